From an optimization exercise on the open Yosys and OpenROAD flow, aimed at small area, a short achievable clock period and few clock cycles per item; shortcuts taken in it are not production practice. RTL that was checked went through simulation tests only; none was proved equivalent to the original. Runs are listed by start time; runs that overlapped did not see each other's results, and the first one shown may already differ from the original design. Not every run is shown, and edits may drop behaviour that the tests do not exercise. For runs 3 and 4, only the layout was checked, not whether the RTL still works. No activity file was given, so power comes from the tool's default toggle rates.

### flow/design.v
module mant_norm_pipe #(
  parameter int unsigned LANE_SCALE_W = 10
) (
  input  logic                        clk,
  input  logic                        rst,
  input  logic                        flush,
  input  logic                        in_valid,
  output logic                        in_ready,
  input  logic [67:0]                 mant_pl,
  input  logic [4*LANE_SCALE_W-1:0]   scale_in,
  input  logic [1:0]                  in_pre,
  output logic                        out_valid,
  input  logic                        out_ready,
  output logic [67:0]                 mant_norm,
  output logic [4*LANE_SCALE_W-1:0]   scale_out,
  output logic [3:0]                  lane_zero,
  output logic [1:0]                  pre_out
);
  localparam int unsigned MANT_W  = 68;
  localparam int unsigned SCALE_W = 4 * LANE_SCALE_W;
  localparam int unsigned CNT_W   = 7;
  localparam int unsigned LANES   = 4;
  function automatic logic [CNT_W-1:0] lane_width(input logic [1:0] pre);
    case (pre)
      2'b00:   lane_width = CNT_W'(17);
      2'b01:   lane_width = CNT_W'(34);
      2'b10:   lane_width = CNT_W'(57);
      default: lane_width = '0;
    endcase
  endfunction
  function automatic logic [2:0] lane_count(input logic [1:0] pre);
    case (pre)
      2'b00:   lane_count = 3'd4;
      2'b01:   lane_count = 3'd2;
      2'b10:   lane_count = 3'd1;
      default: lane_count = 3'd0;
    endcase
  endfunction
  function automatic logic [MANT_W-1:0] lane_mask(input logic [CNT_W-1:0] w);
    lane_mask = (MANT_W'(1) << w) - MANT_W'(1);
  endfunction
  function automatic logic [MANT_W-1:0] lane_get(input logic [MANT_W-1:0] v,
                                                 input logic [1:0] idx,
                                                 input logic [CNT_W-1:0] w);
    lane_get = (v >> (CNT_W'(idx) * w)) & lane_mask(w);
  endfunction
  function automatic logic [CNT_W-1:0] lzc(input logic [MANT_W-1:0] v,
                                           input logic [CNT_W-1:0] w);
    logic [CNT_W-1:0] n;
    logic             found;
    n     = w;
    found = 1'b0;
    for (int i = int'(MANT_W) - 1; i >= 0; i--) begin
      if (!found && (CNT_W'(i) < w) && v[i]) begin
        n     = w - CNT_W'(1) - CNT_W'(i);
        found = 1'b1;
      end
    end
    lzc = n;
  endfunction
  logic                        s1_valid;
  logic [MANT_W-1:0]           s1_mant;
  logic [SCALE_W-1:0]          s1_scale;
  logic [1:0]                  s1_pre;
  logic [LANES-1:0][CNT_W-1:0] s1_lzc;
  logic [LANES-1:0][CNT_W-1:0] lzc_c;
  logic                        s1_adv;
  logic                        s2_adv;
  logic [MANT_W-1:0]           mant_d;
  logic [SCALE_W-1:0]          scale_d;
  logic [LANES-1:0]            zero_d;
  logic [CNT_W-1:0]            w_s2;
  logic [MANT_W-1:0]           mask_s2;
  logic [MANT_W-1:0]           lane_s2;
  assign s2_adv   = !out_valid || out_ready;
  assign s1_adv   = !s1_valid || s2_adv;
  assign in_ready = s1_adv;
  always_comb begin
    lzc_c = '0;
    for (int i = 0; i < int'(LANES); i++) begin
      if (3'(i) < lane_count(in_pre))
        lzc_c[i] = lzc(lane_get(mant_pl, 2'(i), lane_width(in_pre)), lane_width(in_pre));
    end
  end
  always_comb begin
    mant_d  = '0;
    scale_d = '0;
    zero_d  = (s1_pre == 2'b11) ? '1 : '0;
    w_s2    = lane_width(s1_pre);
    mask_s2 = lane_mask(w_s2);
    lane_s2 = '0;
    for (int i = 0; i < int'(LANES); i++) begin
      lane_s2 = lane_get(s1_mant, 2'(i), w_s2);
      if (3'(i) < lane_count(s1_pre)) begin
        if (s1_lzc[i] == w_s2) begin
          zero_d[i] = 1'b1;
        end else begin
          mant_d = mant_d | (((lane_s2 << s1_lzc[i]) & mask_s2) << (CNT_W'(i) * w_s2));
          scale_d[i*LANE_SCALE_W +: LANE_SCALE_W] =
            s1_scale[i*LANE_SCALE_W +: LANE_SCALE_W] + LANE_SCALE_W'(1)
            - LANE_SCALE_W'(s1_lzc[i]);
        end
      end
    end
  end
  always_ff @(posedge clk or posedge rst) begin
    if (rst) begin
      s1_valid  <= 1'b0;
      s1_mant   <= '0;
      s1_scale  <= '0;
      s1_pre    <= '0;
      s1_lzc    <= '0;
      out_valid <= 1'b0;
      mant_norm <= '0;
      scale_out <= '0;
      lane_zero <= '0;
      pre_out   <= '0;
    end else if (flush) begin
      s1_valid  <= 1'b0;
      out_valid <= 1'b0;
    end else begin
      if (s1_adv) begin
        s1_valid <= in_valid;
        if (in_valid) begin
          s1_mant  <= mant_pl;
          s1_scale <= scale_in;
          s1_pre   <= in_pre;
          s1_lzc   <= lzc_c;
        end
      end
      if (s2_adv) begin
        out_valid <= s1_valid;
        if (s1_valid) begin
          mant_norm <= mant_d;
          scale_out <= scale_d;
          lane_zero <= zero_d;
          pre_out   <= s1_pre;
        end
      end
    end
  end
endmodule
### flow/run.sh
#!/bin/bash
# synth_recipe.tcl (not shown) runs the flow's synth.tcl, then flattens the netlist and writes it again
# the make line also repeats each setting of config.mk as NAME=value (left out here)
make -C /OpenROAD-flow-scripts/flow DESIGN_CONFIG=/design/flow/config.mk WORK_HOME=/design/flow/orfs CLKGATE_MAP_FILE= SYNTH_SCRIPT=/design/flow/synth_recipe.tcl finish
### flow/config.mk
export PLATFORM = sky130hd
export DESIGN_NAME = mant_norm_pipe
export DESIGN_NICKNAME = mant_norm_pipe
export VERILOG_FILES = /design/flow/design.v
export SDC_FILE = /design/flow/constraint.sdc
export NUM_CORES = 4
export LEC_CHECK = 0
export CAP_MARGIN = 20
export CORE_MARGIN = 2
export CORE_UTILIZATION = 20
export SLEW_MARGIN = 20
### flow/constraint.sdc
create_clock -name core_clock -period 7.0 [get_ports {clk}]
set_input_delay 1.4000 -clock core_clock [delete_from_list [all_inputs] [get_ports {clk}]]
set_output_delay 1.4000 -clock core_clock [all_outputs]
set_load 0.01 [all_outputs]
==> summary.md, run 1 <==
| Metric | Value |
|---|---|
| Min cycle time layout | 6744 ps |
| I/O Pins | 231 |
| Layout filler cell count | 31120 |
| Mean area per synthesized cell | 7.075 sq um |
| Number of levels in the clock H-tree | 2 |
| Async S/R FF share, synth | 1.000 |
| Total count of hold-check failures in the final report | 0 |
| Die area | 285000 sq um |
| Relative area change from synthesis to final layout | 20.78% |
| Clock Tree Root | clkbuf_16 |
| Clock net sink count | 254 |
| Number of violations of the max-capacitance limit | 0 |
| Vias after detailed routing | 76310 |
| Cts bufs inserted | 35 |
| DR WL/cell | 31.31 um |
| Number of nets in the finished design | 8427 |
| Actual slew at the worst max-slew pin | 1203 ps |
| Clock tree from TritonCTS | done |
| Detailed-routing iteration count for the pre-antenna-repair pass | 17 |
| Global router's overall resource usage | 0.2484 |
| Area inside the core boundary | 279400 sq um |
| Dominant synthesized flop cell | dfrtp_1 |
| Resized Gates After CTS | 0 |
| Number of distinct standard cells referenced by the synthesized netlist | 107 |
| Number of flops mapped to enable cells by yosys | 0 |
| Number of cells after detailed placement | 11920 |
| Final total negative setup slack | 0 ps |
| Final estimated routing congestion in global placement | 1.078 |
| Antenna-violating nets left | 0 |
| Remaining global-route overflow | 0 |
| Crit-path most repeated cell | buf_4 |
| Critical-path cell list | inv_1, ha_4, buf_4, mux2i_1, mux4_2, and2_1, o41ai_2, a221oi_1, o2bb2ai_1, mux2i_1, mux4_2, mux2_2, o2bb2ai_1, buf_4, o21ai_0, a2111oi_0, buf_4, a211o_1 |
| Placement Rows | 194 |
| Type of element launching the critical path | flip-flop |
| Routed wire length | 375.5 mm |
| PD cells | 269.8 nW/um^2 |
| Data required, critical path | 7540 ps |
| Arrival time of the worst setup path | 7280 ps |
| Worst Setup Slack, final | 256.1 ps |
| Relative slew slack | 0.1910 |
| Largest delay share family, worst path | compound AO/OA/AOI/OAI gates |
| Via count of the first global-routing pass | 68940 |
| Synthesis Warnings | 1 |
| Result of the run | timing/DRC/antenna clean |
| Clock latency on the worst-skew pair | 610 ps |
| Setup skew after layout | 19.85 ps |
| CTS Hold Bufs | 0 |
| Starting density of the core | 0.2010 |
| Most frequent standard cell in the layout excluding fill and tap cells | nand2_1 |
| Maximum fanout count along the critical path | 44 |
| Syn Inst Count | 7936 |
| Most frequent cells in the layout | 1130 x nand2_1, 815 x buf_4, 731 x nor2_1 |
| Class of the tightest hold or removal check | reg -> reg |
| Clock-pin transition on the worst setup and hold timing paths | 60 ps |
| Max clock buf depth | 3 |
| Leakage | 0.02514 uW |
| Pre-CTS worst setup slack | 42.47 ps |
| Global-route wire length before repair | 526.8 mm |
| Worst path max stage delay | 760 ps |
| Final instance count without filler cells | 11990 |
| Total DRC errors in the routed layout | 0 |
| Max IR drop VDD | 160.5 uV |
| Register bit count reported by yosys | 254 |
| Category of the most critical setup path | reg -> reg |
| Pin count of the biggest net entering global routing | 118 |
| Number of setup violations in the final report | 0 |
| Die extent in y | 533.8 um |
| Master of the slowest instance on the critical path | a2111oi_0 |
| Layout cell share with drive strength beyond 1 | 0.1790 |
| Total count of max-transition violations in the final report | 0 |
| Width of the die | 533.8 um |
| Syn_nets | 8132 |
| Number of DRC violations after detailed-routing iteration 0 | 14780 |
| Share of the cycle needed by the critical path after routing | 0.9634 |
| Initial antenna violation count | 28 |
| Number of buffers inserted by post-CTS setup repair | 0 |
| Ratio of routed vias to standard cells | 6.363 |
| Worst Setup End Kind | flip-flop |
| Highest clock rate | 0.1483 GHz |
| Cell Area, Synth | 56140 sq um |
| Setup repair after global routing missed its margin | false |
| Sequential element share of the synthesized area | 0.1132 |
| Number of I/O port buffers | 230 |
| Placed wire-length estimate | 290.3 mm |
| Buf+Inv Stages, Crit Path | 4 |
-- sequential cells by signal, summed over array words and instances, names as in the netlist --
register   flops
s1_valid       1
scale_out     40
s1_mant       68
mant_norm     68
s1_lzc        28
pre_out        2
lane_zero      4
s1_scale      40
out_valid      1
s1_pre         2
-- cell type report --
cell class | instances | area (sq um) | area share
inverter | 140 | 531.8 | 0.007842
multi-input combinational | 6735 | 46200 | 0.6813
timing repair buffer | 1065 | 8821 | 0.1301
clock inverter | 18 | 232.7 | 0.003432
tap | 3724 | 4659 | 0.06871
clock buffer | 44 | 960.9 | 0.01417
antenna | 13 | 32.53 | 0.0004797
sequential | 254 | 6371 | 0.09395
-- stage by stage --
step / util / hold slack [ps] / instance area, sq um / power, uW
after detailed placement: 0.2383 / 464.6 / 66580 / 15560
after floorplan: - / 452.3 / 56150 / 9559
after global routing: 0.2426 / 501.4 / 67780 / 18760
final: 0.2427 / 471.6 / 67810 / 18300
after CTS: 0.2426 / 477.6 / 67780 / 17560
after global placement: 0.2383 / 456.8 / 66580 / 15660
-- per-layer routing --
metal / global-route usage / wire length, um
met1: 0.3382 / 147900
met2: 0.3424 / 144800
met3: 0.08436 / 57360
met4: 0.1277 / 25260
met5: 0.0006662 / 188
-- cell usage after synthesis, types with 66 or more instances --
library cell  count  area share
a211oi_1        164       0.022
o221ai_1         92       0.014
mux2_2          160       0.032
nor4_1           67      0.0075
nand3_1         316       0.028
mux4_2          247       0.099
buf_1           120      0.0080
dfrtp_1         254        0.11
buf_2            68      0.0061
inv_1           119      0.0080
nand2_1        1130       0.076
ha_1             77       0.017
o22ai_1         141       0.016
a22oi_1         136       0.018
o31ai_1          85       0.011
o211ai_1        156       0.021
o21a_1           66      0.0088
a31oi_1         128       0.014
a221oi_1         79       0.012
nand4_1          78      0.0087
nor3_1          197       0.018
a21oi_1         518       0.046
nor2_1          735       0.049
mux2i_1         386       0.069
clkbuf_1        592       0.040
o21ai_0         471       0.042
nand2b_1         88      0.0098
-- kinds of logic after synthesis --
group | share of synthesized area
adders and majority gates | 0.01859
buffers and inverters | 0.06741
DFF | 0.1132
AOI/OAI and AO/OA | 0.3415
xor gates and xnor gates | 0.008112
muxes | 0.2007
and+or+nand+nor | 0.2504
-- power breakdown --
part	internal, uW	switching [uW]	total [uW]	leakage [uW]
Combinational	4890	9160	14000	0.0214
Clock	1130	786	1920	0.000581
Sequential	1790	537	2330	0.00316
-- tightest hold or removal path, delay by kind of cell, from the launching register on --
kind | cells | cell delay, ps
flip-flops | 1 | 340
AND/OR/NAND/NOR | 2 | 100
-- path summary, 6_finish.rpt --
check	start	to	slack, ps	depth (start not counted)
worst max-delay path	s1_pre[1]	mant_norm[32]	260	18
worst min register to register	lane_zero[2]	lane_zero[2]	470	2
max in group asynchronous	rst	lane_zero[1]	4470	3
worst min-delay path	lane_zero[2]	lane_zero[2]	470	2
worst max register to register	s1_pre[1]	mant_norm[32]	260	18
min in group asynchronous	rst	scale_out[9]	1240	2
Testbench counts, summed over its fixed seeds: cycles 8,016, items 8,000.
==> run 2: changes to the inputs <==
==> flow/design.v (replaced) <==
module mnp_lzc17 (
  input  logic [16:0] v,
  output logic        z,
  output logic [4:0]  c
);
  logic [3:0] c16;
  logic       z16;
  mnp_lzc16 u16 (.v(v[15:0]), .z(z16), .c(c16));
  assign z = z16 & ~v[16];
  assign c = v[16] ? 5'd0 : 5'(c16) + 5'd1;
endmodule
module mnp_lzc16 (
  input  logic [15:0] v,
  output logic        z,
  output logic [3:0]  c
);
  logic [7:0] z2;
  logic [7:0] c2;
  logic [3:0] z4;
  logic [7:0] c4;
  logic [1:0] z8;
  logic [5:0] c8;
  for (genvar i = 0; i < 8; i++) begin : g2
    assign z2[i] = ~(v[2*i+1] | v[2*i]);
    assign c2[i] = ~v[2*i+1];
  end
  for (genvar i = 0; i < 4; i++) begin : g4
    assign z4[i] = z2[2*i+1] & z2[2*i];
    assign c4[2*i+1 -: 2] = z2[2*i+1] ? {1'b1, c2[2*i]} : {1'b0, c2[2*i+1]};
  end
  for (genvar i = 0; i < 2; i++) begin : g8
    assign z8[i] = z4[2*i+1] & z4[2*i];
    assign c8[3*i+2 -: 3] = z4[2*i+1] ? {1'b1, c4[2*(2*i)+1 -: 2]} : {1'b0, c4[2*(2*i+1)+1 -: 2]};
  end
  assign z = z8[1] & z8[0];
  assign c = z8[1] ? {1'b1, c8[2:0]} : {1'b0, c8[5:3]};
endmodule
module mnp_core (
  input  logic [67:0] m,
  input  logic [1:0]  p,
  input  logic [39:0] s,
  output logic [67:0] mn,
  output logic [39:0] so,
  output logic [3:0]  lz
);
  logic m00, m01, m10;
  assign m00 = (p == 2'b00);
  assign m01 = (p == 2'b01);
  assign m10 = (p == 2'b10);
  logic [3:0]      zs;
  logic [3:0][4:0] cs;
  for (genvar j = 0; j < 4; j++) begin : gseg
    mnp_lzc17 u (.v(m[17*j+16 : 17*j]), .z(zs[j]), .c(cs[j]));
  end
  logic       z6;
  logic [2:0] c6;
  always_comb begin
    z6 = ~|m[56:51];
    casez (m[56:51])
      6'b1?????: c6 = 3'd0;
      6'b01????: c6 = 3'd1;
      6'b001???: c6 = 3'd2;
      6'b0001??: c6 = 3'd3;
      6'b00001?: c6 = 3'd4;
      default:   c6 = 3'd5;
    endcase
  end
  logic [5:0] n01_0, n01_1, n10;
  logic       z01_0, z01_1, z10;
  assign n01_0 = zs[1] ? 6'd17 + 6'(cs[0]) : 6'(cs[1]);
  assign n01_1 = zs[3] ? 6'd17 + 6'(cs[2]) : 6'(cs[3]);
  assign z01_0 = zs[1] & zs[0];
  assign z01_1 = zs[3] & zs[2];
  assign n10   = !z6    ? 6'(c6)
               : !zs[2] ? 6'd6 + 6'(cs[2])
               : !zs[1] ? 6'd23 + 6'(cs[1])
               :          6'd40 + 6'(cs[0]);
  assign z10   = z6 & zs[2] & zs[1] & zs[0];
  logic [3:0][5:0] sc;
  always_comb begin
    for (int j = 0; j < 4; j++) begin
      sc[j] = m00 ? 6'(cs[j]) : m01 ? (j < 2 ? n01_0 : n01_1) : n10;
    end
  end
  logic [6:0][67:0] x;
  assign x[0] = m;
  for (genvar st = 0; st < 6; st++) begin : gst
    localparam int K = 32 >> st;
    localparam int B = 5 - st;
    for (genvar i = 0; i < 68; i++) begin : gb
      localparam int SEG = (i / 17 > 3) ? 3 : i / 17;
      localparam bit OK00 = (i % 17) >= K;
      localparam bit OK01 = (i % 34) >= K;
      localparam bit OK10 = (i < 57) && (i >= K);
      localparam bit IN10 = (i < 57);
      logic sh, take, keep;
      assign sh = sc[SEG][B];
      if (st == 0) begin : gfirst
        assign take = sh & ((m00 & OK00) | (m01 & OK01) | (m10 & OK10));
        assign keep = ~sh & (m00 | m01 | (m10 & IN10));
      end else begin : grest
        assign take = sh & ((m00 & OK00) | (m01 & OK01) | (m10 & OK10));
        assign keep = ~sh;
      end
      if (i >= K) begin : gsrc
        assign x[st+1][i] = (take & x[st][i-K]) | (keep & x[st][i]);
      end else begin : gnosrc
        assign x[st+1][i] = keep & x[st][i];
      end
    end
  end
  assign mn = x[6];
  logic [3:0]      zl;
  logic [3:0][5:0] nl;
  always_comb begin
    case (p)
      2'b00:   begin zl = zs;                      nl = {6'(cs[3]), 6'(cs[2]), 6'(cs[1]), 6'(cs[0])}; end
      2'b01:   begin zl = {2'b00, z01_1, z01_0};   nl = {12'd0, n01_1, n01_0}; end
      2'b10:   begin zl = {3'b000, z10};           nl = {18'd0, n10}; end
      default: begin zl = 4'b1111;                 nl = '0; end
    endcase
  end
  logic [3:0] act;
  assign act = m00 ? 4'b1111 : m01 ? 4'b0011 : m10 ? 4'b0001 : 4'b0000;
  always_comb begin
    for (int j = 0; j < 4; j++) begin
      so[10*j +: 10] = (act[j] & ~zl[j]) ? s[10*j +: 10] + 10'd1 - 10'(nl[j]) : 10'd0;
    end
  end
  assign lz = zl;
endmodule
module mant_norm_pipe #(
  parameter int unsigned LANE_SCALE_W = 10
) (
  input  logic                        clk,
  input  logic                        rst,
  input  logic                        flush,
  input  logic                        in_valid,
  output logic                        in_ready,
  input  logic [67:0]                 mant_pl,
  input  logic [4*LANE_SCALE_W-1:0]   scale_in,
  input  logic [1:0]                  in_pre,
  output logic                        out_valid,
  input  logic                        out_ready,
  output logic [67:0]                 mant_norm,
  output logic [4*LANE_SCALE_W-1:0]   scale_out,
  output logic [3:0]                  lane_zero,
  output logic [1:0]                  pre_out
);
  logic        a_valid;
  logic [67:0] a_mant;
  logic [39:0] a_scale;
  logic [1:0]  a_pre;
  logic        a_adv, b_adv;
  logic [67:0] mant_d;
  logic [39:0] scale_d;
  logic [3:0]  zero_d;
  assign b_adv    = !out_valid || out_ready;
  assign a_adv    = !a_valid || b_adv;
  assign in_ready = a_adv;
  mnp_core u_core (.m(a_mant), .p(a_pre), .s(a_scale), .mn(mant_d), .so(scale_d), .lz(zero_d));
  always_ff @(posedge clk or posedge rst) begin
    if (rst) begin
      a_valid   <= 1'b0;
      out_valid <= 1'b0;
    end else if (flush) begin
      a_valid   <= 1'b0;
      out_valid <= 1'b0;
    end else begin
      if (a_adv) a_valid <= in_valid;
      if (b_adv) out_valid <= a_valid;
    end
  end
  always_ff @(posedge clk) begin
    if (a_adv) begin
      a_mant  <= mant_pl;
      a_scale <= scale_in;
      a_pre   <= in_pre;
    end
    if (b_adv) begin
      mant_norm <= mant_d;
      scale_out <= scale_d;
      lane_zero <= zero_d;
      pre_out   <= a_pre;
    end
  end
endmodule
--- a/flow/config.mk
+++ b/flow/config.mk
@@ -5,7 +5,8 @@
 export SDC_FILE = /design/flow/constraint.sdc
 export NUM_CORES = 4
 export LEC_CHECK = 0
+export ABC_AREA = 1
 export CAP_MARGIN = 20
 export CORE_MARGIN = 2
-export CORE_UTILIZATION = 20
+export CORE_UTILIZATION = 40
 export SLEW_MARGIN = 20
==> run 2 against run 1 <==
Register-to-register slack improved by 1500 ps. Area after synthesis decreased by 72%. Combinational power decreased by 92%. Design area decreased by 71%. Sequential cell count decreased by 28.
==> summary.md, run 2 <==
| Metric | Value |
|---|---|
| Routed wire length | 47.40 mm (-87%) |
| Final estimated routing congestion in global placement | 0.9241 (-14%) |
| Total DRC errors in the routed layout | 0 (unchanged) |
| Power share of the sequential group | 0.406 (+0.279) |
| Category of the most critical setup path | reg -> reg |
| Number of distinct standard cells referenced by the synthesized netlist | 55 (-49%) |
| Clock group share of total power | 0.344 (+0.239) |
| R2R Setup Slk | 1760 ps (+1510 ps) |
| Clock latency on the worst-skew pair | 590 ps (-20 ps) |
| Arrival time of the worst setup path | 5560 ps (-1720 ps) |
| Top-area cell type share of the netlist area | 0.4256 (+0.3124) |
| Maximum fanout count along the critical path | 17 (-61%) |
| Cell Area, Synth | 15810 sq um (-72%) |
| Antenna-violating nets left | 0 (unchanged) |
| Most frequent cells in the layout | 975 x nand2_1, 230 x clkdlybuf4s50_1, 224 x edfxtp_1 |
| Largest regs | a_mant x68, mant_norm x68 |
| Die area | 41120 sq um (-86%) |
| Clock tree from TritonCTS | done |
| Via count of the first global-routing pass | 13970 (-80%) |
| Remaining global-route overflow | 0 (unchanged) |
| Dominant synthesized flop cell | edfxtp_1 |
| Internal cell power | 2978 uW (-62%) |
| Layout cell share with drive strength beyond 1 | 0.06311 (-0.1159) |
| Final total negative setup slack | 0 ps (unchanged) |
| Global router's overall resource usage | 0.2329 (-0.01552) |
| Data required, critical path | 7330 ps (-210 ps) |
| Logic gate share of total power | 0.250 (-0.518) |
| Launch point of the critical path | a_pre[1] |
| Setup repair after global routing missed its margin | false |
| Clock-pin transition on the worst setup and hold timing paths | 50 ps (about the same) |
| Syn_nets | 2318 (-71%) |
| Sw Share | 0.2966 (-0.2764) |
| Cts bufs inserted | 27 (-23%) |
| Actual slew at the worst max-slew pin | 1170 ps (-32.85 ps) |
| DR WL/cell | 16.56 um (-47%) |
| Yosys top cell by area | edfxtp_1 |
| Min cycle time layout | 5235 ps (-1509 ps) |
| Number of DRC violations after detailed-routing iteration 0 | 1183 (-92%) |
| Relative area change from synthesis to final layout | 22.51% |
| Max clock buf depth | 3 (unchanged) |
| Biggest area contributors in the synthesized netlist | edfxtp_1 43%, nand2_1 23%, ha_1 5.2%, inv_1 4.1%, nor2_1 3.9% |
| Most frequent standard cell in the layout excluding fill and tap cells | nand2_1 |
| Syn Inst Count | 2133 (-73%) |
| Number of nets in the finished design | 2513 (-70%) |
| Placement Rows | 72 (-63%) |
| Number of violations of the max-capacitance limit | 0 (unchanged) |
| Max IR drop VDD | 228.1 uV (+42%) |
| Sequential element share of the synthesized area | 0.4288 (+0.3155) |
| Total count of hold-check failures in the final report | 0 (unchanged) |
| CTS Hold Bufs | 0 (unchanged) |
| Synthesis Warnings | 2 (+1) |
| Async S/R FF share, synth | 0.008850 (-0.9912) |
| Summed area of non-filler cells in the final layout | 19360 sq um (-71%) |
| Width of the die | 202.8 um (-62%) |
| Result of the run | timing/DRC/antenna clean |
| Placed wire-length estimate | 37.02 mm (-87%) |
| Starting density of the core | 0.4071 (+0.2061) |
| Total net switching power | 1256 uW (-88%) |
| Die extent in y | 202.8 um (-62%) |
| Resized Gates After CTS | 0 (unchanged) |
| Total count of max-transition violations in the final report | 0 (unchanged) |
| Register bit count reported by yosys | 226 (-11%) |
| PD cells | 218.7 nW/um^2 (-19%) |
| Number of setup violations in the final report | 0 (unchanged) |
| Startpoint of the worst-slack reg-to-reg timing path | a_pre[1] |
| I/O Pins | 231 (unchanged) |
| Share of the cycle needed by the critical path after routing | 0.7479 (-0.2155) |
| Number of diodes added for antenna fixing | 0 (-13) |
| Highest clock rate | 0.1910 GHz (+29%) |
| Initial antenna violation count | 0 (-100%) |
| Leakage | 0.009223 uW (-63%) |
| Vias after detailed routing | 14440 (-81%) |
| Worst Setup End Kind | flip-flop |
| Class of the tightest hold or removal check | reg -> reg |
| Detailed-routing iteration count for the pre-antenna-repair pass | 5 (-12) |
| Depth of the worst register-to-register path | 22 (+4) |
| Relative slew slack | 0.2145 (+0.02352) |
| Pin count of the biggest net entering global routing | 60 (-49%) |
| Number of levels in the clock H-tree | 1 (-1) |
| Mean area per synthesized cell | 7.410 sq um (+4.7%) |
| Number of buffers inserted by post-CTS setup repair | 0 (unchanged) |
| Most common cell in the synthesized netlist | nand2_1 |
| Setup skew after layout | 40.91 ps (+21.06 ps) |
| Number of flops mapped to enable cells by yosys | 224 (+224) |
| Cell area after placement | 18460 sq um (-72%) |
| Clock net sink count | 226 (-11%) |
| Ratio of routed vias to standard cells | 5.045 (-21%) |
| Clock Tree Root | clkbuf_16 |
| Global-route wire length before repair | 75.64 mm (-86%) |
| Commonest cells in the synthesized netlist | 976 x nand2_1, 224 x edfxtp_1, 173 x inv_1 |
| Source of the worst hold timing path | a_valid |
| R2r endpoint | scale_out[9] |
| Critical path capture point | scale_out[9] |
| Area inside the core boundary | 38830 sq um (-86%) |
| Number of I/O port buffers | 230 (unchanged) |
| Type of element launching the critical path | flip-flop |
run 2: cell types whose count changed after synthesis, moves of 252 or more:
cell / delta
a21oi_1: -468
o21ai_0: -433
dfrtp_1: -252
nor2_1: -571
clkbuf_1: -561
mux2i_1: -386
run 2: critical path: stages, from the launching register on:
cell and delay (ps):
edfxtp_1 460, inv_1 110, ha_1 710, inv_1 130
nor2_1 710, inv_1 250, o22ai_1 370, ha_1 300
inv_1 60, ha_1 160, inv_1 60, fa_1 380
nor2_1 150, nor2_1 50, o21bai_1 160, nand2_1 80
a21oi_1 190, nor2_1 60, nor2_1 120, nor2_1 50
o21bai_1 160, a21oi_1 90, o21a_1 140
run 2: cell families (layout without fill, tap and decap cells):
logic type,count (synthesis),count (layout),synth area share
compound gates,154,154,0.05898
fa+ha+maj,70,70,0.05731
buf+inv,268,480,0.07291
flops,226,226,0.4288
simple gates,1411,1411,0.3798
xor+xnor,4,4,0.002216
run 2: layout make-up:
class / count / area, sq um
repair buffers: 244 / 2407
inverters: 190 / 713.2
clock inverters: 15 / 211.5
fillers: 3886 / 19460
clock buffers: 31 / 690.7
multi-input cells: 1639 / 7915
flip-flops and latches: 226 / 6777
well taps: 518 / 648.1
run 2: power groups by stage:
stage	clock (uW)	combinational (uW)	sequential, uW
2_1_floorplan	0	568	1790
3_3_place_gp	0	1050	1750
3_5_place_dp	0	1050	1750
4_1_cts	1480	1060	1720
5_1_grt	1530	1190	1740
6_report	1460	1060	1720
run 2: worst min path at each step:
stage | slack [ps] | endpoint | cells after the start
global route | 590 | out_valid | 2
detailed placement | 560 | pre_out[1] | 0
finish | 560 | out_valid | 2
global placement | 550 | out_valid | 2
CTS | 560 | out_valid | 2
floorplan | 480 | pre_out[1] | 0
run 2: through the flow:
step / instances / total power [uW] / worst slack [ps] / utilization / hold slack [ps]
floorplan: 2133 / 2360 / 1572 / - / 481.6
global placement: 2817 / 2795 / 1710 / 0.4752 / 545.7
detailed placement: 2817 / 2802 / 1764 / 0.4754 / 555.4
CTS: 2863 / 4261 / 1726 / 0.4987 / 559.6
global route: 2863 / 4457 / 1143 / 0.4987 / 586.2
finish: 2863 / 4234 / 1765 / 0.4987 / 557.2
run 2: routing by layer:
layer  track usage  part of all wire
met1        0.3257              0.47
met3       0.03242             0.064
met2        0.3798              0.44
met5             0                 0
met4       0.06126             0.024
Testbench counts for the RTL of run 2, summed over its fixed seeds: cycles 8,016, items 8,000.
==> run 3: changes to the inputs <==
==> flow/design.v (replaced) <==
module mnp_lzc16 (
  input  logic [15:0] v,
  output logic [3:0]  c
);
  logic [7:0] z2;
  logic [7:0] c2;
  logic [3:0] z4;
  logic [7:0] c4;
  logic [5:0] c8;
  for (genvar i = 0; i < 8; i++) begin : g2
    assign z2[i] = ~(v[2*i+1] | v[2*i]);
    assign c2[i] = ~v[2*i+1];
  end
  for (genvar i = 0; i < 4; i++) begin : g4
    assign z4[i] = z2[2*i+1] & z2[2*i];
    assign c4[2*i+1 -: 2] = z2[2*i+1] ? {1'b1, c2[2*i]} : {1'b0, c2[2*i+1]};
  end
  for (genvar i = 0; i < 2; i++) begin : g8
    assign c8[3*i+2 -: 3] = z4[2*i+1] ? {1'b1, c4[2*(2*i)+1 -: 2]} : {1'b0, c4[2*(2*i+1)+1 -: 2]};
  end
  assign c = (z4[3] & z4[2]) ? {1'b1, c8[2:0]} : {1'b0, c8[5:3]};
endmodule
module mnp_add10 (
  input  logic [9:0] a,
  input  logic [9:0] b,
  input  logic       ci,
  output logic [9:0] y
);
  logic [10:0] g0, p0;
  assign g0 = {a & b, ci};
  assign p0 = {a ^ b, 1'b0};
  logic [4:0][10:0] g, pp;
  assign g[0]  = g0;
  assign pp[0] = p0;
  for (genvar k = 0; k < 4; k++) begin : glev
    for (genvar i = 0; i < 11; i++) begin : gbit
      if (((i >> k) & 1) == 1) begin : gcomb
        localparam int J = ((i >> k) << k) - 1;
        assign g[k+1][i]  = g[k][i] | (pp[k][i] & g[k][J]);
        assign pp[k+1][i] = pp[k][i] & pp[k][J];
      end else begin : gpass
        assign g[k+1][i]  = g[k][i];
        assign pp[k+1][i] = pp[k][i];
      end
    end
  end
  for (genvar i = 0; i < 10; i++) begin : gsum
    assign y[i] = p0[i+1] ^ g[4][i];
  end
endmodule
module mnp_shstage #(
  parameter int K = 1
) (
  input  logic [67:0] x,
  input  logic [3:0]  sh,
  input  logic        m00,
  input  logic        m01,
  input  logic        m10,
  output logic [67:0] y
);
  for (genvar i = 0; i < 68; i++) begin : gb
    localparam int SEG = (i / 17 > 3) ? 3 : i / 17;
    localparam bit OK00 = (i % 17) >= K;
    localparam bit OK01 = (i % 34) >= K;
    localparam bit OK10 = (i < 57) && (i >= K);
    logic take, keep;
    assign take = sh[SEG] & ((m00 & OK00) | (m01 & OK01) | (m10 & OK10));
    assign keep = ~sh[SEG];
    if (i >= K) begin : gsrc
      assign y[i] = (take & x[i-K]) | (keep & x[i]);
    end else begin : gnosrc
      assign y[i] = keep & x[i];
    end
  end
endmodule
module mnp_front (
  input  logic [67:0]      m,
  input  logic [1:0]       p,
  input  logic [39:0]      s,
  output logic [67:0]      xm,
  output logic [3:0][5:0]  sc,
  output logic [39:0]      so,
  output logic [3:0]       lz
);
  logic m00, m01, m10;
  assign m00 = (p == 2'b00);
  assign m01 = (p == 2'b01);
  assign m10 = (p == 2'b10);
  logic [3:0]       t;
  logic [3:0][3:0]  c16;
  logic [3:0]       zs;
  logic [3:0][4:0]  cs;
  for (genvar j = 0; j < 4; j++) begin : gseg
    assign t[j]  = m[17*j+16];
    mnp_lzc16 u (.v(m[17*j+15 : 17*j]), .c(c16[j]));
    assign zs[j] = ~|m[17*j+16 : 17*j];
    assign cs[j] = t[j] ? 5'd0 : 5'(c16[j]) + 5'd1;
  end
  logic       z6;
  logic [2:0] c6;
  always_comb begin
    z6 = ~|m[56:51];
    casez (m[56:51])
      6'b1?????: c6 = 3'd0;
      6'b01????: c6 = 3'd1;
      6'b001???: c6 = 3'd2;
      6'b0001??: c6 = 3'd3;
      6'b00001?: c6 = 3'd4;
      default:   c6 = 3'd5;
    endcase
  end
  logic [5:0] n01_0, n01_1, n10;
  assign n01_0 = zs[1] ? 6'd17 + 6'(cs[0]) : 6'(cs[1]);
  assign n01_1 = zs[3] ? 6'd17 + 6'(cs[2]) : 6'(cs[3]);
  assign n10   = !z6    ? 6'(c6)
               : !zs[2] ? 6'd6 + 6'(cs[2])
               : !zs[1] ? 6'd23 + 6'(cs[1])
               :          6'd40 + 6'(cs[0]);
  always_comb begin
    for (int j = 0; j < 4; j++) begin
      sc[j] = m00 ? 6'(cs[j]) : m01 ? (j < 2 ? n01_0 : n01_1) : n10;
    end
  end
  logic [3:0] b5, b4;
  always_comb begin
    logic [1:0] l5, l4;
    logic       t5, t4;
    l5[0] = ~|m[33:2];
    l4[0] = ~|m[33:18] & |m[17:2];
    l5[1] = ~|m[67:36];
    l4[1] = ~|m[67:52] & |m[51:36];
    t5 = ~|m[56:25];
    t4 = t5 ? ~|m[24:9] : ~|m[56:41];
    for (int j = 0; j < 4; j++) begin
      b5[j] = m01 ? l5[j/2] : (m10 & t5);
      b4[j] = m00 ? ~|m[17*j+1 +: 16] : m01 ? l4[j/2] : t4;
    end
  end
  logic [67:0] x0;
  always_comb begin
    case (p)
      2'b00, 2'b01: x0 = m;
      2'b10:        x0 = {11'd0, m[56:0]};
      default:      x0 = '0;
    endcase
  end
  logic [67:0] x1;
  mnp_shstage #(.K(32)) u32 (.x(x0), .sh(b5), .m00(m00), .m01(m01), .m10(m10), .y(x1));
  logic [67:0] x2;
  logic [3:0]  b3;
  mnp_shstage #(.K(16)) u16 (.x(x1), .sh(b4), .m00(m00), .m01(m01), .m10(m10), .y(x2));
  always_comb for (int j = 0; j < 4; j++) b3[j] = sc[j][3];
  mnp_shstage #(.K(8))  u8  (.x(x2), .sh(b3), .m00(m00), .m01(m01), .m10(m10), .y(xm));
  always_comb begin
    case (p)
      2'b00:   lz = zs;
      2'b01:   lz = {2'b00, zs[3] & zs[2], zs[1] & zs[0]};
      2'b10:   lz = {3'b000, z6 & zs[2] & zs[1] & zs[0]};
      default: lz = 4'b1111;
    endcase
  end
  logic [3:0]      act;
  logic [3:0][5:0] nl;
  assign act = m00 ? 4'b1111 : m01 ? 4'b0011 : m10 ? 4'b0001 : 4'b0000;
  assign nl  = {sc[3], sc[2], m01 ? sc[2] : sc[1], sc[0]};
  for (genvar j = 0; j < 4; j++) begin : gsc
    logic [9:0] s1, sum;
    assign s1 = s[10*j +: 10] + 10'd1;
    mnp_add10 ua (.a(s1), .b(~{4'b0000, nl[j]}), .ci(1'b1), .y(sum));
    assign so[10*j +: 10] = (act[j] & ~lz[j]) ? sum : 10'd0;
  end
endmodule
module mant_norm_pipe #(
  parameter int unsigned LANE_SCALE_W = 10
) (
  input  logic                        clk,
  input  logic                        rst,
  input  logic                        flush,
  input  logic                        in_valid,
  output logic                        in_ready,
  input  logic [67:0]                 mant_pl,
  input  logic [4*LANE_SCALE_W-1:0]   scale_in,
  input  logic [1:0]                  in_pre,
  output logic                        out_valid,
  input  logic                        out_ready,
  output logic [67:0]                 mant_norm,
  output logic [4*LANE_SCALE_W-1:0]   scale_out,
  output logic [3:0]                  lane_zero,
  output logic [1:0]                  pre_out
);
  logic             r_adv;
  logic [67:0]      xm_d;
  logic [3:0][5:0]  sc_d;
  logic [39:0]      so_d;
  logic [3:0]       zero_d;
  logic [67:0]      r_x;
  logic [3:0][2:0]  r_sc;
  assign r_adv    = !out_valid || out_ready;
  assign in_ready = r_adv;
  mnp_front u_front (.m(mant_pl), .p(in_pre), .s(scale_in), .xm(xm_d), .sc(sc_d), .so(so_d),
                     .lz(zero_d));
  logic m00, m01, m10;
  assign m00 = (pre_out == 2'b00);
  assign m01 = (pre_out == 2'b01);
  assign m10 = (pre_out == 2'b10);
  logic [3:0][67:0] x;
  assign x[0] = r_x;
  for (genvar st = 0; st < 3; st++) begin : gst
    logic [3:0] shb;
    for (genvar j = 0; j < 4; j++) begin : gj
      assign shb[j] = r_sc[j][2-st];
    end
    mnp_shstage #(.K(4 >> st)) u (.x(x[st]), .sh(shb), .m00(m00), .m01(m01), .m10(m10), .y(x[st+1]));
  end
  assign mant_norm = x[3];
  always_ff @(posedge clk or posedge rst) begin
    if (rst) begin
      out_valid <= 1'b0;
    end else if (flush) begin
      out_valid <= 1'b0;
    end else if (r_adv) begin
      out_valid <= in_valid;
    end
  end
  always_ff @(posedge clk) begin
    if (r_adv) begin
      r_x       <= xm_d;
      for (int j = 0; j < 4; j++) r_sc[j] <= sc_d[j][2:0];
      scale_out <= so_d;
      lane_zero <= zero_d;
      pre_out   <= in_pre;
    end
  end
endmodule
==> flow/flow/run.sh (new file) <==
#!/bin/bash
# Standard ORFS layout, with plain buffers (instead of delay buffers) on the ports.
set -euo pipefail
bash standard.sh "BUFFER_PORTS_ARGS=-buffer_cell sky130_fd_sc_hd__buf_1" finish > standard.log 2>&1
==> flow/standard.sh (new file) <==
#!/bin/bash
# synth_recipe.tcl (not shown) runs the flow's synth.tcl, then flattens the netlist and writes it again
# the make line also repeats each setting of config.mk as NAME=value (left out here)
make -C /OpenROAD-flow-scripts/flow DESIGN_CONFIG=/design/flow/config.mk WORK_HOME=/design/flow/orfs CLKGATE_MAP_FILE= SYNTH_SCRIPT=/design/flow/synth_recipe.tcl "${@:-finish}"
removed: flow/run.sh
==> run 3 against run 2 <==
Area after synthesis shrank 19%. Design area decreased by 25%. Via count is 6.2% lower. Core utilization is 3.9 points lower. Largest cell class unchanged. Clock power down 39%.
==> summary.md, run 3 <==
| Metric | Value |
|---|---|
| Yosys top cell by area | edfxtp_1 |
| Sequential element share of the synthesized area | 0.2964 (-0.1323) |
| Number of DRC violations after detailed-routing iteration 0 | 1174 (-0.76%) |
| Register bit count reported by yosys | 127 (-44%) |
| Width of the die | 183.2 um (-9.6%) |
| Number of flops mapped to enable cells by yosys | 126 (-44%) |
| Cell area after placement | 13910 sq um (-25%) |
| Leakage | 0.006319 uW (-31%) |
| Worst path max stage delay | 350 ps (-360 ps) |
| Placement Rows | 65 (-9.7%) |
| Via count of the first global-routing pass | 12740 (-8.8%) |
| Clock latency on the worst-skew pair | 440 ps (-150 ps) |
| Clock tree from TritonCTS | done |
| Async S/R FF share, synth | 0.007874 (-0.0009755) |
| Setup skew after layout | 15.80 ps (-25.11 ps) |
| PD cells | 193.9 nW/um^2 (-11%) |
| Vias after detailed routing | 13550 (-6.2%) |
| Ratio of routed vias to standard cells | 5.380 (+6.6%) |
| Global router's overall resource usage | 0.2580 (+0.02505) |
| Highest clock rate | 0.1794 GHz (-6.1%) |
| Placed wire-length estimate | 35.11 mm (-5.1%) |
| Most frequent cells in the layout | 409 x nand2_1, 386 x inv_1, 230 x buf_1 |
| Cell Area, Synth | 12850 sq um (-19%) |
| Data required, critical path | 7190 ps (-140 ps) |
| Layout filler cell count | 3460 (-11%) |
| Resized Gates After CTS | 0 (unchanged) |
| Global-route wire length before repair | 67.38 mm (-11%) |
| Most frequent standard cell in the layout excluding fill and tap cells | nand2_1 |
| Number of I/O port buffers | 230 (unchanged) |
| Relative area change from synthesis to final layout | 12.82% |
| DR WL/cell | 17.50 um (+5.7%) |
| Number of violations of the max-capacitance limit | 0 (unchanged) |
| Starting density of the core | 0.4072 (about the same) |
| Master of the slowest instance on the critical path | ha_1 |
| Crit-path most repeated cell | nand2_1 |
| Total count of hold-check failures in the final report | 0 (unchanged) |
| Clock-pin transition on the worst setup and hold timing paths | 70 ps (+20 ps) |
| Number of distinct standard cells referenced by the synthesized netlist | 49 (-11%) |
| Mean area per synthesized cell | 6.664 sq um (-10%) |
| Syn_nets | 2099 (-9.4%) |
| Pin count of the biggest net entering global routing | 79 (+32%) |
| Die area | 33570 sq um (-18%) |
| Max clock buf depth | 2 (-1) |
| Synthesis Warnings | 2 (unchanged) |
| Die extent in y | 183.2 um (-9.6%) |
| Final total negative setup slack | 0 ps (unchanged) |
| Buf+Inv Stages, Crit Path | 8 (+3) |
| Clock net sink count | 127 (-44%) |
| Initial antenna violation count | 6 (+6) |
| Total DRC errors in the routed layout | 0 (unchanged) |
| Clock Tree Root | clkbuf_16 |
| Largest regs | r_x x68, scale_out x40, r_sc x12 |
| Largest delay share family, worst path | simple AND/OR/NAND/NOR gates |
| Number of cells after detailed placement | 2483 (-12%) |
| Startpoint of the worst-slack reg-to-reg timing path | out_valid |
| Most common cell in the synthesized netlist | nand2_1 |
| Arrival time of the worst setup path | 5760 ps (+200 ps) |
| Launch point of the critical path | mant_pl[39] |
| Top-area cell type share of the netlist area | 0.2945 (-0.1311) |
| Cts bufs inserted | 17 (-37%) |
| Dominant synthesized flop cell | edfxtp_1 |
| I/O Pins | 231 (unchanged) |
| Relative slew slack | 0.3536 (+0.1391) |
| Total count of max-transition violations in the final report | 0 (unchanged) |
| Syn Inst Count | 1928 (-9.6%) |
| Largest Register | r_x |
| Worst hold margin | 750.2 ps (+193.0 ps) |
| Commonest cells in the synthesized netlist | 410 x nand2_1, 386 x inv_1, 185 x o22ai_1 |
| Summed area of non-filler cells in the final layout | 14500 sq um (-25%) |
| Actual slew at the worst max-slew pin | 969.6 ps (-200.9 ps) |
| Final estimated routing congestion in global placement | 1.026 (+11%) |
| Number of buffers inserted by post-CTS setup repair | 0 (unchanged) |
| Max IR drop VDD | 146.9 uV (-36%) |
| Routed wire length | 44.07 mm (-7.0%) |
| Setup repair after global routing missed its margin | false |
| CTS Hold Bufs | 0 (unchanged) |
| Layout cell share with drive strength beyond 1 | 0.04591 (-0.01721) |
| Worst Setup End Kind | flip-flop |
| Category of the most critical setup path | in -> reg |
| Largest register FFs | 68 |
| Remaining global-route overflow | 0 (unchanged) |
| Number of setup violations in the final report | 0 (unchanged) |
| Area inside the core boundary | 31560 sq um (-19%) |
| Number of levels in the clock H-tree | 4 (+3) |
| Class of the tightest hold or removal check | in -> async |
| Number of nets in the finished design | 2271 (-9.6%) |
| Maximum fanout count along the critical path | 5 (-12) |
| Final instance count without filler cells | 2519 (-12%) |
| Result of the run | timing/DRC/antenna clean |
| Antenna-violating nets left | 0 (unchanged) |
| Type of element launching the critical path | primary input |
| Min cycle time layout | 5573 ps (+338.1 ps) |
| Share of the cycle needed by the critical path after routing | 0.7962 (+0.04831) |
| Detailed-routing iteration count for the pre-antenna-repair pass | 7 (+2) |
| Biggest area contributors in the synthesized netlist | edfxtp_1 29%, nand2_1 12%, inv_1 11%, o22ai_1 9.0%, nor2_1 5.1% |
[run 3: routing by layer]
metal | up-vias | global-route usage | wire [um]
met5 | - | 0 | 27
met4 | 4 | 0.1050 | 1463
met3 | 84 | 0.04547 | 3041
met2 | 510 | 0.4205 | 19960
met1 | 6158 | 0.3391 | 19580
li1 | 6795 | - | -
[run 3: layout make-up]
cell class | instances | area (sq um) | area share
timing repair buffer | 241 | 945.9 | 0.06525
inverter | 391 | 1468 | 0.1012
sequential | 127 | 3809 | 0.2627
clock inverter | 15 | 152.6 | 0.01053
tap | 402 | 503.0 | 0.03470
clock buffer | 17 | 425.4 | 0.02935
multi-input combinational | 1322 | 7183 | 0.4955
antenna | 4 | 10.01 | 0.0006905
[run 3: kinds of logic (layout without fill, tap and decap cells)]
kind of cell               count (synthesis)  in the layout  share of synthesized area
AOI/OAI and AO/OA                        351            351                     0.1647
DFF                                      127            127                     0.2964
other                                      0              4                          0
adders and majority gates                 56             56                    0.05921
xor gates and xnor gates                  45             45                    0.03067
and+or+nand+nor                          870            870                     0.3030
buffers and inverters                    479            664                     0.1460
[run 3: power breakdown]
part / internal, uW / leakage (uW) / switching, uW
Combinational: 296 / 0.00461 / 613
Sequential: 944 / 0.00143 / 63.6
Clock: 501 / 0.000279 / 394
Total: 1740 / 0.00632 / 1070
[run 3: worst paths after layout]
kind                                 endpoint  slack, ps  cells after the start
min in group core_clock             out_valid       1090                      2
worst min-delay path                out_valid        750                      2
worst max-delay path            scale_out[38]       1430                     33
worst max register to register        r_sc[0]       4740                      2
max in group asynchronous           out_valid       6160                      2
worst min register to register      out_valid       1090                      2
[run 3: stage by stage]
stage	power, uW	utilization	worst slack, ps
finish	2811	0.4594	1427
global route	2979	0.4592	993.2
CTS	2822	0.4591	1466
detailed placement	1920	0.4408	1036
global placement	1912	0.4404	1210
floorplan	1645	-	1436
==> run 4: changes to the inputs <==
--- a/flow/config.mk
+++ b/flow/config.mk
@@ -9,4 +9,5 @@
 export CAP_MARGIN = 20
 export CORE_MARGIN = 2
 export CORE_UTILIZATION = 40
+export SETUP_SLACK_MARGIN = 3.5
 export SLEW_MARGIN = 20
==> run 4 against run 3 <==
Sequential cell count unchanged. First-iteration DRC count increased by 14%. Maximum frequency increased by 18%. Design area increased by 35%. Critical endpoint is now scale_out[19]. Critical path depth decreased by 4.
==> summary.md, run 4 <==
| Metric | Value |
|---|---|
| Sequential element share of the synthesized area | 0.2964 (unchanged) |
| Data required, critical path | 7290 ps (+100 ps) |
| Via count of the first global-routing pass | 13920 (+9.3%) |
| Dominant synthesized flop cell | edfxtp_1 |
| Most frequent standard cell in the layout excluding fill and tap cells | nand2_1 |
| Internal cell power | 2062 uW (+19%) |
| Number of nets in the finished design | 2487 (+9.5%) |
| Global router's overall resource usage | 0.2912 (+0.03322) |
| Width of the die | 183.2 um (unchanged) |
| Master of the slowest instance on the critical path | or2_4 |
| Clock-pin transition on the worst setup and hold timing paths | 60 ps (about the same) |
| Die area | 33570 sq um (unchanged) |
| Largest regs | r_x x68, scale_out x40, r_sc x12 |
| Clock Tree Root | clkbuf_16 |
| Number of flops mapped to enable cells by yosys | 126 (unchanged) |
| Actual slew at the worst max-slew pin | 916.8 ps (-52.77 ps) |
| Top-area cell type share of the netlist area | 0.2945 (unchanged) |
| Synthesis Warnings | 2 (unchanged) |
| I/O Pins | 231 (unchanged) |
| Yosys top cell by area | edfxtp_1 |
| Placed wire-length estimate | 35.88 mm (+2.2%) |
| Setup repair after global routing missed its margin | true |
| Global-route wire length before repair | 75.87 mm (+13%) |
| Area inside the core boundary | 31560 sq um (unchanged) |
| Largest register FFs | 68 (unchanged) |
| PD cells | 173.7 nW/um^2 (-10%) |
| Total DRC errors in the routed layout | 0 (unchanged) |
| Ratio of routed vias to standard cells | 5.540 (+3.0%) |
| Register bit count reported by yosys | 127 (unchanged) |
| Crit-path most repeated cell | nand3_2 |
| Placement Rows | 65 (unchanged) |
| Number of setup violations in the final report | 0 (unchanged) |
| Met1 Usage GRT | 0.3780 (+0.03892) |
| Cell Area, Synth | 12850 sq um (unchanged) |
| Logic gate share of total power | 0.444 (+0.121) |
| Total count of max-transition violations in the final report | 0 (unchanged) |
| Category of the most critical setup path | in -> reg |
| Final estimated routing congestion in global placement | 1.012 (-1.4%) |
| Biggest area contributors in the synthesized netlist | edfxtp_1 29%, nand2_1 12%, inv_1 11%, o22ai_1 9.0%, nor2_1 5.1% |
| Sw Share | 0.3930 (+0.01218) |
| Commonest cells in the synthesized netlist | 410 x nand2_1, 386 x inv_1, 185 x o22ai_1 |
| Clock net sink count | 127 (unchanged) |
| Leakage | 0.008330 uW (+32%) |
| Async S/R FF share, synth | 0.007874 (unchanged) |
| Relative slew slack | 0.3888 (+0.03518) |
| Number of distinct standard cells referenced by the synthesized netlist | 49 (unchanged) |
| Pin count of the biggest net entering global routing | 74 (-6.3%) |
| Final core utilization | 0.6201 (+0.1607) |
| Worst Setup End Kind | flip-flop |
| Worst path max stage delay | 240 ps (-110 ps) |
| Mean area per synthesized cell | 6.664 sq um (unchanged) |
| Number of DRC violations after detailed-routing iteration 0 | 1339 (+14%) |
| Total count of hold-check failures in the final report | 0 (unchanged) |
| Syn Inst Count | 1928 (unchanged) |
| Max clock buf depth | 2 (unchanged) |
| Detailed-routing iteration count for the pre-antenna-repair pass | 6 (-1) |
| Met2 track utilization from global routing | 0.4800 (+0.05955) |
| Number of I/O port buffers | 230 (unchanged) |
| Clock tree from TritonCTS | done |
| Busiest grt layer | met2 |
| Min cycle time layout | 4713 ps (-860.4 ps) |
| Result of the run | timing/DRC/antenna clean |
| Power share of the sequential group | 0.293 (-0.065) |
| Number of violations of the max-capacitance limit | 0 (unchanged) |
| Setup skew after layout | 10.65 ps (-5.146 ps) |
| Type of element launching the critical path | primary input |
| Die extent in y | 183.2 um (unchanged) |
| Highest clock rate | 0.2122 GHz (+18%) |
| Global-route met3 utilization | 0.03932 (-0.006156) |
| Share of the cycle needed by the critical path after routing | 0.6733 (-0.1229) |
| Initial antenna violation count | 4 (-2) |
| Maximum fanout count along the critical path | 4 (-1) |
| Post-layout total power | 3398 uW (+21%) |
| Clock latency on the worst-skew pair | 450 ps (about the same) |
| Most frequent cells in the layout | 340 x nand2_1, 266 x inv_1, 151 x buf_4 |
| Worst hold margin | 754.6 ps (+4.374 ps) |
| Largest Register | r_x |
| Vias after detailed routing | 15150 (+12%) |
| Starting density of the core | 0.4072 (unchanged) |
| Layout cell share with drive strength beyond 1 | 0.3748 (+0.3289) |
| Cts bufs inserted | 17 (unchanged) |
| Final total negative setup slack | 0 ps (unchanged) |
| Most common cell in the synthesized netlist | nand2_1 |
| Antenna-violating nets left | 0 (unchanged) |
| Class of the tightest hold or removal check | in -> async |
| Arrival time of the worst setup path | 5000 ps (-760 ps) |
| CTS Hold Bufs | 0 (unchanged) |
| DR WL/cell | 19.10 um (+9.2%) |
| Clock group share of total power | 0.263 (-0.055) |
| Remaining global-route overflow | 0 (unchanged) |
| Max IR drop VDD | 128.6 uV (-12%) |
| Number of levels in the clock H-tree | 4 (unchanged) |
| Relative area change from synthesis to final layout | 52.28% |
| Syn_nets | 2099 (unchanged) |
| Routed wire length | 52.21 mm (+18%) |
| Total net switching power | 1335 uW (+25%) |
[run 4: cell counts after synthesis]
Identical to the previous run, type by type.
[run 4: final timing paths]
kind	startpoint	endpoint	slack, ps	depth (start not counted)
setup / recovery	mant_pl[13]	scale_out[19]	2290	29
hold / removal	rst	out_valid	750	2
setup reg to reg	out_valid	r_x[12]	5050	2
hold reg to reg	out_valid	scale_out[27]	950	1
max in group asynchronous	rst	out_valid	6160	2
min in group core_clock	out_valid	scale_out[27]	950	1
[run 4: cell type report]
class | instances | area (sq um)
fillers | 2828 | 11990
multi-input cells | 1335 | 10020
flip-flops and latches | 127 | 3809
repair buffers | 441 | 3110
inverters | 391 | 1516
well taps | 402 | 503.0
clock buffers | 17 | 425.4
clock inverters | 15 | 150.1
repair inverters | 3 | 22.52
diodes | 3 | 7.507
[run 4: what timing repair did]
item,4_1_cts,5_1_grt
resized for setup,444,329
setup endpoints to repair,172,174
pin swaps,109,120
setup buffers,128,68
cloned,12,5
[run 4: critical path, delay by kind of cell]
| kind | cells | cell delay, ps |
|---|---|---|
| simple gates | 17 | 1780 |
| compound gates | 5 | 810 |
| buf+inv | 5 | 570 |
| fa+ha+maj | 2 | 400 |
[run 4: power groups by stage]
stage,logic [uW],clock network [uW],registers (uW)
after global placement,947,0,1020
after floorplan,686,0,1000
final,1510,893,996
after CTS,1210,903,1010
after global routing,1630,933,1000
after detailed placement,951,0,1020
[run 4: logic make-up (layout without fill, tap and decap cells)]
| kind of cell | count (synthesis) | count (layout) | synth area share |
|---|---|---|---|
| other | 0 | 3 | 0 |
| and+or+nand+nor | 870 | 883 | 0.3030 |
| adders and majority gates | 56 | 56 | 0.05921 |
| buffers and inverters | 479 | 867 | 0.1460 |
| AOI/OAI and AO/OA | 351 | 351 | 0.1647 |
| xor gates and xnor gates | 45 | 45 | 0.03067 |
| DFF | 127 | 127 | 0.2964 |
[run 4: stage by stage]
step / cells / setup slack (ps) / cell area [sq um]
2_1_floorplan: 1928 / 2218 / 13360
3_3_place_gp: 2486 / 1473 / 14440
3_5_place_dp: 2486 / 1378 / 14440
4_1_cts: 2658 / 2397 / 17680
5_1_grt: 2732 / 2086 / 19560
6_report: 2734 / 2287 / 19570
[run 4: layer usage]
metal  up-vias  share of wire
met5         -        0.00034
met4         2          0.046
met3       139          0.064
met2       645           0.47
met1      7090           0.42
li1       7271              -
==> run 5: changes to the inputs <==
--- a/flow/design.v
+++ b/flow/design.v
@@ -78,7 +78,7 @@
   input  logic [1:0]       p,
   input  logic [39:0]      s,
   output logic [67:0]      xm,
-  output logic [3:0][5:0]  sc,
+  output logic [3:0][2:0]  sl,
   output logic [39:0]      so,
   output logic [3:0]       lz
 );
@@ -89,36 +89,58 @@
   logic [3:0]       t;
   logic [3:0][3:0]  c16;
   logic [3:0]       zs;
-  logic [3:0][4:0]  cs;
   for (genvar j = 0; j < 4; j++) begin : gseg
     assign t[j]  = m[17*j+16];
     mnp_lzc16 u (.v(m[17*j+15 : 17*j]), .c(c16[j]));
     assign zs[j] = ~|m[17*j+16 : 17*j];
-    assign cs[j] = t[j] ? 5'd0 : 5'(c16[j]) + 5'd1;
   end
   logic       z6;
-  logic [2:0] c6;
+  logic [3:0] c5;
   always_comb begin
     z6 = ~|m[56:51];
-    casez (m[56:51])
-      6'b1?????: c6 = 3'd0;
-      6'b01????: c6 = 3'd1;
-      6'b001???: c6 = 3'd2;
-      6'b0001??: c6 = 3'd3;
-      6'b00001?: c6 = 3'd4;
-      default:   c6 = 3'd5;
+    casez (m[55:51])
+      5'b1????: c5 = 4'd0;
+      5'b01???: c5 = 4'd1;
+      5'b001??: c5 = 4'd2;
+      5'b0001?: c5 = 4'd3;
+      default:  c5 = 4'd4;
     endcase
   end
-  logic [5:0] n01_0, n01_1, n10;
-  assign n01_0 = zs[1] ? 6'd17 + 6'(cs[0]) : 6'(cs[1]);
-  assign n01_1 = zs[3] ? 6'd17 + 6'(cs[2]) : 6'(cs[3]);
-  assign n10   = !z6    ? 6'(c6)
-               : !zs[2] ? 6'd6 + 6'(cs[2])
-               : !zs[1] ? 6'd23 + 6'(cs[1])
-               :          6'd40 + 6'(cs[0]);
-  always_comb begin
-    for (int j = 0; j < 4; j++) begin
-      sc[j] = m00 ? 6'(cs[j]) : m01 ? (j < 2 ? n01_0 : n01_1) : n10;
+  logic [3:0][5:0] kl;
+  logic [3:0]      tl;
+  logic [3:0][3:0] cl;
+  always_comb begin
+    for (int j = 0; j < 4; j++) begin
+      kl[j] = 6'd0;
+      tl[j] = t[j];
+      cl[j] = c16[j];
+    end
+    if (m01) begin
+      for (int l = 0; l < 2; l++) begin
+        if (zs[2*l+1]) begin
+          kl[l] = 6'd17; tl[l] = t[2*l];   cl[l] = c16[2*l];
+        end else begin
+          kl[l] = 6'd0;  tl[l] = t[2*l+1]; cl[l] = c16[2*l+1];
+        end
+      end
+    end
+    if (m10) begin
+      if (!z6) begin
+        kl[0] = 6'd0;  tl[0] = m[56]; cl[0] = c5;
+      end else if (!zs[2]) begin
+        kl[0] = 6'd6;  tl[0] = t[2];  cl[0] = c16[2];
+      end else if (!zs[1]) begin
+        kl[0] = 6'd23; tl[0] = t[1];  cl[0] = c16[1];
+      end else begin
+        kl[0] = 6'd40; tl[0] = t[0];  cl[0] = c16[0];
+      end
+    end
+  end
+  logic [3:0][2:0] nlow;
+  always_comb begin
+    for (int j = 0; j < 4; j++) begin
+      nlow[j] = tl[j] ? kl[j][2:0] : kl[j][2:0] + 3'd1 + cl[j][2:0];
+      sl[j]   = m00 ? nlow[j] : m01 ? nlow[j/2] : nlow[0];
     end
   end
   logic [3:0] b5, b4;
@@ -144,12 +166,18 @@
       default:      x0 = '0;
     endcase
   end
-  logic [67:0] x1;
+  logic [67:0] x1, x2;
   mnp_shstage #(.K(32)) u32 (.x(x0), .sh(b5), .m00(m00), .m01(m01), .m10(m10), .y(x1));
-  logic [67:0] x2;
-  logic [3:0]  b3;
   mnp_shstage #(.K(16)) u16 (.x(x1), .sh(b4), .m00(m00), .m01(m01), .m10(m10), .y(x2));
-  always_comb for (int j = 0; j < 4; j++) b3[j] = sc[j][3];
+  logic [3:0] b3;
+  always_comb begin
+    logic [1:0] l3;
+    l3[0] = ~|x2[33:26];
+    l3[1] = ~|x2[67:60];
+    for (int j = 0; j < 4; j++) begin
+      b3[j] = m00 ? ~|x2[17*j+9 +: 8] : m01 ? l3[j/2] : ~|x2[56:49];
+    end
+  end
   mnp_shstage #(.K(8))  u8  (.x(x2), .sh(b3), .m00(m00), .m01(m01), .m10(m10), .y(xm));
   always_comb begin
     case (p)
@@ -159,14 +187,21 @@
       default: lz = 4'b1111;
     endcase
   end
-  logic [3:0]      act;
-  logic [3:0][5:0] nl;
+  logic [3:0] act;
   assign act = m00 ? 4'b1111 : m01 ? 4'b0011 : m10 ? 4'b0001 : 4'b0000;
-  assign nl  = {sc[3], sc[2], m01 ? sc[2] : sc[1], sc[0]};
   for (genvar j = 0; j < 4; j++) begin : gsc
-    logic [9:0] s1, sum;
-    assign s1 = s[10*j +: 10] + 10'd1;
-    mnp_add10 ua (.a(s1), .b(~{4'b0000, nl[j]}), .ci(1'b1), .y(sum));
+    logic [9:0] sk, ddn, sum;
+    always_comb begin
+      case (kl[j])
+        6'd17:   sk = s[10*j +: 10] - 10'd17;
+        6'd6:    sk = s[10*j +: 10] - 10'd6;
+        6'd23:   sk = s[10*j +: 10] - 10'd23;
+        6'd40:   sk = s[10*j +: 10] - 10'd40;
+        default: sk = s[10*j +: 10];
+      endcase
+    end
+    assign ddn = tl[j] ? 10'd0 : ~{6'd0, cl[j]};
+    mnp_add10 ua (.a(sk), .b(ddn), .ci(1'b1), .y(sum));
     assign so[10*j +: 10] = (act[j] & ~lz[j]) ? sum : 10'd0;
   end
 endmodule
@@ -190,14 +225,14 @@
 );
   logic             r_adv;
   logic [67:0]      xm_d;
-  logic [3:0][5:0]  sc_d;
+  logic [3:0][2:0]  sl_d;
   logic [39:0]      so_d;
   logic [3:0]       zero_d;
   logic [67:0]      r_x;
   logic [3:0][2:0]  r_sc;
   assign r_adv    = !out_valid || out_ready;
   assign in_ready = r_adv;
-  mnp_front u_front (.m(mant_pl), .p(in_pre), .s(scale_in), .xm(xm_d), .sc(sc_d), .so(so_d),
+  mnp_front u_front (.m(mant_pl), .p(in_pre), .s(scale_in), .xm(xm_d), .sl(sl_d), .so(so_d),
                      .lz(zero_d));
   logic m00, m01, m10;
   assign m00 = (pre_out == 2'b00);
@@ -225,7 +260,7 @@
   always_ff @(posedge clk) begin
     if (r_adv) begin
       r_x       <= xm_d;
-      for (int j = 0; j < 4; j++) r_sc[j] <= sc_d[j][2:0];
+      r_sc      <= sl_d;
       scale_out <= so_d;
       lane_zero <= zero_d;
       pre_out   <= in_pre;
--- a/flow/config.mk
+++ b/flow/config.mk
@@ -9,5 +9,5 @@
 export CAP_MARGIN = 20
 export CORE_MARGIN = 2
 export CORE_UTILIZATION = 40
-export SETUP_SLACK_MARGIN = 3.5
+export SETUP_SLACK_MARGIN = 3.0
 export SLEW_MARGIN = 20
==> run 5 against run 4 <==
Combinational power is 9.9% lower. Global-route usage is 0.46 points lower. Non-clock buffer count is 20 lower. Count of clock-buffer cells in the layout stayed put. Critical path type unchanged.
==> summary.md, run 5 <==
| Metric | Value |
|---|---|
| Arrival time of the worst setup path | 5130 ps (+130 ps) |
| Share of the cycle needed by the critical path after routing | 0.7039 (+0.03064) |
| Total count of max-transition violations in the final report | 0 (unchanged) |
| Ratio of routed vias to standard cells | 5.484 (-1.0%) |
| Clock Tree Root | clkbuf_16 |
| Setup repair after global routing missed its margin | true |
| Max IR drop VDD | 113.5 uV (-12%) |
| Final estimated routing congestion in global placement | 1.004 (-0.79%) |
| Biggest area contributors in the synthesized netlist | edfxtp_1 28%, inv_1 10%, nand2_1 9.8%, o22ai_1 9.2%, nor2_1 5.7% |
| Largest delay share family, worst path | simple AND/OR/NAND/NOR gates |
| Class of the tightest hold or removal check | in -> async |
| Syn Inst Count | 1937 (+0.47%) |
| Most frequent cells in the layout | 333 x inv_1, 299 x nand2_1, 202 x buf_1 |
| Pin count of the biggest net entering global routing | 80 (+8.1%) |
| Total DRC errors in the routed layout | 0 (unchanged) |
| Cell Area, Synth | 13280 sq um (+3.4%) |
| Buf+Inv Stages, Crit Path | 9 (+4) |
| Top-area cell type share of the netlist area | 0.2849 (-0.009625) |
| Category of the most critical setup path | in -> reg |
| Result of the run | timing/DRC/antenna clean |
| Max clock buf depth | 2 (unchanged) |
| Placed wire-length estimate | 38.93 mm (+8.5%) |
| Actual slew at the worst max-slew pin | 943.6 ps (+26.78 ps) |
| Clock-pin transition on the worst setup and hold timing paths | 80 ps (+20 ps) |
| Yosys top cell by area | edfxtp_1 |
| Sequential element share of the synthesized area | 0.2867 (-0.009689) |
| Routed wire length | 52.25 mm (about the same) |
| Clock tree from TritonCTS | done |
| Most frequent standard cell in the layout excluding fill and tap cells | inv_1 |
| Leakage | 0.007847 uW (-5.8%) |
| Clock latency on the worst-skew pair | 430 ps (-20 ps) |
| Remaining global-route overflow | 0 (unchanged) |
| I/O Pins | 231 (unchanged) |
| Global-route wire length before repair | 75.69 mm (-0.23%) |
| Clock net sink count | 127 (unchanged) |
| Data required, critical path | 7200 ps (-90 ps) |
| Area inside the core boundary | 32620 sq um (+3.4%) |
| Layout cell share with drive strength beyond 1 | 0.2506 (-0.1242) |
| DR WL/cell | 18.92 um (-0.94%) |
| Number of flops mapped to enable cells by yosys | 126 (unchanged) |
| Syn_nets | 2123 (+1.1%) |
| Number of distinct standard cells referenced by the synthesized netlist | 59 (+20%) |
| PD cells | 179.9 nW/um^2 (+3.6%) |
| Mean area per synthesized cell | 6.857 sq um (+2.9%) |
| Number of violations of the max-capacitance limit | 0 (unchanged) |
| Largest Register | r_x |
| Number of levels in the clock H-tree | 4 (unchanged) |
| Width of the die | 186.2 um (+1.6%) |
| Commonest cells in the synthesized netlist | 359 x inv_1, 347 x nand2_1, 201 x nor2_1 |
| Vias after detailed routing | 15150 (+0.0066%) |
| Dominant synthesized flop cell | edfxtp_1 |
| Placement Rows | 66 (+1.5%) |
| Maximum fanout count along the critical path | 4 (unchanged) |
| Register bit count reported by yosys | 127 (unchanged) |
| Master of the slowest instance on the critical path | fa_2 |
| Most common cell in the synthesized netlist | inv_1 |
| Min cycle time layout | 4928 ps (+214.5 ps) |
| Number of setup violations in the final report | 0 (unchanged) |
| R2R Setup Slk | 4980 ps (-70 ps) |
| Worst path max stage delay | 510 ps (+270 ps) |
| Final core utilization | 0.5556 (-0.06448) |
| Synthesis Warnings | 2 (unchanged) |
| Die area | 34680 sq um (+3.3%) |
| Type of element launching the critical path | primary input |
| Highest clock rate | 0.2029 GHz (-4.4%) |
| Total count of hold-check failures in the final report | 0 (unchanged) |
| Total number of cells along the worst setup path | 30 (+3.4%) |
| Initial antenna violation count | 4 (unchanged) |
| Number of I/O port buffers | 230 (unchanged) |
| Largest register FFs | 68 (unchanged) |
| Largest regs | r_x x68, scale_out x40, r_sc x12 |
| Relative slew slack | 0.3709 (-0.01785) |
| Number of nets in the finished design | 2491 (+0.16%) |
| Worst Setup End Kind | flip-flop |
| Global router's overall resource usage | 0.2866 (-0.004574) |
| Layout filler cell count | 3165 (+12%) |
| Relative area change from synthesis to final layout | 36.44% |
| Depth of the worst register-to-register path | 2 (unchanged) |
| Detailed-routing iteration count for the pre-antenna-repair pass | 6 (unchanged) |
| Setup skew after layout | 19.85 ps (+9.196 ps) |
| Cts bufs inserted | 17 (unchanged) |
| Die extent in y | 186.2 um (+1.6%) |
| Via count of the first global-routing pass | 13790 (-0.93%) |
| Starting density of the core | 0.4072 (about the same) |
| Final total negative setup slack | 0 ps (unchanged) |
| Antenna-violating nets left | 0 (unchanged) |
| Number of DRC violations after detailed-routing iteration 0 | 1471 (+9.9%) |
| Async S/R FF share, synth | 0.007874 (unchanged) |
## run 5: cell count changes in the layout (fill, tap and decap cells not counted), sizes merged, moves of 13 or more
cell   delta
xnor2    -13
nand4    -47
nand3    +35
nor2     +39
nand2    -58
buf      -26
## run 5: worst reg2reg max path: cells and delay by family, from the launching register on
| family | cells | cell delay (ps) |
|---|---|---|
| buffers and inverters | 1 | 780 |
| DFF | 1 | 440 |
| and+or+nand+nor | 1 | 330 |
## run 5: worst paths after layout
check                       startpoint            to
max                        mant_pl[45]  scale_out[7]
min                                rst     out_valid
max reg2reg                  out_valid       r_x[13]
min reg2reg                  out_valid     out_valid
max in group asynchronous          rst     out_valid
min in group core_clock      out_valid     out_valid
## run 5: kinds of logic after synthesis
logic type / synth area share
AND/OR/NAND/NOR: 0.3013
buffers and inverters: 0.1380
AO/OA/AOI/OAI: 0.1754
flip-flops: 0.2867
adder cells (fa/ha/maj): 0.07479
XOR/XNOR: 0.02374
## run 5: routing by layer
metal,GRT usage,routed length (um),vias to the layer above
met5,0,30,-
met4,0.1370,2693,4
met2,0.4807,24770,682
li1,-,-,7262
met1,0.3581,21040,7045
met3,0.05004,3724,155
## run 5: cell type report
class                   instances  area, sq um  area share
repair buffers                421         2621      0.1446
clock buffers                  17        425.4     0.02347
inverters                     386         1528     0.08430
well taps                     442        553.0     0.03052
clock inverters                15        135.1    0.007457
flip-flops and latches        127         3809      0.2102
diodes                          2        5.005   0.0002762
multi-input cells            1352         9046      0.4992
## run 5: report_power, final
| part | internal (uW) | switching, uW | total, uW |
|---|---|---|---|
| clock | 492 | 375 | 867 |
| sequential | 958 | 73.6 | 1030 |
| combinational | 516 | 846 | 1360 |
## run 5: timing repair
item / CTS / global route
resized for setup: 207 / 191
pin swaps: 77 / 74
setup buffers: 107 / 75
gates cloned: 4 / 5
hold buffers: 0 / 0
endpoints found under the setup margin: 149 / 154
## run 5: through the flow
stage | total power (uW) | std cells | hold WS (ps) | setup WS (ps) | cell area [sq um]
2_1_floorplan | 1793 | 1937 | 1129 | 2128 | 13480
5_1_grt | 3434 | 2761 | 746.4 | 1932 | 18120
6_report | 3261 | 2762 | 752.7 | 2072 | 18120
3_3_place_gp | 2104 | 2537 | 930.6 | 1281 | 14590
4_1_cts | 3119 | 2680 | 734.3 | 2299 | 16720
3_5_place_dp | 2114 | 2537 | 946.7 | 1128 | 14590

[separate check: timing with driven ports]
Ports are ideal in the flow. The routed layouts listed here were re-timed in OpenROAD. Step 1, drivers: a clkbuf_16 drives clk and a buf_2 each remaining input, both assumed. Step 2 times the ports against the registers' clock, not the clock port: input delays grow and output delays shrink by t, the midpoint of the rising clock arrivals with the driver on. Three values: no drivers, after step 1, after step 2; two values: the first two.
run	t, ns	setup WS [ns]	worst hold slack (ns)	worst slew at a driven data input, ns	cell pins on the clock port's net
run 1	0.671	0.256 / 0.256 / -0.058	0.472 / 0.472 / 0.472	0.13	1
run 2	0.622	1.765 / 1.765 / 1.765	0.557 / 0.557 / 0.557	0.06	1
run 3	0.486	1.427 / 1.446 / 0.959	0.750 / 0.717 / 1.095	0.09	1
run 4	0.490	2.287 / 2.286 / 1.796	0.755 / 0.726 / 0.951	0.09	1
run 5	0.480	2.072 / 2.073 / 1.593	0.753 / 0.724 / 0.920	0.11	1
Met with ideal ports but missed after step 2: setup timing in run 1. For run 4, which loses most, drivers alone change the setup slack by -0.001 ns; drivers and shift together by -0.491 ns.
